What follows belongs to an exercise in optimizing a design on an open flow for small area, a short achievable clock period and few clock cycles per item; a production flow would make more cautious choices.
In this exercise RTL edits were held to simulation tests only and were not proved equivalent to the original.
Order is by start time. A run may have started before the one above it ended, and the first run may already hold edits.
Some runs may be left out. An edit can pass the tests and still lose a function that they never use.

==> flow/design.v <==
module seq_divider #(
  parameter int W = 32
) (
  input  logic                clk,
  input  logic                reset_n,
  input  logic                start,
  input  logic signed [W-1:0] a,
  input  logic signed [W-1:0] b,
  output logic                done,
  output logic signed [W-1:0] quotient,
  output logic signed [W-1:0] remainder,
  output logic                dz
);
  localparam int CNT_W = $clog2(W);
  localparam logic [1:0] DIV_IDLE = 2'd0;
  localparam logic [1:0] DIV_BUSY = 2'd1;
  localparam logic [1:0] DIV_DONE = 2'd2;
  logic [1:0]       state;
  logic [CNT_W-1:0] cnt;
  logic [W-1:0]     quo;
  logic [W-1:0]     rem;
  logic [W-1:0]     dvs;
  logic             neg_q;
  logic             neg_r;
  logic [W-1:0]     a_mag;
  logic [W-1:0]     b_mag;
  logic [W:0]       trial;
  logic [W:0]       diff;
  assign a_mag = a[W-1] ? (~a + 1'b1) : a;
  assign b_mag = b[W-1] ? (~b + 1'b1) : b;
  assign dz    = (b == '0);
  assign trial = {rem, quo[W-1]};
  assign diff  = trial - {1'b0, dvs};
  always_ff @(posedge clk or negedge reset_n) begin
    if (!reset_n) begin
      state <= DIV_IDLE;
      cnt   <= '0;
      quo   <= '0;
      rem   <= '0;
      dvs   <= '0;
      neg_q <= 1'b0;
      neg_r <= 1'b0;
    end else begin
      case (state)
        DIV_IDLE: begin
          if (start && !dz) begin
            quo   <= a_mag;
            rem   <= '0;
            dvs   <= b_mag;
            neg_q <= a[W-1] ^ b[W-1];
            neg_r <= a[W-1];
            cnt   <= '0;
            state <= DIV_BUSY;
          end
        end
        DIV_BUSY: begin
          rem <= diff[W] ? trial[W-1:0] : diff[W-1:0];
          quo <= {quo[W-2:0], ~diff[W]};
          cnt <= cnt + 1'b1;
          if (cnt == CNT_W'(W - 1)) state <= DIV_DONE;
        end
        DIV_DONE: state <= DIV_IDLE;
        default:  state <= DIV_IDLE;
      endcase
    end
  end
  assign done      = (state == DIV_DONE);
  assign quotient  = neg_q ? -$signed(quo) : $signed(quo);
  assign remainder = neg_r ? -$signed(rem) : $signed(rem);
endmodule
module instr_register_pipe #(
  parameter  int OP_WIDTH = 32,
  parameter  int DEPTH    = 32,
  parameter  int ADDR_W   = $clog2(DEPTH),
  localparam int OPCODE_W = 4,
  localparam int INSTR_W  = OPCODE_W + 4 * OP_WIDTH
) (
  input  logic                       clk,
  input  logic                       reset_n,
  input  logic                       wr_valid,
  output logic                       wr_ready,
  input  logic [OPCODE_W-1:0]        opcode,
  input  logic signed [OP_WIDTH-1:0] operand_a,
  input  logic signed [OP_WIDTH-1:0] operand_b,
  input  logic [ADDR_W-1:0]          write_pointer,
  input  logic                       rd_en,
  input  logic [ADDR_W-1:0]          read_pointer,
  output logic                       rd_valid,
  output logic [INSTR_W-1:0]         instruction_word,
  output logic                       div_by_zero
);
  localparam logic [OPCODE_W-1:0] ZERO  = 4'd0;
  localparam logic [OPCODE_W-1:0] PASSA = 4'd1;
  localparam logic [OPCODE_W-1:0] PASSB = 4'd2;
  localparam logic [OPCODE_W-1:0] ADD   = 4'd3;
  localparam logic [OPCODE_W-1:0] SUB   = 4'd4;
  localparam logic [OPCODE_W-1:0] MULT  = 4'd5;
  localparam logic [OPCODE_W-1:0] DIV   = 4'd6;
  localparam logic [OPCODE_W-1:0] MOD   = 4'd7;
  localparam int RES_W = 2 * OP_WIDTH;
  localparam logic [ADDR_W:0] DEPTH_EXT = (ADDR_W + 1)'(DEPTH);
  logic [INSTR_W-1:0] mem [0:DEPTH-1];
  logic                       accept;
  logic                       is_div;
  logic                       div_start;
  logic                       div_done;
  logic                       div_dz;
  logic signed [OP_WIDTH-1:0] div_q;
  logic signed [OP_WIDTH-1:0] div_r;
  logic [ADDR_W-1:0]          div_ptr;
  logic [OPCODE_W-1:0]        div_op;
  logic signed [OP_WIDTH-1:0] div_a;
  logic signed [OP_WIDTH-1:0] div_b;
  logic signed [RES_W-1:0]    a_ext;
  logic signed [RES_W-1:0]    b_ext;
  logic signed [RES_W-1:0]    alu_result;
  logic signed [RES_W-1:0]    div_result;
  logic                       wr_en;
  logic [ADDR_W-1:0]          wr_addr;
  logic [INSTR_W-1:0]         wr_data;
  assign accept    = wr_valid && wr_ready;
  assign is_div    = (opcode == DIV) || (opcode == MOD);
  assign div_start = accept && is_div && !div_dz;
  assign a_ext     = {{OP_WIDTH{operand_a[OP_WIDTH-1]}}, operand_a};
  assign b_ext     = {{OP_WIDTH{operand_b[OP_WIDTH-1]}}, operand_b};
  always_comb begin
    alu_result = '0;
    case (opcode)
      PASSA:   alu_result = a_ext;
      PASSB:   alu_result = b_ext;
      ADD:     alu_result = a_ext + b_ext;
      SUB:     alu_result = a_ext - b_ext;
      MULT:    alu_result = a_ext * b_ext;
      default: alu_result = '0;
    endcase
  end
  seq_divider #(.W(OP_WIDTH)) u_divider (
    .clk       (clk),
    .reset_n   (reset_n),
    .start     (div_start),
    .a         (operand_a),
    .b         (operand_b),
    .done      (div_done),
    .quotient  (div_q),
    .remainder (div_r),
    .dz        (div_dz)
  );
  assign div_result = (div_op == DIV) ? {{OP_WIDTH{div_q[OP_WIDTH-1]}}, div_q}
                                      : {{OP_WIDTH{div_r[OP_WIDTH-1]}}, div_r};
  always_comb begin
    wr_en   = 1'b0;
    wr_addr = write_pointer;
    wr_data = {opcode, operand_a, operand_b, alu_result};
    if (div_done) begin
      wr_en   = 1'b1;
      wr_addr = div_ptr;
      wr_data = {div_op, div_a, div_b, div_result};
    end else if (accept && !div_start) begin
      wr_en   = 1'b1;
    end
  end
  always_ff @(posedge clk or negedge reset_n) begin
    if (!reset_n) begin
      wr_ready    <= 1'b1;
      div_by_zero <= 1'b0;
      div_ptr     <= '0;
      div_op      <= ZERO;
      div_a       <= '0;
      div_b       <= '0;
    end else begin
      div_by_zero <= accept && is_div && div_dz;
      if (div_start) begin
        wr_ready <= 1'b0;
        div_ptr  <= write_pointer;
        div_op   <= opcode;
        div_a    <= operand_a;
        div_b    <= operand_b;
      end else if (div_done) begin
        wr_ready <= 1'b1;
      end
    end
  end
  always_ff @(posedge clk or negedge reset_n) begin
    if (!reset_n) begin
      for (int i = 0; i < DEPTH; i++) mem[i] <= '0;
    end else if (wr_en && ({1'b0, wr_addr} < DEPTH_EXT)) begin
      mem[wr_addr] <= wr_data;
    end
  end
  always_ff @(posedge clk or negedge reset_n) begin
    if (!reset_n) begin
      rd_valid         <= 1'b0;
      instruction_word <= '0;
    end else begin
      rd_valid <= rd_en;
      if (rd_en) begin
        instruction_word <= ({1'b0, read_pointer} < DEPTH_EXT) ? mem[read_pointer] : '0;
      end
    end
  end
endmodule
==> flow/run.sh <==
#!/bin/bash
# synth_recipe.tcl (not shown) runs the flow's synth.tcl, then flattens the netlist and writes it again
# the make line also repeats each setting of config.mk as NAME=value (left out here)
make -C /OpenROAD-flow-scripts/flow DESIGN_CONFIG=/design/flow/config.mk WORK_HOME=/design/flow/orfs CLKGATE_MAP_FILE= SYNTH_SCRIPT=/design/flow/synth_recipe.tcl finish
==> flow/config.mk <==
export PLATFORM = sky130hd
export DESIGN_NAME = instr_register_pipe
export DESIGN_NICKNAME = instr_register_pipe
export VERILOG_FILES = /design/flow/design.v
export SDC_FILE = /design/flow/constraint.sdc
export NUM_CORES = 4
export LEC_CHECK = 0
export CAP_MARGIN = 20
export CORE_MARGIN = 2
export CORE_UTILIZATION = 30
export SLEW_MARGIN = 20
==> flow/constraint.sdc <==
create_clock -name core_clock -period 12.0 [get_ports {clk}]
set_input_delay 2.4000 -clock core_clock [delete_from_list [all_inputs] [get_ports {clk}]]
set_output_delay 2.4000 -clock core_clock [all_outputs]
set_load 0.01 [all_outputs]
==> results of run 1 <==
==> final timing paths <==
check	cells after the start	endpoint	startpoint	slack, ns
min in group asynchronous	1	mem[28][96]	reset_n	1.29
max in group asynchronous	4	mem[24][121]	reset_n	7.59
worst max register to register	11	mem[15][70]	wr_ready	6.26
worst max-delay path	27	mem[17][50]	operand_b[11]	0.73
worst min-delay path	2	mem[13][118]	mem[13][118]	0.48
worst min register to register	2	mem[13][118]	mem[13][118]	0.48
==> placed cells by master, fill, tap and decap left out, types with 284 or more instances in the layout <==
master	synthesis	routed
sky130_fd_sc_hd__a21oi_1	535	459
sky130_fd_sc_hd__a221oi_1	1048	1048
sky130_fd_sc_hd__a22o_1	915	915
sky130_fd_sc_hd__and2_1	456	456
sky130_fd_sc_hd__buf_4	3	506
sky130_fd_sc_hd__clkbuf_16	0	425
sky130_fd_sc_hd__dfrtp_1	4536	4536
sky130_fd_sc_hd__fa_1	1085	1085
sky130_fd_sc_hd__ha_1	287	287
sky130_fd_sc_hd__inv_1	1186	1186
sky130_fd_sc_hd__nand2_1	4915	4882
sky130_fd_sc_hd__nand4_1	284	284
sky130_fd_sc_hd__nor2_1	620	562
sky130_fd_sc_hd__o21ai_0	4241	4238
==> through the flow <==
stage               area [um^2]  TNS (ns)  instances
floorplan                229000         0      23600
global placement         242000     -4.76      32400
detailed placement       243000     -2.28      32400
CTS                      257000         0      33200
global route             258000         0      33200
finish                   258000         0      33200
==> area by class of cell <==
| cell class | count | share of cell area (%) |
|---|---|---|
| antenna | 28 | 0.0272 |
| clock buffer | 621 | 4.82 |
| clock inverter | 161 | 0.895 |
| inverter | 1190 | 1.73 |
| multi-input combinational | 15700 | 40.3 |
| sequential | 4537 | 44.1 |
| tap | 10100 | 4.93 |
| timing repair buffer | 842 | 3.19 |
==> sequential cells by signal (all words and copies together), names as in the netlist <==
register / flops
div_a: 32
div_b: 32
div_by_zero: 1
div_op: 4
div_ptr: 5
instruction_word: 132
mem: 4224
rd_valid: 1
u_divider.cnt: 5
u_divider.dvs: 32
u_divider.neg_q: 1
u_divider.neg_r: 1
u_divider.quo: 32
u_divider.rem: 32
u_divider.state: 2
wr_ready: 1
==> synth_stat cells (32+ instances only) <==
library cell | n | area share, %
sky130_fd_sc_hd__a21oi_1 | 535 | 1.2
sky130_fd_sc_hd__a22oi_1 | 43 | 0.14
sky130_fd_sc_hd__fa_1 | 1085 | 9.5
sky130_fd_sc_hd__mux2i_1 | 42 | 0.18
sky130_fd_sc_hd__a22o_1 | 915 | 3.5
sky130_fd_sc_hd__mux2_2 | 137 | 0.67
sky130_fd_sc_hd__a221oi_1 | 1048 | 4.0
sky130_fd_sc_hd__ha_1 | 287 | 1.6
sky130_fd_sc_hd__xnor2_1 | 121 | 0.46
sky130_fd_sc_hd__or3_1 | 40 | 0.11
sky130_fd_sc_hd__o22a_1 | 34 | 0.13
sky130_fd_sc_hd__o221ai_1 | 133 | 0.51
sky130_fd_sc_hd__o21ai_1 | 32 | 0.070
sky130_fd_sc_hd__buf_1 | 121 | 0.20
sky130_fd_sc_hd__inv_1 | 1186 | 1.9
sky130_fd_sc_hd__nand2_1 | 4915 | 8.1
sky130_fd_sc_hd__nand4_1 | 284 | 0.78
sky130_fd_sc_hd__nand2b_1 | 47 | 0.13
sky130_fd_sc_hd__a21o_1 | 77 | 0.25
sky130_fd_sc_hd__xor2_1 | 95 | 0.36
sky130_fd_sc_hd__o31ai_1 | 58 | 0.19
sky130_fd_sc_hd__dfrtp_1 | 4536 | 50
sky130_fd_sc_hd__clkbuf_1 | 2042 | 3.3
sky130_fd_sc_hd__and2_1 | 456 | 1.2
sky130_fd_sc_hd__nor2_1 | 620 | 1.0
sky130_fd_sc_hd__nand3_1 | 48 | 0.10
sky130_fd_sc_hd__nor3_1 | 47 | 0.10
sky130_fd_sc_hd__o21ai_0 | 4241 | 9.3
==> worst reg2reg max path, delay by kind of cell, from the launching register on <==
family,cells,cell delay (ns)
simple gates,6,2.03
buf+inv,2,1.65
flops,1,0.73
compound gates,3,1.11
==> per-layer routing <==
metal  wire length [um]  part of all wire (%)  vias up  GRT usage (%)
met5                134                 0.015        -              0
met4              41500                   4.6       20           8.51
met3              89000                   9.8     2120           4.27
met2             407000                    45     9509           36.3
met1             370000                    41    94500           31.3
li1                   -                     -    79000              -
==> cell families after synthesis <==
kind of cell | count (synthesis) | share of synthesized area, %
AO/OA/AOI/OAI | 7385 | 20.2
XOR/XNOR | 216 | 0.827
adder cells (fa/ha/maj) | 1372 | 11.1
buffers and inverters | 3379 | 5.56
flip-flops | 4537 | 49.6
multiplexers | 179 | 0.858
AND/OR/NAND/NOR | 6555 | 11.8
==> impl_metrics.prom, run 1 <==
# TYPE chip_impl_metric gauge
chip_impl_metric{name="grt_pass1_wl",unit="um"} 1310000
chip_impl_metric{name="htreeDepth",unit=""} 5
chip_impl_metric{name="synth_seq_cells",unit=""} 4537
chip_impl_info{name="clock_tree.root_cell",value="sky130_fd_sc_hd__clkbuf_16"} 1
chip_impl_metric{name="maxClockFrequency",unit="MHz"} 88.8
chip_impl_metric{name="fp.coreArea",unit="um^2"} 760000
chip_impl_metric{name="cts.sink_count",unit=""} 4537
chip_impl_metric{name="syn-instance-count",unit=""} 23600
chip_impl_metric{name="worst-endpoint-arrival",unit="ns"} 12.15
chip_impl_metric{name="area_added_between_synthesis_and_finish",unit="%"} 12.6
chip_impl_metric{name="setup_slack",unit="ns"} 0.733
chip_impl_metric{name="required",unit="ns"} 12.88
chip_impl_info{name="path_delay_family",value="adder cells"} 1
chip_impl_metric{name="cts_post_setup_buffers_inserted",unit=""} 0
chip_impl_metric{name="detailedRoute.firstPassIterationCount",unit=""} 8
chip_impl_metric{name="cts.clk_slew.worst_paths",unit="ns"} 0.06
chip_impl_info{name="setup.worst_path.start_class",value="input port"} 1
chip_impl_metric{name="detail_route.drc_violations",unit=""} 0
chip_impl_metric{name="io_pins",unit=""} 217
chip_impl_metric{name="critical_path_buf_inv_count",unit=""} 5
chip_impl_metric{name="synth.cell_area",unit="um^2"} 229000
chip_impl_metric{name="area_occupied_by_multi_input_gates",unit="um^2"} 104000
chip_impl_metric{name="fillCellCount",unit=""} 77000
chip_impl_metric{name="post-route-util",unit="%"} 33.9
chip_impl_metric{name="skew",unit="ns"} 0.112
chip_impl_info{name="run_status",value="no timing/DRC/antenna violations"} 1
chip_impl_metric{name="cp_slowest_stage_delay",unit="ns"} 0.87
chip_impl_metric{name="cts_max_path_buffers",unit=""} 4
chip_impl_info{name="critical-path-top-cell-by-count",value="sky130_fd_sc_hd__fa_1"} 1
chip_impl_metric{name="number_of_different_library_cells_in_the_post_synthesis_netlist",unit=""} 79
chip_impl_metric{name="cts_repair_resize_count",unit=""} 0
chip_impl_metric{name="grt_antenna_before_repair",unit=""} 55
chip_impl_metric{name="wirelength",unit="um"} 908000
chip_impl_info{name="path_class",value="input port to flip-flop"} 1
chip_impl_metric{name="postSynthNetCount",unit=""} 25100
chip_impl_info{name="crit_path_end_kind",value="flip-flop"} 1
chip_impl_metric{name="period_needed",unit="ns"} 11.27
chip_impl_metric{name="post_synth.cell_area_avg",unit="um^2"} 9.69
chip_impl_metric{name="cts_inserted_buffers",unit=""} 422
chip_impl_metric{name="path_max_fanout",unit=""} 35
chip_impl_metric{name="viasPerCell",unit=""} 5.57
chip_impl_metric{name="max-slew-margin-rel",unit="%"} 16.9
chip_impl_metric{name="dp_slack",unit="ns"} -0.103
chip_impl_metric{name="fp.dieH",unit="um"} 877
chip_impl_metric{name="report.final.hold_viol_count",unit=""} 0
chip_impl_metric{name="tightestPinTransition",unit="ns"} 1.25
chip_impl_metric{name="floorplan.initialDensity",unit="%"} 30.1
chip_impl_metric{name="ff_latch_area",unit="um^2"} 114000
chip_impl_metric{name="std_cell_rows",unit=""} 320
chip_impl_metric{name="die_area",unit="um^2"} 770000
chip_impl_metric{name="vias_in_the_first_global_route",unit=""} 180000
chip_impl_metric{name="post-dp-hpwl",unit="um"} 527000
chip_impl_metric{name="cap_viol_max_count",unit=""} 0
chip_impl_metric{name="placement.io_buffers",unit=""} 216
chip_impl_metric{name="number_of_routed_nets_with_antenna_violations",unit=""} 0
chip_impl_metric{name="drt_iter0_drc",unit=""} 21600
chip_impl_metric{name="routedWlPerCell",unit="um"} 27.3
chip_impl_info{name="synth_top_flop_cell",value="sky130_fd_sc_hd__dfrtp_1"} 1
chip_impl_metric{name="largest_net_degree_at_the_start_of_global_routing",unit=""} 179
chip_impl_metric{name="setup_violators_final",unit=""} 0
chip_impl_info{name="critical_path.slowest_cell",value="sky130_fd_sc_hd__a211oi_1"} 1
chip_impl_metric{name="detailroute.via_count",unit=""} 185000
chip_impl_info{name="hold_path.class",value="flip-flop to flip-flop"} 1
chip_impl_metric{name="grtUsageTotal",unit="%"} 22.9
chip_impl_metric{name="portion_of_the_post_synthesis_area_used_by_sequential_elements",unit="%"} 49.6
chip_impl_metric{name="overflow",unit=""} 0
chip_impl_metric{name="yosysWarningCount",unit=""} 3
chip_impl_metric{name="globalplace.congestion",unit=""} 0.922
chip_impl_metric{name="worst_skew_pair.late_latency",unit="ns"} 1.08
chip_impl_metric{name="drive_gt1_share",unit="%"} 7.59
chip_impl_metric{name="fin_crit_sh",unit="%"} 93.9
chip_impl_metric{name="nNetsFinal",unit=""} 24200
chip_impl_info{name="rsz0062_at_grt",value="no"} 1
chip_impl_metric{name="synth-edff-count",unit=""} 0
chip_impl_info{name="tritoncts",value="done"} 1
chip_impl_metric{name="cts_hold_buffers",unit=""} 0
chip_impl_metric{name="floorplan.die.width",unit="um"} 877
chip_impl_metric{name="whs",unit="ns"} 0.480
chip_impl_metric{name="async_reset_ff_share",unit="%"} 100
chip_impl_metric{name="final-max-slew-violation-count",unit=""} 0
Testbench counts, summed over its fixed seeds: cycles 18,688, items 2,048.
Power of run 1 is not shown: the default activity estimate is doubtful for this run.
==> run 2: too many edits to list; what changed since run 1 <==
flow/design.v: 201 -> 3744 lines; modules unchanged: 0
  lzc32: new, 31 lines
  pfx_add: new, 33 lines
  r4_step: new, 25 lines
  add3: new, 13 lines
  seq_divider: edited, 70 -> 142 lines
  mul_pp: new, 2497 lines, shown in part
  mul_fin: new, 873 lines, not shown
  instr_register_pipe: edited, 131 -> 130 lines
==> module lzc32 as of run 2 <==
module lzc32 (
  input  logic [31:0] x,
  output logic [5:0]  z
);
  logic [15:0] v1; logic [0:0] p1 [0:15];
  logic [7:0]  v2; logic [1:0] p2 [0:7];
  logic [3:0]  v3; logic [2:0] p3 [0:3];
  logic [1:0]  v4; logic [3:0] p4 [0:1];
  logic        v5; logic [4:0] p5;
  always_comb begin
    for (int g = 0; g < 16; g++) begin
      v1[g] = x[31-2*g] | x[30-2*g];
      p1[g] = ~x[31-2*g];
    end
    for (int g = 0; g < 8; g++) begin
      v2[g] = v1[2*g] | v1[2*g+1];
      p2[g] = v1[2*g] ? {1'b0, p1[2*g]} : {1'b1, p1[2*g+1]};
    end
    for (int g = 0; g < 4; g++) begin
      v3[g] = v2[2*g] | v2[2*g+1];
      p3[g] = v2[2*g] ? {1'b0, p2[2*g]} : {1'b1, p2[2*g+1]};
    end
    for (int g = 0; g < 2; g++) begin
      v4[g] = v3[2*g] | v3[2*g+1];
      p4[g] = v3[2*g] ? {1'b0, p3[2*g]} : {1'b1, p3[2*g+1]};
    end
    v5 = v4[0] | v4[1];
    p5 = v4[0] ? {1'b0, p4[0]} : {1'b1, p4[1]};
    z  = v5 ? {1'b0, p5} : 6'd32;
  end
endmodule
==> module pfx_add as of run 2 <==
module pfx_add #(
  parameter int W = 32
) (
  input  logic [W-1:0] a,
  input  logic [W-1:0] b,
  input  logic         cin,
  output logic [W-1:0] s,
  output logic         cout
);
  logic [W:0] g, p, gn, pn;
  logic [W-1:0] x;
  always_comb begin
    x    = a ^ b;
    g[0] = cin;
    p[0] = 1'b0;
    for (int i = 0; i < W; i++) begin
      g[i+1] = a[i] & b[i];
      p[i+1] = x[i];
    end
    for (int d = 1; d <= W; d = d * 2) begin
      gn = g;
      pn = p;
      for (int i = d; i <= W; i++) begin
        gn[i] = g[i] | (p[i] & g[i-d]);
        pn[i] = p[i] & p[i-d];
      end
      g = gn;
      p = pn;
    end
    for (int i = 0; i < W; i++) s[i] = x[i] ^ g[i];
    cout = g[W];
  end
endmodule
==> module r4_step as of run 2 <==
module r4_step #(
  parameter int W = 32
) (
  input  logic [W+1:0] x,
  input  logic [W-1:0] d,
  input  logic [W+1:0] d3,
  output logic [1:0]   digit,
  output logic [3:0]   onehot,    
  output logic [W-1:0] rem_n
);
  logic [W+1:0] x1, x2, x3;
  logic         ge1, ge2, ge3;
  pfx_add #(.W(W+2)) u1 (.a(x), .b(~{2'b00, d}),       .cin(1'b1), .s(x1), .cout(ge1));
  pfx_add #(.W(W+2)) u2 (.a(x), .b(~{1'b0, d, 1'b0}),  .cin(1'b1), .s(x2), .cout(ge2));
  pfx_add #(.W(W+2)) u3 (.a(x), .b(~d3),               .cin(1'b1), .s(x3), .cout(ge3));
  logic s3, s2, s1, s0;
  assign s3 = ge3;
  assign s2 = ge2 & ~ge3;
  assign s1 = ge1 & ~ge2;
  assign s0 = ~ge1;
  assign digit  = {ge2, ge3 | s1};
  assign onehot = {s3, s2, s1, s0};
  assign rem_n = ({W{s3}} & x3[W-1:0]) | ({W{s2}} & x2[W-1:0])
               | ({W{s1}} & x1[W-1:0]) | ({W{s0}} & x[W-1:0]);
endmodule
==> module add3 as of run 2 <==
module add3 #(
  parameter int N = 36
) (
  input  logic [N-1:0] x,
  input  logic [N-1:0] y,
  input  logic [N-1:0] z,
  output logic [N-1:0] s
);
  logic [N-1:0] cs, cc;
  assign cs = x ^ y ^ z;
  assign cc = {(x[N-2:0] & y[N-2:0]) | (x[N-2:0] & z[N-2:0]) | (y[N-2:0] & z[N-2:0]), 1'b0};
  assign s  = cs + cc;
endmodule
==> module seq_divider as of run 2 <==
module seq_divider #(
  parameter int W = 32
) (
  input  logic         clk,
  input  logic         load,        
  input  logic [W-1:0] a,           
  input  logic [W-1:0] b,
  input  logic         neg_q,       
  input  logic         neg_r,
  output logic         multi,       
  output logic         pre_fin,     
  output logic [W-1:0] quotient,
  output logic [W-1:0] remainder
);
  localparam int QW = W + 3;            
  localparam int MW = W + 3;            
  localparam int NC = 11;               
  logic [W-1:0]    rem;
  logic [QW-1:0]   quo;
  logic [W-1:0]    dvs;                 
  logic [MW-1:0]   dv3, dv5, dv7;       
  logic [MW-1:0]   dm [1:7];
  logic [NC-1:0]   cnt;                 
  logic [W-3:0]    qn, qnm;             
  logic [W-1:0]    a_mag, b_mag;
  logic [W-1:0]    ea, eb;              
  logic [W-1:0]    ta, tb, lb;          
  logic [NC-1:0]   more;
  logic [NC:0]     sel;                 
  logic [W+QW-1:0] init;
  assign a_mag = a[W-1] ? -a : a;
  assign b_mag = b[W-1] ? -b : b;
  assign ea    = a[W-1] ? {~a[W-2:0], 1'b1} : a;
  assign eb    = b[W-1] ? ~b : b;
  always_comb begin
    ta[W-1] = ea[W-1];
    tb[W-1] = eb[W-1];
    for (int i = W - 2; i >= 0; i--) begin
      ta[i] = ta[i+1] | ea[i];
      tb[i] = tb[i+1] | eb[i];
    end
    for (int i = 0; i < W - 1; i++) lb[i] = tb[i] & ~tb[i+1];
    lb[W-1] = tb[W-1];
    lb[0]   = lb[0] | ~tb[0];             
    for (int j = 0; j < NC; j++) begin
      more[j] = 1'b0;
      for (int i = 0; i + 3*j + 2 < W; i++) more[j] = more[j] | (lb[i] & ta[i + 3*j + 2]);
    end
    sel[0] = ~more[0];
    for (int j = 1; j < NC; j++) sel[j] = more[j-1] & ~more[j];
    sel[NC] = more[NC-1];
  end
  assign multi = more[0];
  always_comb begin
    init = '0;
    for (int j = 0; j <= NC; j++)
      init = init | ({(W+QW){sel[j]}} & ({{W{1'b0}}, 3'b000, a_mag} << (3 * (NC - j))));
  end
  logic [MW-1:0] e1, en, sk3, sk5, sk7, m3, m5, m7;
  logic          s;
  assign s   = b[W-1];
  assign e1  = {{(MW-W){1'b0}}, eb};
  assign en  = ~e1;
  assign sk3 = s ? MW'(3) : '0;
  assign sk5 = s ? MW'(5) : '0;
  assign sk7 = s ? MW'(8) : MW'(1);       
  add3 #(.N(MW)) u_m3 (.x(e1 << 1), .y(e1), .z(sk3), .s(m3));
  add3 #(.N(MW)) u_m5 (.x(e1 << 2), .y(e1), .z(sk5), .s(m5));
  add3 #(.N(MW)) u_m7 (.x(e1 << 3), .y(en), .z(sk7), .s(m7));
  always_comb begin
    dm[1] = {{(MW-W){1'b0}}, dvs};
    dm[2] = dm[1] << 1;
    dm[3] = dv3;
    dm[4] = dm[1] << 2;
    dm[5] = dv5;
    dm[6] = dv3 << 1;
    dm[7] = dv7;
  end
  logic [MW-1:0] xx;                    
  logic [MW:0]   xd [1:7];
  logic [7:0]    ge;                    
  logic [7:0]    dsel;                  
  logic [2:0]    dig;
  logic [W-1:0]  r2m;
  logic [QW-1:0] q2m;
  assign xx = {rem, quo[QW-1:QW-3]};
  always_comb begin
    ge[0] = 1'b1;
    for (int j = 1; j < 8; j++) begin
      xd[j] = {1'b0, xx} - {1'b0, dm[j]};
      ge[j] = ~xd[j][MW];
    end
    for (int j = 0; j < 7; j++) dsel[j] = ge[j] & ~ge[j+1];
    dsel[7] = ge[7];
    r2m = {W{dsel[0]}} & xx[W-1:0];
    for (int j = 1; j < 8; j++) r2m = r2m | ({W{dsel[j]}} & xd[j][W-1:0]);
    dig = '0;
    for (int j = 1; j < 8; j++) dig = dig | ({3{dsel[j]}} & 3'(j));
  end
  assign q2m = {quo[QW-4:0], dig};
  logic [W-3:0] qn2m, qnm2m;
  assign qn2m  = (dig == 3'd0) ? {qn[W-6:0], 3'b000} : {qnm[W-6:0], 3'(4'd8 - {1'b0, dig})};
  assign qnm2m = (dig == 3'd0) ? {qnm[W-6:0], 3'b111} : {qnm[W-6:0], 3'd7 - dig};
  logic [W+1:0]  x1;
  logic [W-1:0]  r1;
  logic [1:0]    dg1;
  logic [W-1:0]  rn0, rn1, rn2, rn3, rn;
  logic [W-3:0]  qu;
  assign x1 = {rem, quo[QW-1:QW-2]};
  logic [3:0]    oh1;
  r4_step #(.W(W)) u_s1 (.x(x1), .d(dvs), .d3(dv3[W+1:0]), .digit(dg1), .onehot(oh1), .rem_n(r1));
  assign rn0 = -x1[W-1:0];
  assign rn1 = dvs - x1[W-1:0];
  assign rn2 = {dvs[W-2:0], 1'b0} - x1[W-1:0];
  assign rn3 = dv3[W-1:0] - x1[W-1:0];
  assign rn = ({W{oh1[3]}} & rn3) | ({W{oh1[2]}} & rn2) | ({W{oh1[1]}} & rn1) | ({W{oh1[0]}} & rn0);
  assign qu = quo[W-3:0];
  assign quotient  = !neg_q       ? {qu, dg1}
                   : (dg1 == 2'd0) ? {qn, 2'b00}
                   :                 {qnm, 2'(3'd4 - {1'b0, dg1})};
  assign remainder = neg_r ? rn : r1;
  always_ff @(posedge clk) begin
    if (load) begin
      rem <= init[W+QW-1:QW];
      quo <= init[QW-1:0];
      dvs <= b_mag;
      dv3 <= m3;
      dv5 <= m5;
      dv7 <= m7;
      cnt <= more;
      qn  <= '0;
      qnm <= '1;
    end else begin
      rem <= r2m;
      quo <= q2m;
      cnt <= cnt >> 1;
      qn  <= qn2m;
      qnm <= qnm2m;
    end
  end
  assign pre_fin = cnt[0] & ~cnt[1];
endmodule
==> module mul_pp as of run 2, first 40 of 2497 lines <==
module mul_pp (
  input  logic [31:0] a,
  input  logic [31:0] b,
  output logic [329:0] rows
);
  logic [15:0] one, two, neg;
  assign one[0] = b[0] ^ 1'b0;
  assign two[0] = (b[1] & ~b[0] & ~1'b0) | (~b[1] & b[0] & 1'b0);
  assign neg[0] = b[1] & ~(b[0] & 1'b0);
  assign one[1] = b[2] ^ b[1];
  assign two[1] = (b[3] & ~b[2] & ~b[1]) | (~b[3] & b[2] & b[1]);
  assign neg[1] = b[3] & ~(b[2] & b[1]);
  assign one[2] = b[4] ^ b[3];
  assign two[2] = (b[5] & ~b[4] & ~b[3]) | (~b[5] & b[4] & b[3]);
  assign neg[2] = b[5] & ~(b[4] & b[3]);
  assign one[3] = b[6] ^ b[5];
  assign two[3] = (b[7] & ~b[6] & ~b[5]) | (~b[7] & b[6] & b[5]);
  assign neg[3] = b[7] & ~(b[6] & b[5]);
  assign one[4] = b[8] ^ b[7];
  assign two[4] = (b[9] & ~b[8] & ~b[7]) | (~b[9] & b[8] & b[7]);
  assign neg[4] = b[9] & ~(b[8] & b[7]);
  assign one[5] = b[10] ^ b[9];
  assign two[5] = (b[11] & ~b[10] & ~b[9]) | (~b[11] & b[10] & b[9]);
  assign neg[5] = b[11] & ~(b[10] & b[9]);
  assign one[6] = b[12] ^ b[11];
  assign two[6] = (b[13] & ~b[12] & ~b[11]) | (~b[13] & b[12] & b[11]);
  assign neg[6] = b[13] & ~(b[12] & b[11]);
  assign one[7] = b[14] ^ b[13];
  assign two[7] = (b[15] & ~b[14] & ~b[13]) | (~b[15] & b[14] & b[13]);
  assign neg[7] = b[15] & ~(b[14] & b[13]);
  assign one[8] = b[16] ^ b[15];
  assign two[8] = (b[17] & ~b[16] & ~b[15]) | (~b[17] & b[16] & b[15]);
  assign neg[8] = b[17] & ~(b[16] & b[15]);
  assign one[9] = b[18] ^ b[17];
  assign two[9] = (b[19] & ~b[18] & ~b[17]) | (~b[19] & b[18] & b[17]);
  assign neg[9] = b[19] & ~(b[18] & b[17]);
  assign one[10] = b[20] ^ b[19];
  assign two[10] = (b[21] & ~b[20] & ~b[19]) | (~b[21] & b[20] & b[19]);
  assign neg[10] = b[21] & ~(b[20] & b[19]);
  assign one[11] = b[22] ^ b[21];
==> module instr_register_pipe as of run 2 <==
module instr_register_pipe #(
  parameter  int OP_WIDTH = 32,
  parameter  int DEPTH    = 32,
  parameter  int ADDR_W   = $clog2(DEPTH),
  localparam int OPCODE_W = 4,
  localparam int INSTR_W  = OPCODE_W + 4 * OP_WIDTH
) (
  input  logic                       clk,
  input  logic                       reset_n,
  input  logic                       wr_valid,
  output logic                       wr_ready,
  input  logic [OPCODE_W-1:0]        opcode,
  input  logic signed [OP_WIDTH-1:0] operand_a,
  input  logic signed [OP_WIDTH-1:0] operand_b,
  input  logic [ADDR_W-1:0]          write_pointer,
  input  logic                       rd_en,
  input  logic [ADDR_W-1:0]          read_pointer,
  output logic                       rd_valid,
  output logic [INSTR_W-1:0]         instruction_word,
  output logic                       div_by_zero
);
  localparam logic [OPCODE_W-1:0] PASSA = 4'd1;
  localparam logic [OPCODE_W-1:0] PASSB = 4'd2;
  localparam logic [OPCODE_W-1:0] ADD   = 4'd3;
  localparam logic [OPCODE_W-1:0] SUB   = 4'd4;
  localparam logic [OPCODE_W-1:0] MULT  = 4'd5;
  localparam logic [OPCODE_W-1:0] DIV   = 4'd6;
  localparam logic [OPCODE_W-1:0] MOD   = 4'd7;
  localparam int W     = OP_WIDTH;
  localparam int RES_W = 2 * OP_WIDTH;
  logic                accept;
  logic                in_div, in_bz, in_multi;
  logic                s_vld;           
  logic [OPCODE_W-1:0] s_op;
  logic [W-1:0]        s_a, s_b;
  logic [ADDR_W-1:0]   s_wp;
  logic                s_pa, s_pb, s_add, s_sub, s_mul, s_dq, s_dr;
  assign accept = wr_valid && wr_ready;
  assign in_div = (opcode == DIV) || (opcode == MOD);
  assign in_bz  = (operand_b == '0);
  always_ff @(posedge clk) begin
    if (wr_ready) begin
      s_op   <= opcode;
      s_a    <= operand_a;
      s_b    <= operand_b;
      s_wp   <= write_pointer;
      s_pa   <= (opcode == PASSA);
      s_pb   <= (opcode == PASSB);
      s_add  <= (opcode == ADD);
      s_sub  <= (opcode == SUB);
      s_mul  <= (opcode == MULT);
      s_dq   <= (opcode == DIV) && !in_bz;
      s_dr   <= (opcode == MOD) && !in_bz;
    end
  end
  logic pre_fin;       
  always_ff @(posedge clk or negedge reset_n) begin
    if (!reset_n) begin
      wr_ready    <= 1'b1;
      s_vld       <= 1'b0;
      div_by_zero <= 1'b0;
    end else begin
      div_by_zero <= accept && in_div && in_bz;
      if (wr_ready) s_vld <= wr_valid;
      wr_ready <= wr_ready ? !(wr_valid && in_div && !in_bz && in_multi) : pre_fin;
    end
  end
  logic [329:0]     mrows;
  logic [329:0]     mrows_in;
  logic [RES_W-1:0] product;
  mul_pp u_mul_pp (.a(operand_a), .b(operand_b), .rows(mrows_in));
  always_ff @(posedge clk) mrows <= mrows_in;
  mul_fin u_mul_fin (.rows(mrows), .p(product));
  logic [W-1:0] div_q, div_r;
  seq_divider #(.W(W)) u_divider (
    .clk       (clk),
    .load      (wr_ready),
    .a         (operand_a),
    .b         (operand_b),
    .neg_q     (s_a[W-1] ^ s_b[W-1]),
    .neg_r     (s_a[W-1]),
    .multi     (in_multi),
    .pre_fin   (pre_fin),
    .quotient  (div_q),
    .remainder (div_r)
  );
  logic [RES_W-1:0] result;
  logic [W:0]       sum, dif;
  assign sum = {s_a[W-1], s_a} + {s_b[W-1], s_b};
  assign dif = {s_a[W-1], s_a} - {s_b[W-1], s_b};
  assign result = ({RES_W{s_pa}}  & {{W{s_a[W-1]}}, s_a})
                | ({RES_W{s_pb}}  & {{W{s_b[W-1]}}, s_b})
                | ({RES_W{s_add}} & {{(W-1){sum[W]}}, sum})
                | ({RES_W{s_sub}} & {{(W-1){dif[W]}}, dif})
                | ({RES_W{s_mul}} & product)
                | ({RES_W{s_dq}}  & {{W{div_q[W-1]}}, div_q})
                | ({RES_W{s_dr}}  & {{W{div_r[W-1]}}, div_r});
  logic [INSTR_W-1:0] mem [0:DEPTH-1];
  logic [DEPTH-1:0]   valid;
  logic               wen;
  logic [INSTR_W-1:0] wdata;
  assign wen   = wr_ready && s_vld;
  assign wdata = {s_op, s_a, s_b, result};
  for (genvar i = 0; i < DEPTH; i++) begin : g_entry
    always_ff @(posedge clk or negedge reset_n) begin
      if (!reset_n)                       valid[i] <= 1'b0;
      else if (wen && s_wp == ADDR_W'(i)) valid[i] <= 1'b1;
    end
    always_ff @(posedge clk) begin
      if (wen && s_wp == ADDR_W'(i)) mem[i] <= wdata;
    end
  end
  logic [DEPTH-1:0]   rsel;
  logic [INSTR_W-1:0] rdata;
  logic               fwd;
  always_ff @(posedge clk or negedge reset_n) begin
    if (!reset_n) rd_valid <= 1'b0;
    else          rd_valid <= rd_en;
  end
  always_comb begin
    for (int i = 0; i < DEPTH; i++) rsel[i] = (read_pointer == ADDR_W'(i)) & valid[i];
    rdata = '0;
    for (int i = 0; i < DEPTH; i++)
      rdata = rdata | ({INSTR_W{rsel[i]}} & mem[i]);
  end
  assign fwd = wen && (s_wp == read_pointer);
  always_ff @(posedge clk) begin
    instruction_word <= fwd ? wdata : rdata;
  end
endmodule
--- a/flow/config.mk
+++ b/flow/config.mk
@@ -7,5 +7,7 @@
 export LEC_CHECK = 0
 export CAP_MARGIN = 20
 export CORE_MARGIN = 2
-export CORE_UTILIZATION = 30
+export CORE_UTILIZATION = 60
+export CTS_BUF_LIST = sky130_fd_sc_hd__clkbuf_4 sky130_fd_sc_hd__clkbuf_8
+export SETUP_SLACK_MARGIN = 5
 export SLEW_MARGIN = 20
==> impl_metrics.prom, run 2 <==
# TYPE chip_impl_metric gauge
chip_impl_info{name="run_status",value="no timing/DRC/antenna violations"} 1
chip_impl_metric{name="tns",unit="ns"} 0
chip_impl_metric{name="synth.cell_area",unit="um^2"} 235000
chip_impl_metric{name="synthDominantCellAreaShare",unit="%"} 56.7
chip_impl_metric{name="worst-endpoint-arrival",unit="ns"} 7.78
chip_impl_metric{name="required",unit="ns"} 12.90
chip_impl_metric{name="floorplan.die.width",unit="um"} 630
chip_impl_metric{name="postSynthNetCount",unit=""} 18700
chip_impl_metric{name="fp.coreArea",unit="um^2"} 389000
chip_impl_metric{name="skew",unit="ns"} 0.101
chip_impl_metric{name="std_cell_rows",unit=""} 229
chip_impl_metric{name="maxClockFrequency",unit="MHz"} 145
chip_impl_metric{name="post_synth.cell_area_avg",unit="um^2"} 13.4
chip_impl_metric{name="grtUsageTotal",unit="%"} 46.1
chip_impl_metric{name="detail_route.drc_violations",unit=""} 0
chip_impl_metric{name="max-slew-margin-rel",unit="%"} 4.65
chip_impl_metric{name="die_area",unit="um^2"} 397000
chip_impl_metric{name="final-max-slew-violation-count",unit=""} 0
chip_impl_metric{name="synth_compound_area_share",unit="%"} 16.8
chip_impl_metric{name="cts.clk_slew.worst_paths",unit="ns"} 0.07
chip_impl_metric{name="vias_in_the_first_global_route",unit=""} 163000
chip_impl_info{name="setup.worst_path.start_class",value="flip-flop"} 1
chip_impl_metric{name="area_occupied_by_multi_input_gates",unit="um^2"} 82500
chip_impl_info{name="synthTopCellsByArea",value="sky130_fd_sc_hd__edfxtp_1, sky130_fd_sc_hd__dfxtp_1, sky130_fd_sc_hd__a22oi_1"} 1
chip_impl_metric{name="globalplace.congestion",unit=""} 1.03
chip_impl_metric{name="fp.dieH",unit="um"} 630
chip_impl_metric{name="wirelength",unit="um"} 934000
chip_impl_metric{name="numPlacedInstances",unit=""} 22300
chip_impl_metric{name="syn-instance-count",unit=""} 17500
chip_impl_metric{name="routedWlPerCell",unit="um"} 39.3
chip_impl_metric{name="fin_crit_sh",unit="%"} 57.4
chip_impl_info{name="yosys.cell_count.top_type",value="sky130_fd_sc_hd__edfxtp_1"} 1
chip_impl_metric{name="largest_reg_flops",unit=""} 4224
chip_impl_metric{name="grt_pass1_wl",unit="um"} 1280000
chip_impl_metric{name="detailedRoute.firstPassIterationCount",unit=""} 9
chip_impl_info{name="synth_top_flop_cell",value="sky130_fd_sc_hd__edfxtp_1"} 1
chip_impl_metric{name="period_needed",unit="ns"} 6.89
chip_impl_metric{name="ff_latch_area",unit="um^2"} 146000
chip_impl_metric{name="drive_gt1_share",unit="%"} 11.9
chip_impl_metric{name="nNetsFinal",unit=""} 19100
chip_impl_info{name="synth_comb_area_leader",value="compound AO/OA/AOI/OAI gates"} 1
chip_impl_metric{name="io_pins",unit=""} 217
chip_impl_metric{name="fillCellCount",unit=""} 28200
chip_impl_metric{name="synth_seq_cells",unit=""} 5063
chip_impl_metric{name="cap_viol_max_count",unit=""} 0
chip_impl_metric{name="detailroute.via_count",unit=""} 173000
chip_impl_metric{name="floorplan.initialDensity",unit="%"} 60.4
chip_impl_info{name="rsz0062_at_grt",value="no"} 1
chip_impl_metric{name="report.final.hold_viol_count",unit=""} 0
chip_impl_info{name="synth_area_leader_cell",value="sky130_fd_sc_hd__edfxtp_1"} 1
chip_impl_metric{name="htreeDepth",unit=""} 6
chip_impl_metric{name="overflow",unit=""} 0
chip_impl_metric{name="cts_inserted_buffers",unit=""} 782
chip_impl_info{name="hold_path.class",value="flip-flop to flip-flop"} 1
chip_impl_metric{name="number_of_routed_nets_with_antenna_violations",unit=""} 0
chip_impl_info{name="layout_commonest_cell",value="sky130_fd_sc_hd__edfxtp_1"} 1
chip_impl_metric{name="placement.io_buffers",unit=""} 216
chip_impl_metric{name="drt_iter0_drc",unit=""} 30900
chip_impl_metric{name="path_max_fanout",unit=""} 36
chip_impl_metric{name="viasPerCell",unit=""} 7.28
chip_impl_info{name="reg_top3",value="mem x4224, mrows x323, instruction_word x132"} 1
chip_impl_metric{name="portion_of_the_post_synthesis_area_used_by_sequential_elements",unit="%"} 62.1
chip_impl_info{name="crit_path_end_kind",value="flip-flop"} 1
chip_impl_metric{name="number_of_different_library_cells_in_the_post_synthesis_netlist",unit=""} 106
chip_impl_metric{name="cts_max_path_buffers",unit=""} 4
chip_impl_info{name="clock_tree.root_cell",value="sky130_fd_sc_hd__clkbuf_8"} 1
chip_impl_info{name="largest_register",value="mem"} 1
chip_impl_metric{name="setup_slack",unit="ns"} 5.11
chip_impl_metric{name="post-dp-hpwl",unit="um"} 546000
chip_impl_metric{name="number_of_standard_cells_in_the_final_layout_excluding_fillers",unit=""} 23800
chip_impl_info{name="path_class",value="flip-flop to flip-flop"} 1
chip_impl_metric{name="worst_skew_pair.late_latency",unit="ns"} 1.30
chip_impl_metric{name="area_added_between_synthesis_and_finish",unit="%"} 11.1
chip_impl_metric{name="dp_slack",unit="ns"} 3.82
chip_impl_metric{name="synth_mux_area_share",unit="%"} 0.509
chip_impl_metric{name="setup_violators_final",unit=""} 0
chip_impl_metric{name="cts.sink_count",unit=""} 5063
chip_impl_metric{name="tightestPinTransition",unit="ns"} 1.42
chip_impl_info{name="mostFrequentLayoutCells",value="sky130_fd_sc_hd__edfxtp_1, sky130_fd_sc_hd__a22oi_1, sky130_fd_sc_hd__clkbuf_8"} 1
chip_impl_metric{name="cts_hold_buffers",unit=""} 0
chip_impl_info{name="tritoncts",value="done"} 1
chip_impl_metric{name="grt_antenna_before_repair",unit=""} 45
chip_impl_info{name="synth_top_cells_by_count",value="sky130_fd_sc_hd__edfxtp_1, sky130_fd_sc_hd__a22oi_1, sky130_fd_sc_hd__clkbuf_1, sky130_fd_sc_hd__inv_1, sky130_fd_sc_hd__xnor2_1"} 1
chip_impl_metric{name="share_of_synthesized_cell_area_in_full_adder_half_adder_and_majority_cells",unit="%"} 7.27
chip_impl_metric{name="async_reset_ff_share",unit="%"} 0.711
chip_impl_metric{name="yosysWarningCount",unit=""} 6
chip_impl_metric{name="synth-edff-count",unit=""} 4435
chip_impl_metric{name="synth-xor-area-share",unit="%"} 4.39
chip_impl_metric{name="largest_net_degree_at_the_start_of_global_routing",unit=""} 112
chip_impl_metric{name="simple_gate_share_of_the_synthesized_area",unit="%"} 5.61
## run 2: changes by cell type in the layout (fill, tap and decap cells not counted), moves of 656 or more
cell / change
sky130_fd_sc_hd__clkbuf_8: +773
sky130_fd_sc_hd__fa_1: -656
sky130_fd_sc_hd__o21ai_0: -3751
sky130_fd_sc_hd__a22oi_1: +1454
sky130_fd_sc_hd__nand2_1: -4297
sky130_fd_sc_hd__dfrtp_1: -4501
sky130_fd_sc_hd__xnor2_1: +660
sky130_fd_sc_hd__edfxtp_1: +4435
## run 2: final timing paths
path	slack, ns	cells past startpoint	from	end
max	5.11	25	u_divider.rem[18]	mem[3][33]
max reg2reg	5.11	25	u_divider.rem[18]	mem[3][33]
min reg2reg	0.46	2	u_divider.cnt[7]	u_divider.cnt[6]
min in group asynchronous	1.23	2	reset_n	rd_valid
min	0.46	2	u_divider.cnt[7]	u_divider.cnt[6]
max in group asynchronous	10.23	2	reset_n	s_vld
## run 2: logic make-up (layout without fill, tap and decap cells)
group / after synthesis / count (layout)
compound gates: 5374 / 5374
mux: 116 / 116
simple gates: 2666 / 2666
fa+ha+maj: 1108 / 1108
flops: 5063 / 5063
other cells: 0 / 20
buf+inv: 2042 / 3061
xor+xnor: 1176 / 1176
## run 2: layout make-up
type | count | share of cell area [%]
clock inverters | 314 | 0.861
diodes | 20 | 0.0192
repair buffers | 761 | 2.58
multi-input cells | 10400 | 31.6
flip-flops and latches | 5063 | 55.9
inverters | 853 | 1.23
well taps | 5197 | 2.49
clock buffers | 1133 | 5.36
## run 2: stage by stage
| step | utilization (%) | cell area (um^2) | hold slack, ns |
|---|---|---|---|
| floorplan | - | 235000 | 0.425 |
| global placement | 62.7 | 244000 | 0.440 |
| detailed placement | 62.8 | 244000 | 0.444 |
| CTS | 67.0 | 261000 | 0.459 |
| global route | 67.1 | 261000 | 0.477 |
| finish | 67.1 | 261000 | 0.457 |
## run 2: what timing repair did
item,CTS,global route
setup buffers,1,0
gates cloned,1,0
endpoints found under the hold margin,0,0
resized for setup,73,17
setup endpoints to repair,1142,1127
pin swaps,1,0
## run 2: worst max-delay path: stages (launching register included)
cell	delay (ns)
sky130_fd_sc_hd__dfxtp_1	0.30
sky130_fd_sc_hd__buf_4	0.21
sky130_fd_sc_hd__ha_1	0.59
sky130_fd_sc_hd__nand4_1	0.28
sky130_fd_sc_hd__or2_2	0.39
sky130_fd_sc_hd__or3_1	0.38
sky130_fd_sc_hd__o311a_1	0.35
sky130_fd_sc_hd__nand2_1	0.10
sky130_fd_sc_hd__buf_6	0.27
sky130_fd_sc_hd__and2_1	0.20
sky130_fd_sc_hd__buf_8	0.29
sky130_fd_sc_hd__nor2_1	0.09
sky130_fd_sc_hd__ha_2	0.20
sky130_fd_sc_hd__buf_8	0.19
sky130_fd_sc_hd__mux2i_1	0.23
sky130_fd_sc_hd__o21ai_0	0.12
sky130_fd_sc_hd__nand2_1	0.08
sky130_fd_sc_hd__nand2_1	0.19
sky130_fd_sc_hd__a211o_1	0.33
sky130_fd_sc_hd__a21oi_1	0.12
sky130_fd_sc_hd__o211ai_1	0.25
sky130_fd_sc_hd__buf_4	0.30
sky130_fd_sc_hd__a21oi_4	0.17
sky130_fd_sc_hd__buf_12	0.18
sky130_fd_sc_hd__buf_16	0.33
sky130_fd_sc_hd__nand2_4	0.27
## run 2: per-layer routing
layer | share of wire, % | wire length, um | up-vias | global-route usage [%]
met4 | 6.9 | 64200 | 26 | 25.8
met3 | 15 | 138000 | 2900 | 11.8
met2 | 44 | 408000 | 15000 | 69.3
li1 | - | - | 69300 | -
met5 | 0.023 | 214 | - | 0.109
met1 | 35 | 324000 | 85800 | 61.5
Testbench counts for the RTL of run 2, summed over its fixed seeds: cycles 3,057, items 2,048.
Power of run 2 is not shown: the default activity estimate is doubtful for this run.
==> run 3: changes to the inputs <==
==> flow/flow/run.sh (new file) <==
#!/bin/bash
set -euo pipefail
bash standard.sh SETUP_SLACK_MARGIN=7 finish > standard_flow.log 2>&1
==> flow/standard.sh (new file) <==
#!/bin/bash
# synth_recipe.tcl (not shown) runs the flow's synth.tcl, then flattens the netlist and writes it again
# the make line also repeats each setting of config.mk as NAME=value (left out here)
make -C /OpenROAD-flow-scripts/flow DESIGN_CONFIG=/design/flow/config.mk WORK_HOME=/design/flow/orfs CLKGATE_MAP_FILE= SYNTH_SCRIPT=/design/flow/synth_recipe.tcl "${@:-finish}"
--- a/flow/config.mk
+++ b/flow/config.mk
@@ -7,7 +7,6 @@
 export LEC_CHECK = 0
 export CAP_MARGIN = 20
 export CORE_MARGIN = 2
-export CORE_UTILIZATION = 60
+export CORE_UTILIZATION = 45
 export CTS_BUF_LIST = sky130_fd_sc_hd__clkbuf_4 sky130_fd_sc_hd__clkbuf_8
-export SETUP_SLACK_MARGIN = 5
 export SLEW_MARGIN = 20
removed: flow/run.sh
==> impl_metrics.prom, run 3 <==
# TYPE chip_impl_metric gauge
chip_impl_info{name="run_status",value="no timing/DRC/antenna violations"} 1
chip_impl_metric{name="report.final.hold_viol_count",unit=""} 0
chip_impl_metric{name="worst_skew_pair.late_latency",unit="ns"} 1.37
chip_impl_metric{name="overflow",unit=""} 0
chip_impl_metric{name="placedInstanceArea",unit="um^2"} 248000
chip_impl_metric{name="io_pins",unit=""} 217
chip_impl_metric{name="post_synth.cell_area_avg",unit="um^2"} 13.4
chip_impl_info{name="reg_top3",value="mem x4224, mrows x323, instruction_word x132"} 1
chip_impl_metric{name="postSynthNetCount",unit=""} 18700
chip_impl_info{name="path_class",value="flip-flop to flip-flop"} 1
chip_impl_info{name="reg2reg_from",value="mrows[83]"} 1
chip_impl_metric{name="largest_reg_flops",unit=""} 4224
chip_impl_metric{name="cts_max_path_buffers",unit=""} 4
chip_impl_metric{name="grtUsageTotal",unit="%"} 37.9
chip_impl_metric{name="tns",unit="ns"} 0
chip_impl_metric{name="htreeDepth",unit=""} 6
chip_impl_metric{name="grt_pass1_wl",unit="um"} 1390000
chip_impl_metric{name="synthDominantCellAreaShare",unit="%"} 56.7
chip_impl_metric{name="portion_of_the_post_synthesis_area_used_by_sequential_elements",unit="%"} 62.1
chip_impl_info{name="critical_path.startpoint",value="mrows[83]"} 1
chip_impl_metric{name="std_cell_rows",unit=""} 265
chip_impl_info{name="crit_path_end_kind",value="flip-flop"} 1
chip_impl_metric{name="detailedRoute.firstPassIterationCount",unit=""} 9
chip_impl_metric{name="cts_inserted_buffers",unit=""} 806
chip_impl_metric{name="wirelength",unit="um"} 1050000
chip_impl_info{name="yosys.cell_count.top_type",value="sky130_fd_sc_hd__edfxtp_1"} 1
chip_impl_metric{name="skew",unit="ns"} 0.140
chip_impl_metric{name="maxClockFrequency",unit="MHz"} 189
chip_impl_metric{name="whs",unit="ns"} 0.420
chip_impl_metric{name="max-slew-margin-rel",unit="%"} 8.55
chip_impl_info{name="synth_top_flop_cell",value="sky130_fd_sc_hd__edfxtp_1"} 1
chip_impl_info{name="synthTopCellsByArea",value="sky130_fd_sc_hd__edfxtp_1, sky130_fd_sc_hd__dfxtp_1, sky130_fd_sc_hd__a22oi_1"} 1
chip_impl_info{name="largest_register",value="mem"} 1
chip_impl_metric{name="largest_net_degree_at_the_start_of_global_routing",unit=""} 140
chip_impl_metric{name="synth.cell_area",unit="um^2"} 235000
chip_impl_metric{name="dp_slack",unit="ns"} 3.63
chip_impl_metric{name="setup_violators_final",unit=""} 0
chip_impl_metric{name="path_max_fanout",unit=""} 6
chip_impl_metric{name="required",unit="ns"} 13.21
chip_impl_metric{name="cap_viol_max_count",unit=""} 0
chip_impl_metric{name="vias_in_the_first_global_route",unit=""} 167000
chip_impl_metric{name="synth_seq_cells",unit=""} 5063
chip_impl_metric{name="drive_gt1_share",unit="%"} 19.0
chip_impl_metric{name="grt_antenna_before_repair",unit=""} 57
chip_impl_metric{name="worst-endpoint-arrival",unit="ns"} 6.51
chip_impl_info{name="hold_path.class",value="flip-flop to flip-flop"} 1
chip_impl_metric{name="routedWlPerCell",unit="um"} 40.2
chip_impl_metric{name="yosysWarningCount",unit=""} 6
chip_impl_metric{name="syn-instance-count",unit=""} 17500
chip_impl_info{name="rsz0062_at_grt",value="yes"} 1
chip_impl_metric{name="drt_iter0_drc",unit=""} 30000
chip_impl_info{name="clock_tree.root_cell",value="sky130_fd_sc_hd__clkbuf_8"} 1
chip_impl_info{name="hold_path.startpoint",value="u_divider.cnt[7]"} 1
chip_impl_info{name="setup.worst_path.start_class",value="flip-flop"} 1
chip_impl_info{name="mostFrequentLayoutCells",value="sky130_fd_sc_hd__edfxtp_1, sky130_fd_sc_hd__a22oi_1, sky130_fd_sc_hd__clkbuf_8"} 1
chip_impl_metric{name="post-dp-hpwl",unit="um"} 582000
chip_impl_metric{name="detail_route.drc_violations",unit=""} 0
chip_impl_metric{name="setup_slack",unit="ns"} 6.70
chip_impl_metric{name="tightestPinTransition",unit="ns"} 1.36
chip_impl_info{name="synth_area_leader_cell",value="sky130_fd_sc_hd__edfxtp_1"} 1
chip_impl_metric{name="area_added_between_synthesis_and_finish",unit="%"} 18.5
chip_impl_info{name="tritoncts",value="done"} 1
chip_impl_metric{name="globalplace.congestion",unit=""} 0.974
chip_impl_metric{name="layout.cell_area.non_filler",unit="um^2"} 279000
chip_impl_metric{name="async_reset_ff_share",unit="%"} 0.711
chip_impl_metric{name="cts_hold_buffers",unit=""} 0
chip_impl_metric{name="fp.coreArea",unit="um^2"} 521000
chip_impl_metric{name="period_needed",unit="ns"} 5.30
chip_impl_metric{name="cts.sink_count",unit=""} 5063
chip_impl_metric{name="viasPerCell",unit=""} 6.83
chip_impl_metric{name="nNetsFinal",unit=""} 19700
chip_impl_metric{name="floorplan.initialDensity",unit="%"} 45.1
chip_impl_metric{name="number_of_routed_nets_with_antenna_violations",unit=""} 0
chip_impl_info{name="synth_top_cells_by_count",value="sky130_fd_sc_hd__edfxtp_1, sky130_fd_sc_hd__a22oi_1, sky130_fd_sc_hd__clkbuf_1, sky130_fd_sc_hd__inv_1, sky130_fd_sc_hd__xnor2_1"} 1
chip_impl_info{name="layout_commonest_cell",value="sky130_fd_sc_hd__edfxtp_1"} 1
chip_impl_metric{name="die_area",unit="um^2"} 528000
chip_impl_metric{name="fp.dieH",unit="um"} 727
chip_impl_metric{name="final-max-slew-violation-count",unit=""} 0
chip_impl_metric{name="detailroute.via_count",unit=""} 179000
chip_impl_metric{name="floorplan.die.width",unit="um"} 727
chip_impl_metric{name="cts.clk_slew.worst_paths",unit="ns"} 0.06
chip_impl_metric{name="placement.io_buffers",unit=""} 216
chip_impl_metric{name="synth-edff-count",unit=""} 4435
chip_impl_metric{name="number_of_different_library_cells_in_the_post_synthesis_netlist",unit=""} 106
chip_impl_metric{name="fin_crit_sh",unit="%"} 44.2
==> run 3: cell counts after synthesis <==
Identical to the previous run, type by type.
==> run 3: timing repair <==
item / in CTS / in global routing
setup buffers: 256 / 178
endpoints found under the setup margin: 2432 / 2120
pin swaps: 204 / 213
gates cloned: 75 / 83
gates resized for setup: 896 / 510
==> run 3: worst max-delay path, cell delays in order (launching register included) <==
cell	delay, ns
sky130_fd_sc_hd__dfxtp_1	0.31
sky130_fd_sc_hd__fa_1	0.53
sky130_fd_sc_hd__inv_1	0.06
sky130_fd_sc_hd__fa_1	0.51
sky130_fd_sc_hd__fa_1	0.53
sky130_fd_sc_hd__inv_1	0.08
sky130_fd_sc_hd__ha_4	0.31
sky130_fd_sc_hd__nand2_1	0.07
sky130_fd_sc_hd__o21ai_2	0.21
sky130_fd_sc_hd__o211ai_1	0.23
sky130_fd_sc_hd__or4_4	0.49
sky130_fd_sc_hd__o22ai_4	0.26
sky130_fd_sc_hd__a21oi_4	0.12
sky130_fd_sc_hd__o41a_1	0.41
sky130_fd_sc_hd__a21oi_2	0.20
sky130_fd_sc_hd__xor2_2	0.31
sky130_fd_sc_hd__nand2_8	0.26
sky130_fd_sc_hd__a21oi_4	0.31
==> run 3: path summary, 6_finish.rpt <==
path	slack (ns)	endpoint	depth (start not counted)
worst min register to register	0.42	u_divider.cnt[6]	2
worst max-delay path	6.70	instruction_word[59]	17
max in group asynchronous	10.13	s_vld	2
worst min-delay path	0.42	u_divider.cnt[6]	2
worst max register to register	6.70	instruction_word[59]	17
min in group asynchronous	1.26	div_by_zero	2
==> run 3: logic make-up (layout without fill, tap and decap cells) <==
| group | count (synthesis) | in the layout | synth area share (%) |
|---|---|---|---|
| compound gates | 5374 | 5378 | 16.8 |
| flops | 5063 | 5063 | 62.1 |
| other cells | 0 | 55 | 0 |
| simple gates | 2666 | 2778 | 5.61 |
| mux | 116 | 116 | 0.509 |
| fa+ha+maj | 1108 | 1108 | 7.27 |
| buf+inv | 2042 | 3590 | 3.29 |
| xor+xnor | 1176 | 1176 | 4.39 |
==> run 3: area by class of cell <==
class / instances / area, um^2
tap: 6942 / 8690
timing repair buffer: 1240 / 13400
sequential: 5063 / 146000
inverter: 853 / 3380
antenna: 55 / 138
clock inverter: 292 / 2140
fill: 43400 / 242000
clock buffer: 1205 / 14700
multi-input combinational: 10600 / 90100
==> run 3: metrics by stage <==
step / instances / util [%]
after floorplan: 17500 / -
after global placement: 24100 / 47.7
after detailed placement: 24100 / 47.7
after CTS: 25900 / 52.4
after global routing: 26200 / 53.5
final: 26200 / 53.5
==> run 3: layer usage <==
layer,part of all wire [%],global-route usage [%]
met5,0.022,0.0816
met3,13,9.52
met2,43,57.1
met1,37,51.2
met4,6.1,18.4
Power of run 3 is not shown: the default activity estimate is doubtful for this run.
==> run 4: changes to the inputs <==
==> flow/flow/run.sh (replaced) <==
#!/bin/bash
set -euo pipefail
bash standard.sh SETUP_SLACK_MARGIN=7.5 finish > standard_flow.log 2>&1
==> impl_metrics.prom, run 4 <==
# TYPE chip_impl_metric gauge
chip_impl_info{name="run_status",value="no timing/DRC/antenna violations"} 1
chip_impl_metric{name="setup_slack",unit="ns"} 6.80
chip_impl_metric{name="fp.dieH",unit="um"} 727
chip_impl_metric{name="globalplace.congestion",unit=""} 1.00
chip_impl_metric{name="io_pins",unit=""} 217
chip_impl_metric{name="drt_iter0_drc",unit=""} 33100
chip_impl_metric{name="floorplan.die.width",unit="um"} 727
chip_impl_metric{name="fillCellCount",unit=""} 42000
chip_impl_metric{name="wl_met3",unit="um"} 178000
chip_impl_metric{name="rrSetupSlack",unit="ns"} 6.80
chip_impl_metric{name="viasPerCell",unit=""} 6.98
chip_impl_info{name="synth_top_cells_by_count",value="sky130_fd_sc_hd__edfxtp_1, sky130_fd_sc_hd__a22oi_1, sky130_fd_sc_hd__clkbuf_1, sky130_fd_sc_hd__inv_1, sky130_fd_sc_hd__xnor2_1"} 1
chip_impl_info{name="hold_path.startpoint",value="u_divider.cnt[9]"} 1
chip_impl_metric{name="detail_route.drc_violations",unit=""} 0
chip_impl_metric{name="grt_antenna_before_repair",unit=""} 89
chip_impl_metric{name="share_of_synthesized_cell_area_in_full_adder_half_adder_and_majority_cells",unit="%"} 7.27
chip_impl_metric{name="synth-edff-count",unit=""} 4435
chip_impl_info{name="hold_path.class",value="flip-flop to flip-flop"} 1
chip_impl_metric{name="synth_mux_area_share",unit="%"} 0.509
chip_impl_metric{name="yosysWarningCount",unit=""} 6
chip_impl_metric{name="report.final.hold_viol_count",unit=""} 0
chip_impl_info{name="path_class",value="flip-flop to flip-flop"} 1
chip_impl_metric{name="max-slew-margin-rel",unit="%"} 12.1
chip_impl_metric{name="post_synth.cell_area_avg",unit="um^2"} 13.4
chip_impl_metric{name="cap_viol_max_count",unit=""} 0
chip_impl_metric{name="dp_slack",unit="ns"} 3.93
chip_impl_metric{name="met2WireLength",unit="um"} 475000
chip_impl_metric{name="vias_in_the_first_global_route",unit=""} 174000
chip_impl_metric{name="period_needed",unit="ns"} 5.20
chip_impl_metric{name="number_of_routed_nets_with_antenna_violations",unit=""} 0
chip_impl_metric{name="maxClockFrequency",unit="MHz"} 192
chip_impl_info{name="tritoncts",value="done"} 1
chip_impl_metric{name="detailedRoute.firstPassIterationCount",unit=""} 9
chip_impl_metric{name="cts.clk_slew.worst_paths",unit="ns"} 0.06
chip_impl_metric{name="largest_net_degree_at_the_start_of_global_routing",unit=""} 155
chip_impl_metric{name="grtUsageTotal",unit="%"} 41.0
chip_impl_metric{name="largest_reg_flops",unit=""} 4224
chip_impl_info{name="synth_top_flop_cell",value="sky130_fd_sc_hd__edfxtp_1"} 1
chip_impl_metric{name="fin_crit_sh",unit="%"} 43.3
chip_impl_info{name="clock_tree.root_cell",value="sky130_fd_sc_hd__clkbuf_8"} 1
chip_impl_metric{name="number_of_different_library_cells_in_the_post_synthesis_netlist",unit=""} 106
chip_impl_metric{name="area_added_between_synthesis_and_finish",unit="%"} 24.0
chip_impl_info{name="synthTopCellsByArea",value="sky130_fd_sc_hd__edfxtp_1, sky130_fd_sc_hd__dfxtp_1, sky130_fd_sc_hd__a22oi_1"} 1
chip_impl_metric{name="simple_gate_share_of_the_synthesized_area",unit="%"} 5.61
chip_impl_info{name="rsz0062_at_grt",value="yes"} 1
chip_impl_metric{name="area_occupied_by_multi_input_gates",unit="um^2"} 95400
chip_impl_metric{name="ff_latch_area",unit="um^2"} 146000
chip_impl_metric{name="post-dp-hpwl",unit="um"} 594000
chip_impl_info{name="layout_commonest_cell",value="sky130_fd_sc_hd__edfxtp_1"} 1
chip_impl_metric{name="async_reset_ff_share",unit="%"} 0.711
chip_impl_metric{name="placement.io_buffers",unit=""} 216
chip_impl_metric{name="skew",unit="ns"} 0.160
chip_impl_metric{name="cts_inserted_buffers",unit=""} 803
chip_impl_info{name="critical_path.startpoint",value="mrows[115]"} 1
chip_impl_metric{name="floorplan.initialDensity",unit="%"} 45.1
chip_impl_metric{name="tns",unit="ns"} 0
chip_impl_info{name="reg2reg_from",value="mrows[115]"} 1
chip_impl_metric{name="std_cell_rows",unit=""} 265
chip_impl_metric{name="wirelength",unit="um"} 1140000
chip_impl_metric{name="hold_path_depth",unit=""} 1
chip_impl_metric{name="overflow",unit=""} 0
chip_impl_metric{name="route.layer.met1.wl",unit="um"} 399000
chip_impl_metric{name="post-route-util",unit="%"} 56.0
chip_impl_metric{name="fp.coreArea",unit="um^2"} 521000
chip_impl_info{name="highest_routing_layer_actually_used",value="met5"} 1
chip_impl_metric{name="synthDominantCellAreaShare",unit="%"} 56.7
chip_impl_metric{name="tightestPinTransition",unit="ns"} 1.30
chip_impl_metric{name="final-max-slew-violation-count",unit=""} 0
chip_impl_info{name="reg_top3",value="mem x4224, mrows x323, instruction_word x132"} 1
chip_impl_metric{name="path_max_fanout",unit=""} 8
chip_impl_metric{name="synth_seq_cells",unit=""} 5063
chip_impl_metric{name="cts_max_path_buffers",unit=""} 4
chip_impl_info{name="mostFrequentLayoutCells",value="sky130_fd_sc_hd__edfxtp_1, sky130_fd_sc_hd__a22oi_1, sky130_fd_sc_hd__clkbuf_8"} 1
chip_impl_info{name="synth_comb_area_leader",value="compound AO/OA/AOI/OAI gates"} 1
chip_impl_metric{name="worstRegToRegCells",unit=""} 17
chip_impl_info{name="setup.worst_path.start_class",value="flip-flop"} 1
chip_impl_info{name="largest_register",value="mem"} 1
chip_impl_metric{name="worst-endpoint-arrival",unit="ns"} 6.20
chip_impl_info{name="crit_path_end_kind",value="flip-flop"} 1
chip_impl_metric{name="whs",unit="ns"} 0.463
chip_impl_metric{name="grt_pass1_wl",unit="um"} 1500000
chip_impl_metric{name="postSynthNetCount",unit=""} 18700
chip_impl_metric{name="drive_gt1_share",unit="%"} 24.5
chip_impl_metric{name="required",unit="ns"} 13.01
chip_impl_metric{name="die_area",unit="um^2"} 528000
chip_impl_metric{name="routedWlPerCell",unit="um"} 42.5
chip_impl_metric{name="synth.cell_area",unit="um^2"} 235000
chip_impl_metric{name="synth-xor-area-share",unit="%"} 4.39
chip_impl_info{name="synth_area_leader_cell",value="sky130_fd_sc_hd__edfxtp_1"} 1
chip_impl_metric{name="setup_violators_final",unit=""} 0
chip_impl_metric{name="cts.sink_count",unit=""} 5063
chip_impl_metric{name="detailroute.via_count",unit=""} 187000
chip_impl_info{name="yosys.cell_count.top_type",value="sky130_fd_sc_hd__edfxtp_1"} 1
chip_impl_metric{name="portion_of_the_post_synthesis_area_used_by_sequential_elements",unit="%"} 62.1
chip_impl_metric{name="htreeDepth",unit=""} 6
chip_impl_metric{name="nNetsFinal",unit=""} 20300
chip_impl_metric{name="synth_compound_area_share",unit="%"} 16.8
chip_impl_metric{name="worst_skew_pair.late_latency",unit="ns"} 1.37
chip_impl_metric{name="syn-instance-count",unit=""} 17500
run 4: cell counts after synthesis:
Identical to the previous run, type by type.
run 4: kinds of logic (layout without fill, tap and decap cells):
| logic type | Yosys count | count (layout) |
|---|---|---|
| AOI/OAI and AO/OA | 5374 | 5404 |
| DFF | 5063 | 5063 |
| and+or+nand+nor | 2666 | 2821 |
| buffers and inverters | 2042 | 4089 |
| xor gates and xnor gates | 1176 | 1176 |
| adders and majority gates | 1108 | 1108 |
| muxes | 116 | 128 |
| other | 0 | 79 |
run 4: stage by stage:
stage	cell area [um^2]	cells
4_1_cts	285000	26400
3_5_place_dp	249000	24000
2_1_floorplan	240000	17500
5_1_grt	291000	26800
6_report	292000	26800
3_3_place_gp	249000	24000
run 4: worst max-delay path: stages (launching register included):
cell and delay (ns):
sky130_fd_sc_hd__dfxtp_2 0.32, sky130_fd_sc_hd__fa_1 0.55, sky130_fd_sc_hd__inv_2 0.04, sky130_fd_sc_hd__fa_2 0.45, sky130_fd_sc_hd__fa_1 0.52, sky130_fd_sc_hd__inv_2 0.08
sky130_fd_sc_hd__ha_4 0.34, sky130_fd_sc_hd__and3_4 0.20, sky130_fd_sc_hd__nand4_1 0.20, sky130_fd_sc_hd__nor2_1 0.14, sky130_fd_sc_hd__or4b_4 0.50, sky130_fd_sc_hd__nand3_4 0.13
sky130_fd_sc_hd__nor2_4 0.09, sky130_fd_sc_hd__o221a_4 0.26, sky130_fd_sc_hd__o21bai_4 0.20, sky130_fd_sc_hd__a31oi_4 0.11, sky130_fd_sc_hd__mux2_4 0.53, sky130_fd_sc_hd__nand2_8 0.16
run 4: per-layer routing:
layer,GRT usage (%),vias to the layer above
li1,-,72300
met1,53.8,94300
met2,59.4,16600
met3,13.9,3681
met4,23.7,62
met5,0,-
run 4: worst paths after layout:
check,endpoint
worst max-delay path,mem[11][60]
worst min-delay path,u_divider.cnt[8]
worst max register to register,mem[11][60]
worst min register to register,u_divider.cnt[8]
max in group asynchronous,div_by_zero
min in group asynchronous,valid[28]
run 4: final cells by class:
cell class                 instances  share of cell area (%)
multi-input combinational      10600                    32.7
clock buffer                    1216                    5.03
timing repair inverter             1                 0.00300
sequential                      5063                    50.1
clock inverter                   269                   0.695
timing repair buffer            1750                    7.18
inverter                         853                    1.19
antenna                           79                  0.0678
tap                             6942                    2.98
run 4: what timing repair did:
item	in CTS	in global routing
endpoints found under the setup margin	3100	2286
setup buffers	666	225
resized for setup	2127	574
pin swaps	480	332
hold buffers	0	0
cloned	256	55
Power of run 4 is left out: the tool's default activity adds up to more than one toggle a clock period on the data nets, which glitch-free logic cannot reach.
==> run 5: changes to the inputs <==
==> flow/flow/run.sh (replaced) <==
#!/bin/bash
set -euo pipefail
bash standard.sh SETUP_SLACK_MARGIN=7 finish > standard_flow.log 2>&1
--- a/flow/config.mk
+++ b/flow/config.mk
@@ -8,5 +8,4 @@
 export CAP_MARGIN = 20
 export CORE_MARGIN = 2
 export CORE_UTILIZATION = 45
-export CTS_BUF_LIST = sky130_fd_sc_hd__clkbuf_4 sky130_fd_sc_hd__clkbuf_8
 export SLEW_MARGIN = 20
==> impl_metrics.prom, run 5 <==
# TYPE chip_impl_metric gauge
chip_impl_metric{name="number_of_different_library_cells_in_the_post_synthesis_netlist",unit=""} 106
chip_impl_info{name="synth_comb_area_leader",value="compound AO/OA/AOI/OAI gates"} 1
chip_impl_info{name="synth_area_leader_cell",value="sky130_fd_sc_hd__edfxtp_1"} 1
chip_impl_metric{name="htreeDepth",unit=""} 6
chip_impl_info{name="crit_path_end_kind",value="flip-flop"} 1
chip_impl_info{name="run_status",value="no timing/DRC/antenna violations"} 1
chip_impl_metric{name="detail_route.drc_violations",unit=""} 0
chip_impl_info{name="tritoncts",value="done"} 1
chip_impl_metric{name="cts_max_path_buffers",unit=""} 4
chip_impl_metric{name="synth.cell_area",unit="um^2"} 235000
chip_impl_metric{name="grtUsageTotal",unit="%"} 38.5
chip_impl_metric{name="floorplan.die.width",unit="um"} 727
chip_impl_metric{name="wirelength",unit="um"} 1070000
chip_impl_metric{name="synthDominantCellAreaShare",unit="%"} 56.7
chip_impl_info{name="rsz0062_at_grt",value="yes"} 1
chip_impl_metric{name="fp.coreArea",unit="um^2"} 521000
chip_impl_metric{name="cap_viol_max_count",unit=""} 0
chip_impl_metric{name="yosysWarningCount",unit=""} 6
chip_impl_metric{name="rrSetupSlack",unit="ns"} 6.61
chip_impl_metric{name="largest_net_degree_at_the_start_of_global_routing",unit=""} 140
chip_impl_metric{name="viasPerCell",unit=""} 6.93
chip_impl_metric{name="post_synth.cell_area_avg",unit="um^2"} 13.4
chip_impl_metric{name="number_of_standard_cells_in_the_final_layout_excluding_fillers",unit=""} 25900
chip_impl_metric{name="synth-edff-count",unit=""} 4435
chip_impl_info{name="yosys.cell_count.top_type",value="sky130_fd_sc_hd__edfxtp_1"} 1
chip_impl_metric{name="number_of_routed_nets_with_antenna_violations",unit=""} 0
chip_impl_metric{name="synth-xor-area-share",unit="%"} 4.39
chip_impl_metric{name="fp.dieH",unit="um"} 727
chip_impl_info{name="layout_commonest_cell",value="sky130_fd_sc_hd__edfxtp_1"} 1
chip_impl_info{name="synth_top_cells_by_count",value="sky130_fd_sc_hd__edfxtp_1, sky130_fd_sc_hd__a22oi_1, sky130_fd_sc_hd__clkbuf_1, sky130_fd_sc_hd__inv_1, sky130_fd_sc_hd__xnor2_1"} 1
chip_impl_metric{name="tightestPinTransition",unit="ns"} 1.42
chip_impl_metric{name="grt_antenna_before_repair",unit=""} 72
chip_impl_metric{name="portion_of_the_post_synthesis_area_used_by_sequential_elements",unit="%"} 62.1
chip_impl_metric{name="routedWlPerCell",unit="um"} 41.4
chip_impl_metric{name="tns",unit="ns"} 0
chip_impl_metric{name="largest_reg_flops",unit=""} 4224
chip_impl_info{name="clock_tree.root_cell",value="sky130_fd_sc_hd__clkbuf_16"} 1
chip_impl_metric{name="vias_in_the_first_global_route",unit=""} 167000
chip_impl_metric{name="drive_gt1_share",unit="%"} 17.9
chip_impl_metric{name="cts_inserted_buffers",unit=""} 544
chip_impl_info{name="reg_top3",value="mem x4224, mrows x323, instruction_word x132"} 1
chip_impl_metric{name="drt_iter0_drc",unit=""} 31200
chip_impl_metric{name="final-max-slew-violation-count",unit=""} 0
chip_impl_metric{name="path_max_fanout",unit=""} 8
chip_impl_metric{name="worst_skew_pair.late_latency",unit="ns"} 1.10
chip_impl_metric{name="cts.sink_count",unit=""} 5063
chip_impl_info{name="hold_path.class",value="flip-flop to flip-flop"} 1
chip_impl_metric{name="std_cell_rows",unit=""} 265
chip_impl_metric{name="globalplace.congestion",unit=""} 0.974
chip_impl_metric{name="placement.io_buffers",unit=""} 216
chip_impl_metric{name="numPlacedInstances",unit=""} 24100
chip_impl_metric{name="skew",unit="ns"} 0.0668
chip_impl_metric{name="setup_violators_final",unit=""} 0
chip_impl_metric{name="floorplan.initialDensity",unit="%"} 45.1
chip_impl_metric{name="die_area",unit="um^2"} 528000
chip_impl_metric{name="postSynthNetCount",unit=""} 18700
chip_impl_metric{name="post-dp-hpwl",unit="um"} 582000
chip_impl_metric{name="grt_pass1_wl",unit="um"} 1410000
chip_impl_metric{name="report.final.hold_viol_count",unit=""} 0
chip_impl_metric{name="nNetsFinal",unit=""} 19700
chip_impl_metric{name="cts_hold_buffers",unit=""} 0
chip_impl_info{name="synthTopCellsByArea",value="sky130_fd_sc_hd__edfxtp_1, sky130_fd_sc_hd__dfxtp_1, sky130_fd_sc_hd__a22oi_1"} 1
chip_impl_metric{name="io_pins",unit=""} 217
chip_impl_metric{name="worst-endpoint-arrival",unit="ns"} 6.30
chip_impl_metric{name="maxClockFrequency",unit="MHz"} 185
chip_impl_metric{name="simple_gate_share_of_the_synthesized_area",unit="%"} 5.61
chip_impl_metric{name="overflow",unit=""} 0
chip_impl_metric{name="max-slew-margin-rel",unit="%"} 4.99
chip_impl_metric{name="area_added_between_synthesis_and_finish",unit="%"} 20.6
chip_impl_metric{name="fin_crit_sh",unit="%"} 44.9
chip_impl_metric{name="async_reset_ff_share",unit="%"} 0.711
chip_impl_info{name="largest_register",value="mem"} 1
chip_impl_info{name="setup.worst_path.start_class",value="flip-flop"} 1
chip_impl_metric{name="detailroute.via_count",unit=""} 180000
chip_impl_metric{name="cts.clk_slew.worst_paths",unit="ns"} 0.06
chip_impl_metric{name="required",unit="ns"} 12.90
chip_impl_info{name="path_class",value="flip-flop to flip-flop"} 1
chip_impl_metric{name="period_needed",unit="ns"} 5.39
chip_impl_metric{name="synth_mux_area_share",unit="%"} 0.509
chip_impl_metric{name="synth_compound_area_share",unit="%"} 16.8
chip_impl_metric{name="synth_seq_cells",unit=""} 5063
chip_impl_info{name="synth_top_flop_cell",value="sky130_fd_sc_hd__edfxtp_1"} 1
chip_impl_metric{name="share_of_synthesized_cell_area_in_full_adder_half_adder_and_majority_cells",unit="%"} 7.27
chip_impl_metric{name="syn-instance-count",unit=""} 17500
chip_impl_info{name="mostFrequentLayoutCells",value="sky130_fd_sc_hd__edfxtp_1, sky130_fd_sc_hd__a22oi_1, sky130_fd_sc_hd__buf_4"} 1
chip_impl_metric{name="detailedRoute.firstPassIterationCount",unit=""} 7
run 5: cell count changes in the layout (fill, tap and decap cells not counted), moves of 106 or more:
cell / previous run / this run
sky130_fd_sc_hd__clkbuf_8: 892 / 54
sky130_fd_sc_hd__clkbuf_16: 25 / 602
sky130_fd_sc_hd__clkbuf_4: 334 / 1
sky130_fd_sc_hd__clkbuf_1: 0 / 157
sky130_fd_sc_hd__clkdlybuf4s50_1: 11 / 153
sky130_fd_sc_hd__dlygate4sd2_1: 120 / 8
sky130_fd_sc_hd__buf_6: 247 / 141
run 5: through the flow:
stage	hold WS [ns]	cell area, um^2	utilization, %	setup slack [ns]
2_1_floorplan	0.425	238000	-	5.87
3_3_place_gp	0.437	248000	47.7	3.69
3_5_place_dp	0.439	248000	47.7	3.63
4_1_cts	0.460	276000	53.1	6.78
5_1_grt	0.472	283000	54.4	6.55
6_report	0.456	283000	54.4	6.61
run 5: routing by layer:
metal  global-route usage [%]  routed length [um]  up-vias
met5                        0                 203        -
met4                     19.3               70400       30
met3                     9.61              146000     2727
met2                     58.0              463000    14300
met1                     52.0              394000    92000
li1                         -                   -    70800
run 5: critical path, cell delays in order, from the launching register on:
cell and delay [ns]:
sky130_fd_sc_hd__dfxtp_1 0.31, sky130_fd_sc_hd__fa_1 0.53, sky130_fd_sc_hd__inv_1 0.07, sky130_fd_sc_hd__fa_1 0.49, sky130_fd_sc_hd__fa_1 0.58, sky130_fd_sc_hd__inv_2 0.07
sky130_fd_sc_hd__ha_4 0.30, sky130_fd_sc_hd__nand4_1 0.14, sky130_fd_sc_hd__o211ai_1 0.14, sky130_fd_sc_hd__o211ai_1 0.14, sky130_fd_sc_hd__buf_4 0.18, sky130_fd_sc_hd__or4_4 0.43
sky130_fd_sc_hd__o22ai_4 0.14, sky130_fd_sc_hd__buf_12 0.14, sky130_fd_sc_hd__a21oi_4 0.07, sky130_fd_sc_hd__o41a_1 0.42, sky130_fd_sc_hd__a21oi_2 0.22, sky130_fd_sc_hd__xor2_2 0.32
sky130_fd_sc_hd__nand2_8 0.21, sky130_fd_sc_hd__nand2_8 0.25
run 5: kinds of logic after synthesis:
kind of cell,count (synthesis)
multiplexers,116
flip-flops,5063
buffers and inverters,2042
adder cells (fa/ha/maj),1108
AO/OA/AOI/OAI,5374
XOR/XNOR,1176
AND/OR/NAND/NOR,2666
run 5: layout make-up:
cell class | count | area [um^2]
antenna | 68 | 170
clock inverter | 217 | 2190
timing repair buffer | 1444 | 16100
clock buffer | 773 | 15400
inverter | 853 | 3430
multi-input combinational | 10600 | 91400
timing repair inverter | 2 | 20.0
tap | 6942 | 8690
sequential | 5063 | 146000
fill | 42700 | 237000
run 5: repair_timing:
item                                     CTS  global route
gates resized for setup                 1174           627
pin swaps                                267           331
gates cloned                             127            91
setup buffers                            350           252
endpoints found under the setup margin  2503          1967
run 5: worst paths after layout:
path	startpoint	cells past startpoint	endpoint
worst max-delay path	mrows[83]	19	mem[9][59]
worst min register to register	u_divider.qnm[0]	1	u_divider.qnm[3]
min in group asynchronous	reset_n	2	div_by_zero
max in group asynchronous	reset_n	2	s_vld
worst max register to register	mrows[83]	19	mem[9][59]
worst min-delay path	u_divider.qnm[0]	1	u_divider.qnm[3]
Power of run 5 is left out for the same reason.

==> separate check: timing with driven ports <==
How much do the figures lean on ideal ports? The routed layouts below were timed once more, with nothing changed but the port constraints.
Step 1, drivers: a clkbuf_16 drives clk and a buf_2 each remaining input, both assumed.
Step 2 times the ports against the registers' clock, not the clock port: input delays grow and output delays shrink by t, the midpoint of the rising clock arrivals with the driver on.
Three values: ideal, step 1, step 2; two values: the first two.
run | t (ns) | setup slack, ns | worst slew at a driven data input, ns
run 1 | 1.153 | 0.733 / 0.842 / -0.312 | 0.45
run 2 | 1.377 | 5.112 / 5.112 / 4.228 | 0.16
run 3 | 1.431 | 6.696 / 6.696 / 5.330 | 0.29
run 4 | 1.425 | 6.802 / 6.802 / 5.577 | 0.31
run 5 | 1.195 | 6.606 / 6.606 / 5.567 | 0.34
Met with ideal ports but missed after step 2: setup timing in run 1. The setup slack of run 3, which loses most, moves by 0.000 ns with the drivers and by -1.366 ns with both steps.
